This is an optimization exercise on Yosys and OpenROAD, whose aim is small area, not a production implementation. In this exercise RTL edits were held to simulation tests only and were not proved equivalent to the original. The runs stand in the order in which they began. Some may have run side by side, so a run need not build on the results above it, and the first need not be the original design. The series may have gaps, and a smaller design here may also do less where the tests do not look. Power is estimated from default activity; no workload was simulated.

==> design.v <==
module reg_file_mp #(
    parameter int DATA_WIDTH = 32,
    parameter int ADDR_WIDTH = 5,
    parameter int NUM_READ   = 2,
    parameter bit ZERO_REG   = 1'b1
) (
    input  logic                           clk,
    input  logic                           reset,
    input  logic                           writeEnable,
    input  logic [ADDR_WIDTH-1:0]          writeAddress,
    input  logic [DATA_WIDTH-1:0]          writeData,
    input  logic [DATA_WIDTH/8-1:0]        writeByteEnable,
    input  logic                           issueValid,
    input  logic [ADDR_WIDTH-1:0]          issueAddress,
    input  logic [NUM_READ*ADDR_WIDTH-1:0] readAddress,
    output logic [NUM_READ*DATA_WIDTH-1:0] readData,
    output logic [NUM_READ-1:0]            readBusy,
    output logic [2**ADDR_WIDTH-1:0]       busyVector
);
    localparam int DEPTH  = 2**ADDR_WIDTH;
    localparam int NBYTES = DATA_WIDTH/8;
    logic [DATA_WIDTH-1:0]          mem_q [DEPTH];
    logic [DEPTH-1:0]               busy_q;
    logic [DEPTH-1:0]               busy_d;
    logic [DATA_WIDTH-1:0]          wr_merged_d;
    logic                           wr_commit_s;
    logic [NUM_READ*DATA_WIDTH-1:0] rd_data_q;
    logic [NUM_READ*DATA_WIDTH-1:0] rd_data_d;
    logic [NUM_READ-1:0]            rd_busy_q;
    logic [NUM_READ-1:0]            rd_busy_d;
    always_comb begin
        wr_merged_d = mem_q[writeAddress];
        for (int b = 0; b < NBYTES; b++) begin
            if (writeByteEnable[b]) begin
                wr_merged_d[8*b +: 8] = writeData[8*b +: 8];
            end else begin
                wr_merged_d[8*b +: 8] = mem_q[writeAddress][8*b +: 8];
            end
        end
        wr_commit_s = writeEnable &&
                      !(ZERO_REG && (writeAddress == {ADDR_WIDTH{1'b0}}));
    end
    always_comb begin
        busy_d = busy_q;
        for (int i = 0; i < DEPTH; i++) begin
            busy_d[i] = (ZERO_REG && (i == 0)) ? 1'b0 :
                        (issueValid  && (issueAddress == ADDR_WIDTH'(i)))  ? 1'b1 :
                        (writeEnable && (writeAddress == ADDR_WIDTH'(i)))  ? 1'b0 :
                        busy_q[i];
        end
    end
    always_comb begin
        rd_data_d = {(NUM_READ*DATA_WIDTH){1'b0}};
        rd_busy_d = {NUM_READ{1'b0}};
        for (int p = 0; p < NUM_READ; p++) begin
            rd_data_d[p*DATA_WIDTH +: DATA_WIDTH] =
                (ZERO_REG && (readAddress[p*ADDR_WIDTH +: ADDR_WIDTH] == {ADDR_WIDTH{1'b0}}))
                    ? {DATA_WIDTH{1'b0}} :
                (wr_commit_s && (writeAddress == readAddress[p*ADDR_WIDTH +: ADDR_WIDTH]))
                    ? wr_merged_d :
                mem_q[readAddress[p*ADDR_WIDTH +: ADDR_WIDTH]];
            rd_busy_d[p] = busy_d[readAddress[p*ADDR_WIDTH +: ADDR_WIDTH]];
        end
    end
    always_ff @(posedge clk) begin
        if (reset) begin
            for (int i = 0; i < DEPTH; i++) begin
                mem_q[i] <= {DATA_WIDTH{1'b0}};
            end
            busy_q    <= {DEPTH{1'b0}};
            rd_data_q <= {(NUM_READ*DATA_WIDTH){1'b0}};
            rd_busy_q <= {NUM_READ{1'b0}};
        end else begin
            if (wr_commit_s) begin
                mem_q[writeAddress] <= wr_merged_d;
            end
            busy_q    <= busy_d;
            rd_data_q <= rd_data_d;
            rd_busy_q <= rd_busy_d;
        end
    end
    assign readData   = rd_data_q;
    assign readBusy   = rd_busy_q;
    assign busyVector = busy_q;
endmodule
==> run.sh <==
#!/bin/bash
# synth_recipe.tcl (not shown) runs the flow's synth.tcl, then flattens the netlist and writes it again
# the make line also repeats each setting of config.mk as NAME=value (left out here)
make -C /OpenROAD-flow-scripts/flow DESIGN_CONFIG=/design/flow/config.mk WORK_HOME=/design/flow/orfs CLKGATE_MAP_FILE= SYNTH_SCRIPT=/design/flow/synth_recipe.tcl finish
==> config.mk <==
export PLATFORM = sky130hd
export DESIGN_NAME = reg_file_mp
export DESIGN_NICKNAME = reg_file_mp
export VERILOG_FILES = /design/flow/design.v
export SDC_FILE = /design/flow/constraint.sdc
export NUM_CORES = 4
export LEC_CHECK = 0
export CAP_MARGIN = 20
export CORE_MARGIN = 2
export CORE_UTILIZATION = 40
export SLEW_MARGIN = 20
==> constraint.sdc <==
create_clock -name core_clock -period 5.0 [get_ports {clk}]
set_input_delay 1.0000 -clock core_clock [delete_from_list [all_inputs] [get_ports {clk}]]
set_output_delay 1.0000 -clock core_clock [all_outputs]
set_load 0.01 [all_outputs]
==> flow_summary.toml, run 1 <==
[setup_path]
cp.arrival_ps = 4060
worstPathMaxFanout = 28
crit_required_ps = 5410
r2r.worst_path.cells = 7
endpoint_kind = "flop"
critPathLaunchType = "input port"
crit_type = "in2reg"

[yosys]
synth_warnings = 1
ys_seq_elements = 1121
syn_avg_cell_area_sq_um = 15.4
yosysTopAreaCell = "edfxtp_1"
synth_ff_type = "edfxtp_1"
synth_edf_count = 1024
syn_inst = 4165
synthAdderAreaFrac = 0
synth_comb_area_leader = "multiplexers"
seq_area_frac_synth = 0.511
synth-simple-area-share = 0.0807
synthMuxAreaShare = 0.350
synth_xor_xnor_area_share = 0.00137
synth_top_area_frac = 0.481
synth_area_leaders = "edfxtp_1, mux4_2, nor2_1, dfxtp_1, buf_2"
syn_area_sq_um = 64000
ys_types = 62
synth-compound-area-share = 0.0237
synthArstFlopShare = 0

[routing]
routed-via-count = 44200
viasPerCell = 6.84
dr.pass1.iters = 6
drtIter0Drc = 6832
antenna_left = 0
wl_per_cell_um = 37.6
route.detailed.drc = 0
wirelength_mm = 243

[timing]
slew_headroom = 0.256
setup_slack_ps = 1360
fmax_ghz = 0.274
setup_tns_ps = 0
timing.final.hold_violations = 0
drv_slew = 0
setup_violations = 0
tightest_slew_ps = 1120
skew_ps = 22.8
finalCritPeriodShare = 0.729
rsz0062_at_grt = "false"
hold_ws_ps = 538
post-route-min-period_ps = 3640

[clock_tree]
ctsResizeCount = 0
clockBufferDepth = 3
cts.sinks = 1121
hold_buffers = 0
clk_latency_ps = 780
root_buffer = "clkbuf_16"
cts_max_level = 4
cts_setup_buffers = 0
cts_tree = "done"
cts_buffers = 131
cts.clk_slew.worst_paths_ps = 60

[layout]
nNetsFinal = 4344
final_util = 0.464
area_growth_pct = 15.1
final_common_cell = "nor2_1"
drive_above_1_share = 0.360
fin_area_sq_um = 73600
final_cell_mix = "nor2_1, edfxtp_1, mux4_2, buf_4, clkdlybuf4s50_1"

[floorplanning]
start_util = 0.403
std_cell_rows = 146
die_y_um = 404
die_w_um = 404
core_area_sq_um = 159000
die_area_sq_um = 163000
io_pins = 158

[placed_design]
gp_congestion = 0.897
dp_hpwl_mm = 146
place_area_sq_um = 69300
place_ws_ps = 700
io_buffers = 156

[min_path]
whs_path_depth = 2
hold_path.class = "reg2reg"

[global_route]
grt.met1_usage = 0.400
grt_util_met3 = 0.0783
grt_overflow = 0
grt-busiest-layer = "met2"
grt_usage = 0.299
grt_max_degree = 92
antenna_found_initial = 5
use_met2 = 0.454
grt_first_pass_wirelength_mm = 339
first_global_vias = 43500

[power_and_ir_drop]
leakage_nw = 25.0
power.density_nw_per_um2 = 331
ir_worst_vdd_mv = 0.358

[job]
cap_violations = 0

[outcome]
status = "finished clean"
[cells in the mapped netlist, types with 44 or more instances]
master,n
nor2_1,1028
edfxtp_1,1024
mux4_2,934
clkbuf_1,208
buf_2,182
dfxtp_1,97
nand2_1,85
buf_1,69
mux2i_1,67
o22ai_1,65
mux2_2,62
o21ai_0,44
[kinds of logic after synthesis]
kind of cell	count (synthesis)
compound gates	219
buf+inv	480
flops	1121
mux	1063
other cells	1
simple gates	1271
xor+xnor	10
[state kept, by name, indices dropped and copies added, names as in the netlist]
register / flops
rd_data_q: 64
rd_busy_q: 2
mem_q: 1024
busy_q: 31
[final timing paths]
check / startpoint / end / slack [ps]
worst max-delay path: writeAddress[4] / mem_q[29][8] / 1360
worst min-delay path: busy_q[11] / busy_q[11] / 540
worst min register to register: busy_q[11] / busy_q[11] / 540
worst max register to register: mem_q[15][19] / mem_q[30][19] / 2090
[per-stage QoR]
stage,power [mW],instances
floorplan,13.2,4197
global placement,14.6,6223
detailed placement,14.6,6223
CTS,24.4,6456
global route,24.9,6456
finish,24.4,6460
[routing by layer]
metal | vias to the layer above | part of all wire
met5 | - | 0.00028
met4 | 6 | 0.056
met3 | 707 | 0.13
met2 | 3514 | 0.46
met1 | 23100 | 0.36
li1 | 16900 | -
[power by group]
group          internal (mW)  switching, mW
clock network           5.86           3.99
logic                   1.63           2.02
registers               10.6          0.255
total                   18.1           6.27
[critical path, stage by stage]
cell and delay [ps]:
buf_2 430, buf_4 580, nand3b_1 520, nor2_1 470, nand3_2 320, nand2_2 200
buf_4 470
[final cells by class]
type	instances	area (sq um)
inverter	7	32.5
multi-input combinational	2596	29500
sequential	1121	32700
tap	2072	2590
clock buffer	180	3720
antenna	4	10.0
clock inverter	53	614
fill	13600	85000
timing repair buffer	427	4450
==> inputs of run 2 (changes only) <==
==> design.v (replaced) <==
module reg_file_mp #(
    parameter int DATA_WIDTH = 32,
    parameter int ADDR_WIDTH = 5,
    parameter int NUM_READ   = 2,
    parameter bit ZERO_REG   = 1'b1
) (
    input  logic                           clk,
    input  logic                           reset,
    input  logic                           writeEnable,
    input  logic [ADDR_WIDTH-1:0]          writeAddress,
    input  logic [DATA_WIDTH-1:0]          writeData,
    input  logic [DATA_WIDTH/8-1:0]        writeByteEnable,
    input  logic                           issueValid,
    input  logic [ADDR_WIDTH-1:0]          issueAddress,
    input  logic [NUM_READ*ADDR_WIDTH-1:0] readAddress,
    output logic [NUM_READ*DATA_WIDTH-1:0] readData,
    output logic [NUM_READ-1:0]            readBusy,
    output logic [2**ADDR_WIDTH-1:0]       busyVector
);
    localparam int DEPTH  = 2**ADDR_WIDTH;
    localparam int NBYTES = DATA_WIDTH/8;
    localparam int FIRST  = ZERO_REG ? 1 : 0;
    wire  [DATA_WIDTH-1:0]          mem_q [DEPTH];
    wire  [DEPTH-1:0]               busy_q;
    logic [NUM_READ*ADDR_WIDTH-1:0] rd_addr_q;
    if (ZERO_REG) begin : g_zero
        assign mem_q[0]  = {DATA_WIDTH{1'b0}};
        assign busy_q[0] = 1'b0;
    end
    logic [DATA_WIDTH-1:0] wr_data_s;
    assign wr_data_s = writeData & {DATA_WIDTH{~reset}};
    for (genvar i = FIRST; i < DEPTH; i++) begin : g_reg
        logic                  wr_hit_s;
        logic [DATA_WIDTH-1:0] word_q;
        logic                  busy_r;
        assign wr_hit_s = writeEnable && (writeAddress == ADDR_WIDTH'(i));
        for (genvar b = 0; b < NBYTES; b++) begin : g_byte
            always_ff @(posedge clk) begin
                if (reset || (wr_hit_s && writeByteEnable[b])) begin
                    word_q[8*b +: 8] <= wr_data_s[8*b +: 8];
                end
            end
        end
        always_ff @(posedge clk) begin
            if (reset) begin
                busy_r <= 1'b0;
            end else if (issueValid && (issueAddress == ADDR_WIDTH'(i))) begin
                busy_r <= 1'b1;
            end else if (wr_hit_s) begin
                busy_r <= 1'b0;
            end
        end
        assign mem_q[i]  = word_q;
        assign busy_q[i] = busy_r;
    end
    always_ff @(posedge clk) begin
        rd_addr_q <= readAddress;
    end
    always_comb begin
        readData = {(NUM_READ*DATA_WIDTH){1'b0}};
        readBusy = {NUM_READ{1'b0}};
        for (int p = 0; p < NUM_READ; p++) begin
            for (int i = FIRST; i < DEPTH; i++) begin
                if (rd_addr_q[p*ADDR_WIDTH +: ADDR_WIDTH] == ADDR_WIDTH'(i)) begin
                    readData[p*DATA_WIDTH +: DATA_WIDTH] =
                        readData[p*DATA_WIDTH +: DATA_WIDTH] | mem_q[i];
                    readBusy[p] = readBusy[p] | busy_q[i];
                end
            end
        end
    end
    assign busyVector = busy_q;
endmodule
==> run 2 against run 1 <==
  * Sequential power barely moved
  * Highest routed layer unchanged
  * First-iteration DRC count up 43%
  * The layout now fails its checks (setup timing)
  * Critical path type is now reg2out
  * Core utilization rose by 1.9 points
==> flow_summary.toml, run 2 <==
[yosys]
synth_commonest_cells = "edfxtp_1, a22oi_1, and3_1, clkbuf_1, a21o_1"
syn_area_sq_um = 47600
synthArstFlopShare = 0
synth_top_area_frac = 0.625
yosysTopAreaCell = "edfxtp_1"
synth_warnings = 1
ys_types = 72
yosysMostFrequentCell = "edfxtp_1"
seq_area_frac_synth = 0.643
syn_avg_cell_area_sq_um = 13.4
synth_edf_count = 992
ys_seq_elements = 1033
syn_inst = 3567
synth_ff_type = "edfxtp_1"
synth_area_leaders = "edfxtp_1, a22oi_1, and3_1, a21o_1, mux2_2"

[setup_path]
endpoint_kind = "primary output"
cp.depth = 9
crit_type = "reg2out"
crit_end = "readData[36]"
r2r.worst_path.cells = 2
r2r_slack_ps = 4070
crit_required_ps = 4000
critPathLaunchType = "flop"
worstReg2RegEnd = "g_reg[13].busy_r"
cp.arrival_ps = 4160
slowest_stage = "nor2_2"
crit_start = "rd_addr_q[5]"
path_cells = "buf_6, nand2_1, buf_12, nor2_2, buf_4, a22oi_1, nand4_1, or4_1, clkdlybuf4s50_1"
worstPathMaxFanout = 9
r2r-start = "g_reg[13].busy_r"
slowest_delay_ps = 610
cp_top_family = "buffers and inverters"
critPathBufInv = 4

[routing]
antenna_left = 0
routed-via-count = 42600
wl_per_cell_um = 50.6
wirelength_mm = 277
drtIter0Drc = 9803
dr.pass1.iters = 9
route.detailed.drc = 0
viasPerCell = 7.77

[floorplanning]
start_util = 0.403
core_area_sq_um = 118000
die_area_sq_um = 122000
std_cell_rows = 126
die_w_um = 349
die_y_um = 349
io_pins = 158

[placed_design]
place_ws_ps = 449
gp_congestion = 1.07
io_buffers = 156
dp_hpwl_mm = 178
place_area_sq_um = 52500

[layout]
largest_register_ff_count = 992
regMostFlops = "g.word_q"
area_growth_pct = 19.7
multiInputGateArea_sq_um = 16200
final_cell_mix = "edfxtp_1, a22oi_1, and3_1, buf_4, clkdlybuf4s50_1"
fin_area_sq_um = 57000
reg_top3 = "g.word_q x992, g.busy_r x31, rd_addr_q x10"
nNetsFinal = 3881
fill_cells = 10300
final_common_cell = "edfxtp_1"
seqCellArea_sq_um = 30600
drive_above_1_share = 0.185

[timing]
setup_violations = 21
setup_slack_ps = -155
drv_slew = 0
finalCritPeriodShare = 1.03
post-route-min-period_ps = 5160
tightest_slew_ps = 1260
skew_ps = 0
slew_headroom = 0.158
fmax_ghz = 0.194
timing.final.hold_violations = 0

[clock_tree]
cts_tree = "done"
cts.clk_slew.worst_paths_ps = 60
cts_buffers = 112
clockBufferDepth = 3
root_buffer = "clkbuf_16"
hold_buffers = 0
cts.sinks = 1033
clk_latency_ps = 740
cts_max_level = 3

[power_and_ir_drop]
power.density_nw_per_um2 = 385
ir_worst_vdd_mv = 0.373
power.share.sequential = 0.492
p_switching_mw = 5.99
combPwrFrac = 0.115
intPower_mw = 16.0
p_clk_frac = 0.393
leakage_nw = 20.8
p_sw_frac = 0.273

[min_path]
min-delay-start = "g_reg[28].busy_r"
hold_path.class = "reg2reg"

[outcome]
status = "failed layout checks"
violations = "setup timing"

[global_route]
grt_max_degree = 134
grt_overflow = 0
grt_first_pass_wirelength_mm = 356
first_global_vias = 38800
grt_usage = 0.441
antenna_found_initial = 25

[job]
cap_violations = 0
[run 2: cell count changes after synthesis, sizes merged, moves of 56 or more]
cell / change
mux4: -933
nor2: -912
a22oi: +541
and3: +275
buf: -137
a21o: +124
nand4: +108
a2111oi: +90
nand3: +86
a22o: +68
o22ai: -58
dfxtp: -56
[run 2: power groups by stage]
| stage | clock (mW) | combinational [mW] | sequential (mW) |
|---|---|---|---|
| floorplan | 0 | 1.02 | 10.7 |
| global placement | 0 | 2.29 | 11.0 |
| detailed placement | 0 | 2.28 | 11.0 |
| CTS | 8.56 | 2.33 | 10.8 |
| global route | 8.86 | 2.48 | 10.8 |
| finish | 8.63 | 2.52 | 10.8 |
[run 2: area by class of cell]
cell class                 count  area share
sequential                  1033       0.537
multi-input combinational   2200       0.284
antenna                       31     0.00136
clock buffer                 138      0.0525
tap                         1536      0.0337
inverter                       9    0.000592
clock inverter                71      0.0127
timing repair buffer         465      0.0775
[run 2: worst min path at each step]
stage                       endpoint  cells after the start
finish              g_reg[28].busy_r                      2
global route        g_reg[19].busy_r                      2
CTS                 g_reg[28].busy_r                      2
detailed placement  g_reg[28].busy_r                      2
global placement    g_reg[28].busy_r                      2
floorplan            g_reg[7].busy_r                      2
[run 2: layer usage]
metal / vias up / track usage / routed length [um]
li1: 15300 / - / -
met1: 20800 / 0.540 / 94800
met2: 5033 / 0.587 / 108000
met3: 1504 / 0.227 / 48800
met4: 24 / 0.318 / 25800
met5: - / 0.0228 / 505
[run 2: kinds of logic after synthesis]
family / Yosys count / share of synthesized area
simple gates: 964 / 0.116
other cells: 1 / 0.0000787
mux: 155 / 0.0348
buf+inv: 335 / 0.0330
compound gates: 1079 / 0.173
flops: 1033 / 0.643
[run 2: timing repair]
item / 4_1_cts / 5_1_grt
setup endpoints to repair: 61 / 48
setup buffers: 24 / 10
pin swaps: 3 / 2
cloned: 0 / 1
endpoints found under the hold margin: 0 / 0
resized for setup: 21 / 40
[run 2: stage by stage]
step                power [mW]  hold slack [ps]  utilization  std cells  TNS, ps
floorplan                 11.7              467            -       3567        0
global placement          13.2              538        0.444       5207        0
detailed placement        13.2              540        0.445       5207        0
CTS                       21.7              551        0.479       5440        0
global route              22.2              583        0.482       5454    -2.95
finish                    22.0              549        0.483       5483    -1330
[run 2: worst register-to-register path: stages (launching register included)]
cell and delay [ps]:
dfxtp_1 530, o21ai_0 160, a21oi_1 170
==> inputs of run 3 (changes only) <==
--- a/design.v
+++ b/design.v
@@ -29,14 +29,20 @@
     end
     logic [DATA_WIDTH-1:0] wr_data_s;
     assign wr_data_s = writeData & {DATA_WIDTH{~reset}};
+    logic [NBYTES-1:0] byte_off_n;
+    assign byte_off_n = ~(writeByteEnable | {NBYTES{reset}});
     for (genvar i = FIRST; i < DEPTH; i++) begin : g_reg
         logic                  wr_hit_s;
+        logic                  row_off_n;
+        logic [NBYTES-1:0]     byte_load_s;
         logic [DATA_WIDTH-1:0] word_q;
         logic                  busy_r;
-        assign wr_hit_s = writeEnable && (writeAddress == ADDR_WIDTH'(i));
+        assign wr_hit_s  = writeEnable && (writeAddress == ADDR_WIDTH'(i));
+        assign row_off_n = ~(wr_hit_s || reset);
         for (genvar b = 0; b < NBYTES; b++) begin : g_byte
+            rf_nor2 u_load (.a(row_off_n), .b(byte_off_n[b]), .y(byte_load_s[b]));
             always_ff @(posedge clk) begin
-                if (reset || (wr_hit_s && writeByteEnable[b])) begin
+                if (byte_load_s[b]) begin
                     word_q[8*b +: 8] <= wr_data_s[8*b +: 8];
                 end
             end
@@ -56,18 +62,57 @@
     always_ff @(posedge clk) begin
         rd_addr_q <= readAddress;
     end
-    always_comb begin
-        readData = {(NUM_READ*DATA_WIDTH){1'b0}};
-        readBusy = {NUM_READ{1'b0}};
-        for (int p = 0; p < NUM_READ; p++) begin
-            for (int i = FIRST; i < DEPTH; i++) begin
-                if (rd_addr_q[p*ADDR_WIDTH +: ADDR_WIDTH] == ADDR_WIDTH'(i)) begin
-                    readData[p*DATA_WIDTH +: DATA_WIDTH] =
-                        readData[p*DATA_WIDTH +: DATA_WIDTH] | mem_q[i];
-                    readBusy[p] = readBusy[p] | busy_q[i];
+    localparam int NTERM  = DEPTH - FIRST;
+    localparam int NGROUP = (NTERM + 2) / 3;
+    for (genvar p = 0; p < NUM_READ; p++) begin : g_port
+        logic [DEPTH-1:0] sel_s;
+        always_comb begin
+            for (int i = 0; i < DEPTH; i++) begin
+                sel_s[i] = (rd_addr_q[p*ADDR_WIDTH +: ADDR_WIDTH] == ADDR_WIDTH'(i));
+            end
+        end
+        for (genvar c = 0; c <= DATA_WIDTH; c++) begin : g_col
+            logic [NGROUP-1:0] grp_n;
+            for (genvar g = 0; g < NGROUP; g++) begin : g_grp
+                localparam int R0 = FIRST + 3*g;
+                logic [2:0] s_v, d_v;
+                for (genvar k = 0; k < 3; k++) begin : g_k
+                    if (R0 + k < DEPTH) begin : g_on
+                        assign s_v[k] = sel_s[R0+k];
+                        assign d_v[k] = (c == DATA_WIDTH) ? busy_q[R0+k] : mem_q[R0+k][c];
+                    end else begin : g_off
+                        assign s_v[k] = 1'b0;
+                        assign d_v[k] = 1'b0;
+                    end
                 end
+                if (R0 + 2 < DEPTH) begin : g_full
+                    rf_aoi222 u_aoi (.a(s_v), .b(d_v), .y(grp_n[g]));
+                end else begin : g_part
+                    assign grp_n[g] = ~|(s_v & d_v);
+                end
+            end
+            logic bit_s;
+            assign bit_s = ~&grp_n;
+            if (c == DATA_WIDTH) begin : g_busy
+                assign readBusy[p] = bit_s;
+            end else begin : g_data
+                assign readData[p*DATA_WIDTH + c] = bit_s;
             end
         end
     end
     assign busyVector = busy_q;
 endmodule
+module rf_aoi222 (
+    input  logic [2:0] a,
+    input  logic [2:0] b,
+    output logic       y
+);
+    assign y = ~|(a & b);
+endmodule
+module rf_nor2 (
+    input  logic a,
+    input  logic b,
+    output logic y
+);
+    assign y = ~(a | b);
+endmodule
--- a/config.mk
+++ b/config.mk
@@ -9,3 +9,4 @@
 export CORE_MARGIN = 2
 export CORE_UTILIZATION = 40
 export SLEW_MARGIN = 20
+export SYNTH_HIERARCHICAL = 1
==> run 3 against run 2 <==
  * The layout still fails its checks (setup timing)
  * Global-route usage decreased by 15 points
  * Combinational power down 31%
  * Critical path depth decreased by 2
  * Synthesized cell count is 32% lower
  * Core utilization down 0.84 points
  * Total power decreased by 7.9%
  * Critical endpoint is now readData[6]
  * Largest cell class unchanged
==> flow_summary.toml, run 3 <==
[setup_path]
cp.arrival_ps = 4160
r2r_slack_ps = 3980
critPathLaunchType = "flop"
crit_start = "rd_addr_q[1]"
path_cells = "nand2b_1, nor2_2, buf_4, a222oi_1, nand4_1, a2111o_1, clkdlybuf4s50_1"
cp_top_family = "compound AO/OA/AOI/OAI gates"
crit_type = "reg2out"
crit_required_ps = 4000
r2r.worst_path.cells = 1
worstPathMaxFanout = 33
slowest_stage = "a222oi_1"
worstReg2RegEnd = "g_reg[19].busy_r"
slowest_delay_ps = 1070
r2r-start = "g_reg[19].busy_r"
endpoint_kind = "primary output"
critPathBufInv = 2

[yosys]
yosysMostFrequentCell = "edfxtp_1"
synth_area_leaders = "edfxtp_1, a222oi_1, nand4_1, dfxtp_1, buf_4"
synthArstFlopShare = 0
synth_edf_count = 992
seq_area_frac_synth = 0.733
syn_inst = 2425
synth_commonest_cells = "edfxtp_1, a222oi_1, nor2_1, nand4_1, buf_4"
synth_warnings = 7
ys_seq_elements = 1033
syn_area_sq_um = 41800
syn_avg_cell_area_sq_um = 17.2
yosysTopAreaCell = "edfxtp_1"
synth_ff_type = "edfxtp_1"
ys_types = 41
synth_top_area_frac = 0.713

[timing]
timing.final.hold_violations = 0
skew_ps = 0
setup_violations = 19
post-route-min-period_ps = 5160
hold_ws_ps = 579
fmax_ghz = 0.194
rsz0062_at_grt = "true"
slew_headroom = 0.148
finalCritPeriodShare = 1.03
setup_slack_ps = -162
tightest_slew_ps = 1280
drv_slew = 0

[global_route]
first_global_vias = 29400
grt_overflow = 0
grt_usage = 0.289
grt_first_pass_wirelength_mm = 220
antenna_found_initial = 12
grt_max_degree = 54

[layout]
final_common_cell = "edfxtp_1"
regMostFlops = "g.word_q"
largest_register_ff_count = 992
fill_cells = 8634
nNetsFinal = 2774
drive_above_1_share = 0.159
final_util = 0.475
final_cell_mix = "edfxtp_1, a222oi_1, clkdlybuf4s50_1, buf_4, nand4_1"
reg_top3 = "g.word_q x992, g.busy_r x31, rd_addr_q x10"
area_growth_pct = 17.6

[routing]
viasPerCell = 7.42
antenna_left = 0
routed-via-count = 31000
wirelength_mm = 161
route.detailed.drc = 0
drtIter0Drc = 8483
dr.pass1.iters = 14
wl_per_cell_um = 38.5

[min_path]
hold_path.class = "reg2reg"
min-delay-start = "g_reg[9].busy_r"
holdPathEnd = "g_reg[9].busy_r"
whs_path_depth = 1

[power_and_ir_drop]
power.density_nw_per_um2 = 412
ir_worst_vdd_mv = 0.266
leakage_nw = 15.8
power_mw = 20.2

[clock_tree]
clk_latency_ps = 680
cts_buffers = 101
cts_tree = "done"
cts.clk_slew.worst_paths_ps = 60
cts_max_level = 3
cts.sinks = 1033
clockBufferDepth = 3
root_buffer = "clkbuf_16"

[floorplanning]
std_cell_rows = 118
die_area_sq_um = 107000
core_area_sq_um = 103000
io_pins = 158
die_w_um = 327
start_util = 0.404
die_y_um = 327

[placed_design]
dp_hpwl_mm = 111
place_ws_ps = 564
gp_congestion = 1.00
io_buffers = 156

[outcome]
status = "failed layout checks"
violations = "setup timing"

[job]
cap_violations = 0
==> run 3: area by class of cell <==
type	count	area (sq um)	area share
sequential	1033	30600	0.623
antenna	10	25.0	0.000509
clock buffer	125	2700	0.0550
clock inverter	54	599	0.0122
inverter	2	7.51	0.000153
multi-input combinational	1265	10700	0.217
timing repair buffer	311	2790	0.0567
tap	1380	1730	0.0352
==> run 3: power breakdown <==
| part | leakage, nW | switching (mW) | internal, mW |
|---|---|---|---|
| registers | 9.46 | 0.414 | 10.4 |
| clock network | 1.61 | 3.27 | 4.44 |
| logic | 4.74 | 1.16 | 0.580 |
| total | 15.8 | 4.85 | 15.4 |
==> run 3: how the worst max path moves through the flow <==
stage	cells past startpoint	endpoint	slack (ps)
5_1_grt	7	readData[0]	-60
3_3_place_gp	7	readBusy[1]	590
2_1_floorplan	6	readData[20]	1440
4_1_cts	7	readBusy[1]	8
3_5_place_dp	7	readBusy[1]	560
6_report	7	readData[6]	-160
==> run 3: per-layer routing <==
layer	track usage	wire, um	vias up
met5	0.0297	537	-
met4	0.148	8800	20
met3	0.106	24700	468
met2	0.435	70800	2847
met1	0.365	56100	15500
li1	-	-	12100
==> run 3: timing repair <==
item / in CTS / in global routing
setup endpoints to repair: 2 / 10
resized for setup: 2 / 6
pin swaps: 3 / 6
setup buffers: 0 / 0
hold buffers: 0 / 0
gates cloned: 0 / 0
==> run 3: cell families after synthesis <==
| group | after synthesis | synth area share |
|---|---|---|
| AOI/OAI and AO/OA | 788 | 0.188 |
| buffers and inverters | 127 | 0.0218 |
| DFF | 1033 | 0.733 |
| other | 1 | 0.0000897 |
| and+or+nand+nor | 476 | 0.0578 |
==> run 3: metrics by stage <==
step	area, sq um	cells	setup TNS [ps]
floorplan	41800	2425	0
global placement	45700	3988	0
detailed placement	45700	3990	0
CTS	49000	4169	0
global route	49100	4170	-203
finish	49100	4180	-876
==> run 3: per-module statistics from Yosys, one instance, submodules excluded <==
module | flip-flops and latches | times used | area [sq um]
reg_file_mp | 1033 | 1 | 34700
rf_nor2 | 0 | 124 | 3.75
rf_aoi222 | 0 | 660 | 10.0
==> inputs of run 4 (changes only) <==
--- a/design.v
+++ b/design.v
@@ -22,7 +22,6 @@
     localparam int FIRST  = ZERO_REG ? 1 : 0;
     wire  [DATA_WIDTH-1:0]          mem_q [DEPTH];
     wire  [DEPTH-1:0]               busy_q;
-    logic [NUM_READ*ADDR_WIDTH-1:0] rd_addr_q;
     if (ZERO_REG) begin : g_zero
         assign mem_q[0]  = {DATA_WIDTH{1'b0}};
         assign busy_q[0] = 1'b0;
@@ -59,16 +58,28 @@
         assign mem_q[i]  = word_q;
         assign busy_q[i] = busy_r;
     end
-    always_ff @(posedge clk) begin
-        rd_addr_q <= readAddress;
-    end
     localparam int NTERM  = DEPTH - FIRST;
     localparam int NGROUP = (NTERM + 2) / 3;
+    localparam int LO_BITS = ADDR_WIDTH / 2;
+    localparam int LO_N    = 2**LO_BITS;
+    localparam int HI_N    = 2**(ADDR_WIDTH - LO_BITS);
     for (genvar p = 0; p < NUM_READ; p++) begin : g_port
-        logic [DEPTH-1:0] sel_s;
+        logic [ADDR_WIDTH-1:0] ra_s;
+        logic [LO_N-1:0]       pre_lo_q;
+        logic [HI_N-1:0]       pre_hi_q;
+        logic [DEPTH-1:0]      sel_s;
+        assign ra_s = readAddress[p*ADDR_WIDTH +: ADDR_WIDTH];
+        always_ff @(posedge clk) begin
+            for (int j = 0; j < LO_N; j++) begin
+                pre_lo_q[j] <= (ra_s[LO_BITS-1:0] == LO_BITS'(j));
+            end
+            for (int j = 0; j < HI_N; j++) begin
+                pre_hi_q[j] <= (ra_s[ADDR_WIDTH-1:LO_BITS] == (ADDR_WIDTH-LO_BITS)'(j));
+            end
+        end
         always_comb begin
             for (int i = 0; i < DEPTH; i++) begin
-                sel_s[i] = (rd_addr_q[p*ADDR_WIDTH +: ADDR_WIDTH] == ADDR_WIDTH'(i));
+                sel_s[i] = pre_hi_q[i / LO_N] & pre_lo_q[i % LO_N];
             end
         end
         for (genvar c = 0; c <= DATA_WIDTH; c++) begin : g_col
@@ -79,7 +90,11 @@
                 for (genvar k = 0; k < 3; k++) begin : g_k
                     if (R0 + k < DEPTH) begin : g_on
                         assign s_v[k] = sel_s[R0+k];
-                        assign d_v[k] = (c == DATA_WIDTH) ? busy_q[R0+k] : mem_q[R0+k][c];
+                        if (c == DATA_WIDTH) begin : g_b
+                            assign d_v[k] = busy_q[R0+k];
+                        end else begin : g_d
+                            assign d_v[k] = mem_q[R0+k][c];
+                        end
                     end else begin : g_off
                         assign s_v[k] = 1'b0;
                         assign d_v[k] = 1'b0;
==> run 4 against run 3 <==
  * The run now finishes clean
  * Combinational power is essentially flat
  * Register-to-register slack gained 110 ps
  * Cell area shrank 0.10%
  * Clock skew is the same
  * Maximum frequency grew 6.1%
  * Worst setup slack gained 300 ps
  * Worst hold slack lost 31 ps
  * Sequential share of layout area grew 0.63 points
  * Sequential power is essentially flat
  * Clock power grew 4.2%
  * Critical path type unchanged
  * Largest cell class unchanged
==> flow_summary.toml, run 4 <==
[clock_tree]
cts_buffers = 104
clockBufferDepth = 3
cts.clk_slew.worst_paths_ps = 60
cts_tree = "done"
clk_latency_ps = 680
cts.sinks = 1047
cts_setup_buffers = 0
cts_max_level = 3
hold_buffers = 0
root_buffer = "clkbuf_16"
ctsResizeCount = 0

[timing]
setup_tns_ps = 0
hold_ws_ps = 547
setup_violations = 0
rsz0062_at_grt = "false"
slew_headroom = 0.189
timing.final.hold_violations = 0
finalCritPeriodShare = 0.973
drv_slew = 0
fmax_ghz = 0.206
skew_ps = 0
post-route-min-period_ps = 4860
tightest_slew_ps = 1210

[min_path]
hold_path.class = "reg2reg"
min-delay-start = "g_reg[1].busy_r"
whs_path_depth = 1
holdPathEnd = "g_reg[1].busy_r"

[power_and_ir_drop]
power_mw = 20.7
leakage_nw = 15.2
combPwrFrac = 0.085
power.share.sequential = 0.527
intPower_mw = 15.7
p_sw_frac = 0.240
ir_worst_vdd_mv = 0.283
power.density_nw_per_um2 = 422
p_switching_mw = 4.97
p_clk_frac = 0.388

[outcome]
status = "finished clean"

[layout]
fill_cells = 8763
largest_register_ff_count = 992
multiInputGateArea_sq_um = 10400
area_growth_pct = 16.9
seqCellArea_sq_um = 30900
regMostFlops = "g.word_q"
final_cell_mix = "edfxtp_1, a222oi_1, clkdlybuf4s50_1, nor2_1, nand4_1"
drive_above_1_share = 0.120
reg_top3 = "g.word_q x992, g.busy_r x31, g_port.pre_hi_q x16"
nNetsFinal = 2765
final_common_cell = "edfxtp_1"

[global_route]
grt_first_pass_wirelength_mm = 222
grt_usage = 0.287
grt_max_degree = 62
antenna_found_initial = 13
grt_overflow = 0
first_global_vias = 29800

[routing]
antenna_left = 0
dr.pass1.iters = 13
wirelength_mm = 159
route.detailed.drc = 0
viasPerCell = 7.44
drtIter0Drc = 8614
routed-via-count = 31100
wl_per_cell_um = 38.1

[setup_path]
worstReg2RegEnd = "g_reg[7].busy_r"
r2r.worst_path.cells = 1
cp_top_family = "simple AND/OR/NAND/NOR gates"
cp.arrival_ps = 3860
slowest_delay_ps = 600
worstPathMaxFanout = 18
slowest_stage = "clkdlybuf4s50_1"
critPathBufInv = 2
r2r-start = "g_reg[7].busy_r"
cp.depth = 7
endpoint_kind = "primary output"
crit_type = "reg2out"
crit_path_frequent_cell = "nand4_1"
path_cells = "and2_1, buf_4, a222oi_1, nand4_1, a21oi_1, nand4_1, clkdlybuf4s50_1"
critPathLaunchType = "flop"
r2r_slack_ps = 4090
crit_required_ps = 4000

[yosys]
ys_types = 27
synth_ff_type = "edfxtp_1"
syn_area_sq_um = 42000
syn_avg_cell_area_sq_um = 17.3
syn_inst = 2429
yosysTopAreaCell = "edfxtp_1"
synth_top_area_frac = 0.710
yosysMostFrequentCell = "edfxtp_1"
synthArstFlopShare = 0
seq_area_frac_synth = 0.736
synth_commonest_cells = "edfxtp_1, a222oi_1, nor2_1, nand4_1, buf_4"
synth_area_leaders = "edfxtp_1, a222oi_1, dfxtp_1, nand4_1, buf_4"
synth_edf_count = 992
ys_seq_elements = 1047
synth_warnings = 7

[placed_design]
io_buffers = 156
dp_hpwl_mm = 105
gp_congestion = 0.979

[floorplanning]
die_y_um = 328
io_pins = 158
die_area_sq_um = 108000
std_cell_rows = 118
core_area_sq_um = 104000
die_w_um = 328
start_util = 0.404

[job]
cap_violations = 0
run 4: how the worst max path moves through the flow:
stage | to | slack [ps] | startpoint
2_1_floorplan | g_reg[10].word_q[10] | 1940 | reset
3_3_place_gp | readData[36] | 960 | g_port[1].pre_lo_q[1]
3_5_place_dp | readData[63] | 980 | g_port[1].pre_lo_q[2]
4_1_cts | readData[63] | 240 | g_port[1].pre_lo_q[2]
5_1_grt | readData[63] | 50 | g_port[1].pre_lo_q[2]
6_report | readData[63] | 140 | g_port[1].pre_lo_q[2]
run 4: power by group through the flow:
stage	clock [mW]	combinational, mW	sequential (mW)
CTS	8.07	1.72	10.9
global placement	0	1.69	11.0
global route	8.41	1.81	11.0
detailed placement	0	1.71	11.1
finish	8.03	1.77	10.9
floorplan	0	0.891	10.9
run 4: kinds of logic after synthesis:
group,synth area share
other,0.0000894
AOI/OAI and AO/OA,0.176
and+or+nand+nor,0.0682
buffers and inverters,0.0200
DFF,0.736
run 4: modules after synthesis, one instance, submodules excluded:
module	flops+latches	cells inside	times used	cell area [sq um]
rf_aoi222	0	1	660	10.0
reg_file_mp	1047	1645	1	34900
rf_nor2	0	1	124	3.75
run 4: cell type report:
class,count,share of cell area
flip-flops and latches,1047,0.629
multi-input cells,1263,0.211
clock buffers,128,0.0576
repair buffers,289,0.0527
well taps,1380,0.0352
clock inverters,67,0.0135
diodes,5,0.000255
run 4: per-layer routing:
layer | up-vias | wire length (um) | track usage
met2 | 3009 | 69200 | 0.434
met5 | - | 57 | 0
met4 | 10 | 8150 | 0.120
met1 | 15500 | 55900 | 0.384
met3 | 478 | 25800 | 0.0894
li1 | 12100 | - | -
run 4: per-stage QoR:
step           instances  area [sq um]  setup WS (ps)   util
2_1_floorplan       2429         42000           1940      -
3_3_place_gp        3978         45500            957  0.439
3_5_place_dp        3979         45600            983  0.439
4_1_cts             4174         49000            239  0.473
5_1_grt             4175         49100           54.8  0.473
6_report            4179         49100            136  0.473
==> inputs of run 5 (changes only) <==
==> flow/run.sh (new file) <==
#!/bin/bash
# Own layout flow: the standard flow (standard synthesis unchanged), with
# smaller port buffers, smaller clock-tree buffers and no CTS dummy loads.
set -euo pipefail
export BUFFER_PORTS_ARGS="-buffer_cell sky130_fd_sc_hd__buf_1"
export CTS_ARGS="-sink_clustering_enable -repair_clock_nets -dont_use_dummy_load -root_buf sky130_fd_sc_hd__clkbuf_16 -buf_list sky130_fd_sc_hd__clkbuf_8"
bash standard.sh > standard_flow.log 2>&1
==> standard.sh (new file) <==
#!/bin/bash
# synth_recipe.tcl (not shown) runs the flow's synth.tcl, then flattens the netlist and writes it again
# the make line also repeats each setting of config.mk as NAME=value (left out here)
make -C /OpenROAD-flow-scripts/flow DESIGN_CONFIG=/design/flow/config.mk WORK_HOME=/design/flow/orfs CLKGATE_MAP_FILE= SYNTH_SCRIPT=/design/flow/synth_recipe.tcl "${@:-finish}"
removed: run.sh
==> run 5 against run 4 <==
  * Still clean
  * Routed wire length shrank 0.28%
  * Sequential power hardly changed
  * Cell area shrank 5.1%
  * Total power down 11%
  * Cell count is 1.6% lower
  * Register-to-register slack better by 200 ps
  * Worst hold slack lost 22 ps
  * Combinational power shrank 11%
  * Sequential share of layout area is 3.4 points higher
  * Via count barely moved
  * Critical endpoint is now readData[7]
  * Largest cell class unchanged
  * Largest power group unchanged
  * Highest routed layer unchanged
==> flow_summary.toml, run 5 <==
[yosys]
yosysTopAreaCell = "edfxtp_1"
syn_avg_cell_area_sq_um = 17.3
ys_seq_elements = 1047
syn_inst = 2429
syn_area_sq_um = 42000
seq_area_frac_synth = 0.736
synth_top_area_frac = 0.710
synth_warnings = 7
synth_edf_count = 992
synth_area_leaders = "edfxtp_1, a222oi_1, dfxtp_1, nand4_1, buf_4"
synth_commonest_cells = "edfxtp_1, a222oi_1, nor2_1, nand4_1, buf_4"
ys_types = 27
yosysMostFrequentCell = "edfxtp_1"
synthArstFlopShare = 0
synth_ff_type = "edfxtp_1"

[setup_path]
cp.arrival_ps = 3400
worstPathMaxFanout = 25
critPathBufInv = 2
slowest_delay_ps = 790
cp_top_family = "compound AO/OA/AOI/OAI gates"
crit_path_frequent_cell = "nand4_1"
crit_type = "reg2out"
crit_required_ps = 4000
path_cells = "and2_1, buf_4, a222oi_1, nand4_1, a21oi_1, nand4_1, buf_1"
slowest_stage = "a222oi_1"
critPathLaunchType = "flop"
endpoint_kind = "primary output"

[global_route]
grt_usage = 0.286
grt_util_met3 = 0.114
grt_max_degree = 51
grt-busiest-layer = "met2"
grt_overflow = 0
use_met2 = 0.425
antenna_found_initial = 16
grt.met1_usage = 0.376
grt_first_pass_wirelength_mm = 219
first_global_vias = 29200

[outcome]
status = "finished clean"

[power_and_ir_drop]
leakage_nw = 14.0
ir_worst_vdd_mv = 0.241
power.density_nw_per_um2 = 395

[layout]
nNetsFinal = 2786
largest_register_ff_count = 992
drive_above_1_share = 0.116
reg_top3 = "g.word_q x992, g.busy_r x31, g_port.pre_hi_q x16"
fin_area_sq_um = 46600
area_growth_pct = 11.0
regMostFlops = "g.word_q"
final_common_cell = "edfxtp_1"
final_cell_mix = "edfxtp_1, a222oi_1, clkbuf_8, buf_1, nand4_1"

[timing]
setup_violations = 0
tightest_slew_ps = 1260
drv_slew = 0
timing.final.hold_violations = 0
fmax_ghz = 0.227
skew_ps = 0
finalCritPeriodShare = 0.880
rsz0062_at_grt = "false"
post-route-min-period_ps = 4400
setup_tns_ps = 0
slew_headroom = 0.159

[clock_tree]
clk_latency_ps = 660
root_buffer = "clkbuf_16"
cts_setup_buffers = 0
cts_max_level = 4
cts_buffers = 163
ctsResizeCount = 0
cts.sinks = 1047
cts.clk_slew.worst_paths_ps = 60
cts_tree = "done"
clockBufferDepth = 3
hold_buffers = 0

[floorplanning]
core_area_sq_um = 104000
io_pins = 158
die_y_um = 328
std_cell_rows = 118
die_area_sq_um = 108000
die_w_um = 328
start_util = 0.404

[placed_design]
gp_congestion = 1.02
dp_hpwl_mm = 103
io_buffers = 156
place_area_sq_um = 44300

[job]
cap_violations = 0

[min_path]
hold_path.class = "in2reg"

[routing]
routed-via-count = 31100
dr.pass1.iters = 15
wl_per_cell_um = 38.6
antenna_left = 0
viasPerCell = 7.56
drtIter0Drc = 8779
wirelength_mm = 159
route.detailed.drc = 0
-- run 5: cell count changes in the layout (fill, tap and decap cells not counted), moves of 23 or more --
cell             delta
buf_1             +155
buf_4              -36
clkbuf_16         -107
clkbuf_8          +157
clkdlybuf4s50_1   -155
clkinv_1           -23
-- run 5: area by class of cell --
type,instances,area (sq um)
Sequential cell,1047,30900
Multi-Input combinational cell,1263,10400
Timing Repair Buffer,251,1300
Fill cell,8980,57200
Clock buffer,163,2250
Tap cell,1380,1730
Antenna cell,9,22.5
-- run 5: modules after synthesis, one instance, submodules excluded --
module | flip-flops and latches | times used | cells | cell area, sq um
rf_aoi222 | 0 | 660 | 1 | 10.0
reg_file_mp | 1047 | 1 | 1645 | 34900
rf_nor2 | 0 | 124 | 1 | 3.75
-- run 5: logic make-up (layout without fill, tap and decap cells) --
family,after synthesis,after routing,synth area share
flip-flops,1047,1047,0.736
AND/OR/NAND/NOR,474,474,0.0682
buffers and inverters,119,414,0.0200
other,1,10,0.0000894
AO/OA/AOI/OAI,788,788,0.176
-- run 5: power breakdown --
group / switching [mW] / leakage, nW / internal (mW)
Sequential: 0.399 / 9.57 / 10.5
Clock: 3.02 / 1.18 / 2.89
Combinational: 1.20 / 3.28 / 0.374
-- run 5: worst paths after layout --
| check | start | end | slack (ps) | cells past startpoint |
|---|---|---|---|---|
| min | readAddress[5] | g_port[1].pre_lo_q[0] | 530 | 2 |
| max | g_port[0].pre_lo_q[0] | readData[7] | 600 | 7 |
| max reg2reg | g_reg[19].busy_r | g_reg[19].busy_r | 4290 | 1 |
| min reg2reg | g_reg[26].busy_r | g_reg[26].busy_r | 550 | 1 |
-- run 5: metal layers --
layer  vias to the layer above  routed length [um]
met3                       452               28800
li1                      12000                   -
met5                         -                 219
met2                      3137               68400
met4                        22                6650
met1                     15500               54600
-- run 5: metrics by stage --
stage	total power, mW	hold slack (ps)	util	instances	setup slack (ps)
3_3_place_gp	12.5	513	0.426	3939	1340
4_1_cts	18.3	503	0.448	4102	676
6_report	18.4	525	0.449	4113	598
5_1_grt	18.8	555	0.449	4106	565
2_1_floorplan	11.8	495	-	2429	1940
3_5_place_dp	12.6	521	0.426	3939	1230
==> inputs of run 6 (changes only) <==
==> flow/run.sh (replaced) <==
#!/bin/bash
# Own layout flow: the standard flow (standard synthesis unchanged), with
# smaller port buffers, smaller clock-tree buffers and no CTS dummy loads.
set -euo pipefail
export BUFFER_PORTS_ARGS="-buffer_cell sky130_fd_sc_hd__buf_1"
export CTS_ARGS="-sink_clustering_enable -repair_clock_nets -dont_use_dummy_load -root_buf sky130_fd_sc_hd__clkbuf_16 -buf_list sky130_fd_sc_hd__clkbuf_16 -sink_clustering_size 24 -sink_clustering_max_diameter 80"
bash standard.sh > standard_flow.log 2>&1
==> run 6 against run 5 <==
  * Still clean
  * Cell count is 2.8% lower
  * Clock power is 25% lower
  * Count of clock-buffer cells in the layout down 113
  * Die area did not move
  * Sequential power hardly changed
  * Critical endpoint is now readData[62]
  * Largest power group unchanged
==> flow_summary.toml, run 6 <==
[routing]
wirelength_mm = 157
routed-via-count = 30400
drtIter0Drc = 8748
wl_per_cell_um = 39.2
dr.pass1.iters = 17
viasPerCell = 7.60
route.detailed.drc = 0
antenna_left = 0

[power_and_ir_drop]
p_clk_frac = 0.263
intPower_mw = 12.6
combPwrFrac = 0.093
ir_worst_vdd_mv = 0.270
power_mw = 16.9
power.share.sequential = 0.644
leakage_nw = 13.5
power.density_nw_per_um2 = 370
p_switching_mw = 4.24
p_sw_frac = 0.251

[layout]
fin_area_sq_um = 45600
final_common_cell = "edfxtp_1"
largest_register_ff_count = 992
drive_above_1_share = 0.0785
nNetsFinal = 2673
multiInputGateArea_sq_um = 10400
seqCellArea_sq_um = 30900
area_growth_pct = 8.59
reg_top3 = "g.word_q x992, g.busy_r x31, g_port.pre_hi_q x16"
final_cell_mix = "edfxtp_1, a222oi_1, buf_1, nand4_1, nor2_1"
regMostFlops = "g.word_q"
fill_cells = 9055

[clock_tree]
clk_latency_ps = 650
clockBufferDepth = 3
cts_buffers = 50
ctsResizeCount = 0
cts_setup_buffers = 0
root_buffer = "clkbuf_16"
cts_tree = "done"
cts_max_level = 2
cts.clk_slew.worst_paths_ps = 100
hold_buffers = 0
cts.sinks = 1047

[global_route]
first_global_vias = 28300
antenna_found_initial = 17
grt_usage = 0.281
grt_max_degree = 51
grt_first_pass_wirelength_mm = 216
grt_overflow = 0

[yosys]
ys_types = 27
syn_avg_cell_area_sq_um = 17.3
synth_warnings = 7
yosysMostFrequentCell = "edfxtp_1"
synthArstFlopShare = 0
synth_ff_type = "edfxtp_1"
seq_area_frac_synth = 0.736
syn_inst = 2429
yosysTopAreaCell = "edfxtp_1"
synth_top_area_frac = 0.710
synth_commonest_cells = "edfxtp_1, a222oi_1, nor2_1, nand4_1, buf_4"
synth_area_leaders = "edfxtp_1, a222oi_1, dfxtp_1, nand4_1, buf_4"
synth_edf_count = 992
ys_seq_elements = 1047
syn_area_sq_um = 42000

[placed_design]
place_area_sq_um = 44300
gp_congestion = 1.02
io_buffers = 156
dp_hpwl_mm = 103

[timing]
slew_headroom = 0.142
tightest_slew_ps = 1290
skew_ps = 0
fmax_ghz = 0.228
setup_tns_ps = 0
setup_violations = 0
timing.final.hold_violations = 0
drv_slew = 0
finalCritPeriodShare = 0.878
post-route-min-period_ps = 4390
rsz0062_at_grt = "false"

[floorplanning]
core_area_sq_um = 104000
io_pins = 158
die_w_um = 328
die_y_um = 328
start_util = 0.404
die_area_sq_um = 108000
std_cell_rows = 118

[setup_path]
worstPathMaxFanout = 17
cp.arrival_ps = 3390
endpoint_kind = "primary output"
crit_type = "reg2out"
crit_required_ps = 4000
r2r_slack_ps = 4280
critPathLaunchType = "flop"

[min_path]
hold_path.class = "in2reg"

[job]
cap_violations = 0

[outcome]
status = "finished clean"
-- run 6: cell counts after synthesis --
No cell type changed its count.
-- run 6: worst max-delay path, cell delays in order (launching register included) --
cell,delay [ps]
dfxtp_1,390
and2_1,450
buf_4,380
a222oi_1,330
nand4_1,230
a21oi_1,300
nand4_1,360
buf_1,230
-- run 6: cells by family after synthesis --
family,share of synthesized area
AOI/OAI and AO/OA,0.176
buffers and inverters,0.0200
DFF,0.736
other,0.0000894
and+or+nand+nor,0.0682
-- run 6: worst paths after layout --
check / start / end / depth (start not counted)
max: g_port[1].pre_lo_q[1] / readData[62] / 7
min reg2reg: g_reg[4].busy_r / g_reg[4].busy_r / 1
min: readAddress[5] / g_port[1].pre_lo_q[0] / 2
max reg2reg: g_reg[19].busy_r / g_reg[19].busy_r / 1
-- run 6: through the flow --
step	hold WS [ps]	utilization	worst slack [ps]	cells
global placement	513	0.426	1340	3939
global route	558	0.439	513	3993
finish	534	0.439	612	3997
floorplan	495	-	1940	2429
CTS	522	0.438	610	3989
detailed placement	521	0.426	1230	3939
-- run 6: metal layers --
layer  wire length, um  track usage  share of wire  vias up
met4              5770       0.0843          0.037       24
met2             68100        0.424           0.43     2978
met1             54700        0.375           0.35    15200
li1                  -            -              -    11800
met5               156      0.00222         0.0010        -
met3             28000        0.107           0.18      379
-- run 6: modules after synthesis (local to each module, per instance) --
module | times used | cells inside | area, sq um | flops+latches
reg_file_mp | 1 | 1645 | 34900 | 1047
rf_aoi222 | 660 | 1 | 10.0 | 0
rf_nor2 | 124 | 1 | 3.75 | 0
-- run 6: power by group through the flow --
stage	Sequential, mW	Combinational, mW	Clock [mW]
2_1_floorplan	10.9	0.891	0
3_3_place_gp	11.0	1.48	0
3_5_place_dp	11.0	1.51	0
4_1_cts	10.8	1.51	4.44
5_1_grt	10.9	1.60	4.72
6_report	10.9	1.57	4.44
-- run 6: final cells by class --
class                      count  area share
sequential                  1047       0.678
multi-input combinational   1263       0.228
tap                         1380      0.0379
timing repair buffer         251      0.0286
clock buffer                  50      0.0275
antenna                        6    0.000330
==> inputs of run 7 (changes only) <==
--- a/config.mk
+++ b/config.mk
@@ -5,8 +5,8 @@
 export SDC_FILE = /design/flow/constraint.sdc
 export NUM_CORES = 4
 export LEC_CHECK = 0
-export CAP_MARGIN = 20
+export CAP_MARGIN = 10
 export CORE_MARGIN = 2
-export CORE_UTILIZATION = 40
-export SLEW_MARGIN = 20
+export CORE_UTILIZATION = 50
+export SLEW_MARGIN = 10
 export SYNTH_HIERARCHICAL = 1
==> run 7 against run 6 <==
  * Register-to-register slack got worse by 50 ps
  * Count of clock-buffer cells in the layout rose by 2
  * Worst setup slack got worse by 120 ps
  * Critical path type unchanged
  * Critical endpoint is now readData[18]
  * Highest routed layer unchanged
==> flow_summary.toml, run 7 <==
[outcome]
status = "finished clean"

[setup_path]
critPathBufInv = 1
critPathLaunchType = "flop"
r2r.worst_path.cells = 1
path_cells = "and2_1, a222oi_1, nand4_1, a21oi_1, nand4_1, buf_1"
slowest_delay_ps = 910
crit_required_ps = 4000
cp.arrival_ps = 3510
r2r_slack_ps = 4230
worstPathMaxFanout = 19
endpoint_kind = "primary output"
crit_path_frequent_cell = "nand4_1"
cp_top_family = "compound AO/OA/AOI/OAI gates"
slowest_stage = "a222oi_1"
worstReg2RegEnd = "g_reg[1].busy_r"
r2r-start = "g_reg[1].busy_r"
crit_type = "reg2out"

[clock_tree]
cts_setup_buffers = 0
cts.clk_slew.worst_paths_ps = 90
cts_max_level = 2
root_buffer = "clkbuf_16"
clk_latency_ps = 630
cts.sinks = 1047
ctsResizeCount = 0
cts_tree = "done"
hold_buffers = 0
clockBufferDepth = 3
cts_buffers = 52

[global_route]
first_global_vias = 28500
grt_overflow = 0
grt_max_degree = 54
grt_usage = 0.341
antenna_found_initial = 16
grt_first_pass_wirelength_mm = 208

[layout]
drive_above_1_share = 0.0848
area_growth_pct = 8.32
nNetsFinal = 2702
instances_no_fill = 3725
final_common_cell = "edfxtp_1"
final_cell_mix = "edfxtp_1, a222oi_1, buf_1, nor2_1, nand4_1"
regMostFlops = "g.word_q"
reg_top3 = "g.word_q x992, g.busy_r x31, g_port.pre_hi_q x16"
largest_register_ff_count = 992

[min_path]
min-delay-start = "readAddress[0]"
hold_path.class = "in2reg"
holdPathEnd = "g_port[0].pre_lo_q[0]"
whs_path_depth = 2

[yosys]
syn_area_sq_um = 42000
synth_warnings = 7
syn_avg_cell_area_sq_um = 17.3
syn_inst = 2429
seq_area_frac_synth = 0.736
synth_area_leaders = "edfxtp_1, a222oi_1, dfxtp_1, nand4_1, buf_4"
ys_seq_elements = 1047
synth_commonest_cells = "edfxtp_1, a222oi_1, nor2_1, nand4_1, buf_4"
synth_ff_type = "edfxtp_1"
yosysMostFrequentCell = "edfxtp_1"
synth_top_area_frac = 0.710
yosysTopAreaCell = "edfxtp_1"
ys_types = 27
synthArstFlopShare = 0
synth_edf_count = 992

[timing]
finalCritPeriodShare = 0.902
hold_ws_ps = 553
rsz0062_at_grt = "false"
post-route-min-period_ps = 4510
tightest_slew_ps = 1250
slew_headroom = 0.161
setup_violations = 0
fmax_ghz = 0.222
skew_ps = 0
drv_slew = 0
setup_tns_ps = 0
timing.final.hold_violations = 0

[power_and_ir_drop]
power.density_nw_per_um2 = 373
ir_worst_vdd_mv = 0.291
leakage_nw = 13.6

[job]
cap_violations = 0

[floorplanning]
die_area_sq_um = 86300
start_util = 0.503
core_area_sq_um = 83400
die_y_um = 294
io_pins = 158
die_w_um = 294
std_cell_rows = 106

[routing]
wirelength_mm = 151
route.detailed.drc = 0
antenna_left = 0
dr.pass1.iters = 14
drtIter0Drc = 7853
viasPerCell = 8.07
routed-via-count = 30100
wl_per_cell_um = 40.5

[placed_design]
io_buffers = 156
dp_hpwl_mm = 101
dp.cells = 3667
gp_congestion = 0.937
run 7: report_power, final:
part	internal [mW]	switching, mW
clock network	1.85	2.63
logic	0.390	1.19
registers	10.5	0.405
run 7: layer usage:
metal | global-route usage | up-vias | routed length (um)
li1 | - | 11900 | -
met1 | 0.467 | 15100 | 53000
met3 | 0.0801 | 367 | 22800
met5 | 0 | - | 109
met4 | 0.138 | 16 | 7210
met2 | 0.528 | 2687 | 67800
run 7: kinds of logic after synthesis:
family,after synthesis,share of synthesized area
AOI/OAI and AO/OA,788,0.176
and+or+nand+nor,474,0.0682
other,1,0.0000894
buffers and inverters,119,0.0200
DFF,1047,0.736
run 7: worst max-delay path by stage:
| stage | start | end | slack [ps] | cells after the start |
|---|---|---|---|---|
| detailed placement | reset | g_reg[19].word_q[21] | 1330 | 4 |
| global placement | g_port[0].pre_lo_q[2] | readData[18] | 1380 | 6 |
| finish | g_port[0].pre_lo_q[2] | readData[18] | 490 | 6 |
| global route | g_port[0].pre_lo_q[2] | readData[18] | 500 | 6 |
| CTS | g_port[0].pre_lo_q[1] | readData[21] | 670 | 7 |
| floorplan | reset | g_reg[10].word_q[10] | 1940 | 4 |
run 7: Yosys stat by module, one instance, submodules excluded:
module,cells,flops+latches,area [sq um],times used
reg_file_mp,1645,1047,34900,1
rf_nor2,1,0,3.75,124
rf_aoi222,1,0,10.0,660
run 7: final cells by class:
type                       count  area, sq um
fill                        6577        38000
clock buffer                  52         1300
antenna                        5         12.5
multi-input combinational   1263        10400
sequential                  1047        30900
timing repair buffer         278         1510
tap                         1080         1350
run 7: stage by stage:
step	cell area (sq um)	worst slack [ps]	power (mW)	util
floorplan	42000	1940	11.8	-
global placement	44100	1380	12.5	0.529
detailed placement	44100	1330	12.6	0.529
CTS	45400	668	16.9	0.544
global route	45400	503	17.3	0.545
finish	45400	488	16.9	0.545
==> inputs of run 8 (changes only) <==
==> flow/run.sh (replaced) <==
#!/bin/bash
# Own layout flow: the standard flow (standard synthesis unchanged), with
# smaller port buffers, larger clock-tree sink clusters and no CTS dummy loads.
set -euo pipefail
export BUFFER_PORTS_ARGS="-buffer_cell sky130_fd_sc_hd__buf_1"
export CTS_ARGS="-sink_clustering_enable -repair_clock_nets -dont_use_dummy_load -root_buf sky130_fd_sc_hd__clkbuf_16 -buf_list sky130_fd_sc_hd__clkbuf_16 -sink_clustering_size 28 -sink_clustering_max_diameter 90"
bash standard.sh > standard_flow.log 2>&1
--- a/config.mk
+++ b/config.mk
@@ -5,8 +5,8 @@
 export SDC_FILE = /design/flow/constraint.sdc
 export NUM_CORES = 4
 export LEC_CHECK = 0
-export CAP_MARGIN = 10
+export CAP_MARGIN = 20
 export CORE_MARGIN = 2
-export CORE_UTILIZATION = 50
-export SLEW_MARGIN = 10
+export CORE_UTILIZATION = 40
+export SLEW_MARGIN = 20
 export SYNTH_HIERARCHICAL = 1
==> run 8 against run 7 <==
  * Still clean on timing, DRC and antenna
  * Core utilization down 11 points
  * Combinational power hardly changed
  * Sequential share of layout area is 0.051 points higher
  * Maximum frequency increased by 2.8%
  * Critical endpoint is now readBusy[1]
  * Cell count grew 7.1%
  * Highest routed layer unchanged
==> flow_summary.toml, run 8 <==
[outcome]
status = "finished clean"

[timing]
post-route-min-period_ps = 4390
setup_tns_ps = 0
setup_violations = 0
rsz0062_at_grt = "false"
skew_ps = 0
finalCritPeriodShare = 0.878
fmax_ghz = 0.228
slew_headroom = 0.161
timing.final.hold_violations = 0
drv_slew = 0
tightest_slew_ps = 1260

[clock_tree]
cts_max_level = 2
clk_latency_ps = 650
ctsResizeCount = 0
cts_setup_buffers = 0
cts_buffers = 44
hold_buffers = 0
cts.clk_slew.worst_paths_ps = 110
root_buffer = "clkbuf_16"
clockBufferDepth = 3
cts.sinks = 1047
cts_tree = "done"

[floorplanning]
die_y_um = 328
std_cell_rows = 118
io_pins = 158
start_util = 0.404
die_area_sq_um = 108000
die_w_um = 328
core_area_sq_um = 104000

[global_route]
grt_overflow = 0
antenna_found_initial = 15
grt_usage = 0.281
grt_first_pass_wirelength_mm = 216
grt_max_degree = 51
first_global_vias = 28200

[routing]
met1_length_mm = 54.5
wl_per_cell_um = 39.3
drtIter0Drc = 8621
route.detailed.drc = 0
met3_length_mm = 28.2
met2_length_mm = 67.7
dr.pass1.iters = 13
top_layer = "met5"
routed-via-count = 30300
antenna_left = 0
wirelength_mm = 157
viasPerCell = 7.59

[yosys]
ys_seq_elements = 1047
synth_top_area_frac = 0.710
syn_area_sq_um = 42000
synth_ff_type = "edfxtp_1"
synth_commonest_cells = "edfxtp_1, a222oi_1, nor2_1, nand4_1, buf_4"
seq_area_frac_synth = 0.736
synthArstFlopShare = 0
synth_area_leaders = "edfxtp_1, a222oi_1, dfxtp_1, nand4_1, buf_4"
syn_avg_cell_area_sq_um = 17.3
yosysMostFrequentCell = "edfxtp_1"
syn_inst = 2429
yosysTopAreaCell = "edfxtp_1"
synth_warnings = 7
ys_types = 27
synth_edf_count = 992

[layout]
final_cell_mix = "edfxtp_1, a222oi_1, buf_1, nand4_1, nor2_1"
largest_register_ff_count = 992
drive_above_1_share = 0.0764
fill_cells = 9073
reg_top3 = "g.word_q x992, g.busy_r x31, g_port.pre_hi_q x16"
final_common_cell = "edfxtp_1"
nNetsFinal = 2667
regMostFlops = "g.word_q"
instances_no_fill = 3991
area_growth_pct = 8.24

[job]
cap_violations = 0

[placed_design]
io_buffers = 156
dp.cells = 3939
dp_hpwl_mm = 103
gp_congestion = 1.02

[min_path]
hold_path.class = "reg2reg"
min-delay-start = "g_reg[26].busy_r"
whs_path_depth = 1

[power_and_ir_drop]
intPower_mw = 12.4
power_mw = 16.6
power.share.sequential = 0.653
ir_worst_vdd_mv = 0.304
p_sw_frac = 0.253
p_clk_frac = 0.252
power.density_nw_per_um2 = 366
p_switching_mw = 4.20
leakage_nw = 13.4
combPwrFrac = 0.094

[setup_path]
crit_type = "reg2out"
r2r_slack_ps = 4290
critPathLaunchType = "flop"
worstPathMaxFanout = 20
worstReg2RegEnd = "g_reg[19].busy_r"
r2r-start = "g_reg[19].busy_r"
endpoint_kind = "primary output"
crit_required_ps = 4000
crit_end = "readBusy[1]"
r2r.worst_path.cells = 1
cp.arrival_ps = 3390
crit_start = "g_port[1].pre_lo_q[2]"
-- run 8: routing by layer --
layer	GRT usage	up-vias
met2	0.425	2902
li1	-	11800
met5	0	-
met3	0.106	410
met1	0.376	15200
met4	0.0840	16
-- run 8: cell families after synthesis --
logic type | count (synthesis) | share of synthesized area
AOI/OAI and AO/OA | 788 | 0.176
buffers and inverters | 119 | 0.0200
DFF | 1047 | 0.736
other | 1 | 0.0000894
and+or+nand+nor | 474 | 0.0682
-- run 8: per-module statistics from Yosys, one instance, submodules excluded --
module | cells inside | flip-flops and latches | area [sq um]
reg_file_mp | 1645 | 1047 | 34900
rf_nor2 | 1 | 0 | 3.75
rf_aoi222 | 1 | 0 | 10.0
-- run 8: cell type report --
type / count / area (sq um) / share of cell area
flip-flops and latches: 1047 / 30900 / 0.680
multi-input cells: 1263 / 10400 / 0.229
repair buffers: 251 / 1300 / 0.0287
diodes: 6 / 15.0 / 0.000331
well taps: 1380 / 1730 / 0.0380
clock buffers: 44 / 1100 / 0.0242
-- run 8: metrics by stage --
| stage | util | setup WS, ps | cell area [sq um] | hold WS [ps] |
|---|---|---|---|---|
| floorplan | - | 1940 | 42000 | 495 |
| global route | 0.437 | 532 | 45400 | 581 |
| detailed placement | 0.426 | 1230 | 44300 | 521 |
| global placement | 0.426 | 1340 | 44200 | 513 |
| CTS | 0.437 | 657 | 45400 | 551 |
| finish | 0.438 | 610 | 45400 | 557 |
-- run 8: power groups by stage --
stage          logic [mW]  clock network (mW)  registers [mW]
3_3_place_gp         1.48                   0            11.0
6_report             1.57                4.19            10.9
2_1_floorplan       0.891                   0            10.9
3_5_place_dp         1.51                   0            11.0
5_1_grt              1.60                4.49            10.9
4_1_cts              1.51                4.20            10.8
-- run 8: how the worst min path moves through the flow --
stage                             to  slack [ps]
global placement    g_reg[27].busy_r         510
detailed placement  g_reg[26].busy_r         520
finish              g_reg[26].busy_r         560
floorplan            g_reg[7].busy_r         490
global route        g_reg[26].busy_r         580
CTS                 g_reg[26].busy_r         550
-- run 8: worst max-delay path, stage by stage (launching register included) --
cell	delay, ps
dfxtp_1	380
and2_1	470
buf_4	390
a222oi_1	380
nand4_1	220
a21oi_1	270
nand4_1	370
buf_1	250
==> inputs of run 9 (changes only) <==
--- a/config.mk
+++ b/config.mk
@@ -8,5 +8,6 @@
 export CAP_MARGIN = 20
 export CORE_MARGIN = 2
 export CORE_UTILIZATION = 40
+export GPL_TIMING_DRIVEN = 0
 export SLEW_MARGIN = 20
 export SYNTH_HIERARCHICAL = 1
==> run 9 against run 8 <==
  * Still clean
  * Worst hold slack improved by 7.9 ps
  * Cell count is 2.6% higher
  * Worst setup slack lost 67 ps
  * Die area unchanged
  * Sequential share of layout area is 2.7 points lower
  * Clock power fell by 2%
  * Non-clock buffer count rose by 107
  * Global-route usage is 0.39 points lower
  * Synthesized area unchanged
  * Largest cell class unchanged
  * Largest power group unchanged
  * Highest routed layer unchanged
==> flow_summary.toml, run 9 <==
[outcome]
status = "finished clean"

[layout]
final_util = 0.456
regMostFlops = "g.word_q"
largest_register_ff_count = 992
instances_no_fill = 4096
drive_above_1_share = 0.131
nNetsFinal = 2773
final_cell_mix = "edfxtp_1, a222oi_1, buf_1, nor2_1, nand4_1"
reg_top3 = "g.word_q x992, g.busy_r x31, g_port.pre_hi_q x16"
final_common_cell = "edfxtp_1"
area_growth_pct = 12.7
fin_area_sq_um = 47300

[setup_path]
r2r.worst_path.cells = 1
crit_required_ps = 4000
cp.arrival_ps = 3460
crit_type = "reg2out"
endpoint_kind = "primary output"
crit_start = "g_port[0].pre_lo_q[0]"
critPathLaunchType = "flop"
path_cells = "and2_2, buf_16, a222oi_1, nand4_1, a21oi_1, nand4_1, buf_4, buf_1"
worstPathMaxFanout = 21
crit_path_frequent_cell = "nand4_1"
slowest_delay_ps = 450
r2r-start = "g_reg[13].busy_r"
slowest_stage = "and2_2"

[yosys]
synth_commonest_cells = "edfxtp_1, a222oi_1, nor2_1, nand4_1, buf_4"
syn_inst = 2429
synth_edf_count = 992
syn_area_sq_um = 42000
synth_ff_type = "edfxtp_1"
synth_top_area_frac = 0.710
yosysTopAreaCell = "edfxtp_1"
synth_area_leaders = "edfxtp_1, a222oi_1, dfxtp_1, nand4_1, buf_4"
ys_types = 27
yosysMostFrequentCell = "edfxtp_1"
seq_area_frac_synth = 0.736
ys_seq_elements = 1047
syn_avg_cell_area_sq_um = 17.3
synthArstFlopShare = 0
synth_warnings = 7

[power_and_ir_drop]
intPower_mw = 12.6
combPwrFrac = 0.107
power_mw = 16.8
p_clk_frac = 0.244
ir_worst_vdd_mv = 0.204
p_sw_frac = 0.251
power.density_nw_per_um2 = 355
p_switching_mw = 4.20
power.share.sequential = 0.648
leakage_nw = 14.2

[min_path]
min-delay-start = "g_reg[29].busy_r"
hold_path.class = "reg2reg"
whs_path_depth = 1

[floorplanning]
io_pins = 158
die_y_um = 328
die_area_sq_um = 108000
core_area_sq_um = 104000
start_util = 0.404
die_w_um = 328
std_cell_rows = 118

[routing]
dr.pass1.iters = 11
viasPerCell = 7.45
wirelength_mm = 155
antenna_left = 0
drtIter0Drc = 7786
routed-via-count = 30500
wl_per_cell_um = 37.9
route.detailed.drc = 0

[clock_tree]
ctsResizeCount = 0
clk_latency_ps = 640
clockBufferDepth = 3
cts.sinks = 1047
cts_buffers = 43
cts_setup_buffers = 0
cts_max_level = 2
cts_tree = "done"
hold_buffers = 0
root_buffer = "clkbuf_16"
cts.clk_slew.worst_paths_ps = 110

[timing]
drv_slew = 0
post-route-min-period_ps = 4460
skew_ps = 0
hold_ws_ps = 565
timing.final.hold_violations = 0
fmax_ghz = 0.224
rsz0062_at_grt = "false"
setup_slack_ps = 544
finalCritPeriodShare = 0.891
setup_tns_ps = 0
tightest_slew_ps = 1230
setup_violations = 0
slew_headroom = 0.179

[placed_design]
gp_congestion = 0.946
place_area_sq_um = 46200
dp_hpwl_mm = 106
dp.cells = 4047
place_ws_ps = 1220
io_buffers = 155

[global_route]
antenna_found_initial = 12
first_global_vias = 28900
grt_max_degree = 32
grt_usage = 0.277
grt_first_pass_wirelength_mm = 213
grt_overflow = 0

[job]
cap_violations = 0
## run 9: worst paths after layout
kind,end,slack [ps]
setup / recovery,readData[4],540
hold / removal,g_reg[29].busy_r,570
setup reg to reg,g_reg[13].busy_r,4230
hold reg to reg,g_reg[29].busy_r,570
## run 9: per-layer routing
layer | GRT usage | part of all wire | up-vias
li1 | - | - | 12000
met1 | 0.364 | 0.34 | 15200
met2 | 0.421 | 0.43 | 2940
met3 | 0.110 | 0.18 | 371
met4 | 0.0862 | 0.038 | 18
met5 | 0.00222 | 0.0012 | -
## run 9: cells by family after synthesis
kind of cell,count (synthesis),share of synthesized area
other,1,0.0000894
buffers and inverters,119,0.0200
DFF,1047,0.736
and+or+nand+nor,474,0.0682
AOI/OAI and AO/OA,788,0.176
## run 9: layout make-up
type                    count  area, sq um
diodes                      5         12.5
plain buffers             119          840
clock buffers              43         1080
fillers                  8849        56500
multi-input cells        1263        10500
flip-flops and latches   1047        30900
well taps                1380         1730
repair buffers            239         2230
## run 9: modules after synthesis, one instance, submodules excluded
module | cell area (sq um) | cells inside | times used
rf_nor2 | 3.75 | 1 | 124
reg_file_mp | 34900 | 1645 | 1
rf_aoi222 | 10.0 | 1 | 660
## run 9: worst max-delay path, delay by kind of cell (launching register included)
family                 cells  cell delay (ps)
buffers and inverters      3              670
AND/OR/NAND/NOR            3              990
flip-flops                 1              440
AO/OA/AOI/OAI              2              700
## run 9: power groups by stage
stage | Clock (mW) | Sequential, mW | Combinational (mW)
after floorplan | 0 | 10.9 | 0.891
after global placement | 0 | 11.0 | 1.62
after detailed placement | 0 | 11.1 | 1.73
after CTS | 4.11 | 10.9 | 1.73
after global routing | 4.39 | 10.9 | 1.84
final | 4.10 | 10.9 | 1.80

[separate check: timing with driven ports]
No port has a modelled driver above. Below, the same layouts with a new extraction and two added sets of constraints.
Step 1 assumes that a clkbuf_16 drives the clock port and a buf_2 every other input.
Step 2, shift: input delay + t, output delay - t, t = (earliest + latest rising clock arrival at the registers) / 2. This alone moves slack from input paths to output paths.
Three values: ideal, step 1, step 2; two values: the first two.
| run | t, ns | slack for setup (ns) | worst hold slack (ns) | worst data-port slew with drivers (ns) | cell pins on the clock port's net |
|---|---|---|---|---|---|
| run 1 | 0.855 | 1.355 / 1.308 / 0.454 | 0.538 / 0.538 / 0.538 | 0.12 | 1 |
| run 2 | 0.808 | -0.155 / -0.232 / 0.490 | 0.549 / 0.549 / 0.549 | 0.14 | 1 |
| run 3 | 0.748 | -0.162 / -0.233 / 0.515 | 0.579 / 0.579 / 0.579 | 0.24 | 1 |
| run 4 | 0.746 | 0.136 / 0.065 / 0.811 | 0.547 / 0.547 / 0.547 | 0.18 | 1 |
| run 5 | 0.748 | 0.598 / 0.526 / 1.119 | 0.525 / 0.547 / 0.547 | 0.21 | 1 |
| run 6 | 0.727 | 0.612 / 0.542 / 1.092 | 0.534 / 0.560 / 0.560 | 0.21 | 1 |
| run 7 | 0.712 | 0.488 / 0.421 / 1.132 | 0.553 / 0.566 / 0.566 | 0.15 | 1 |
| run 8 | 0.701 | 0.610 / 0.540 / 1.170 | 0.557 / 0.557 / 0.557 | 0.21 | 1 |
| run 9 | 0.701 | 0.544 / 0.476 / 1.127 | 0.565 / 0.542 / 0.565 | 0.19 | 1 |
For run 1, which loses most, drivers alone change the setup slack by -0.047 ns; drivers and shift together by -0.901 ns.
